What follows belongs to an exercise in optimizing a design on an open flow for small area; a production flow would make more cautious choices.
The RTL was checked by simulation tests, not by an equivalence proof against the original design.
Runs are listed by start time; runs that overlapped did not see each other's results, and the first one shown may already differ from the original design.
Not every run is shown, and edits may drop behaviour that the tests do not exercise.
Power is estimated from default activity; no workload was simulated.

[flow/config.mk]
export PLATFORM = sky130hd
export DESIGN_NAME = nmr_controller
export DESIGN_NICKNAME = nmr_controller
export VERILOG_FILES = /design/flow/design.v
export SDC_FILE = /design/flow/constraint.sdc
export NUM_CORES = 4
export LEC_CHECK = 0
export CAP_MARGIN = 20
export CORE_MARGIN = 2
export CORE_UTILIZATION = 40
export SLEW_MARGIN = 20
[flow/constraint.sdc]
create_clock -name core_clock -period 8.5 [get_ports {pulseprog_clk}]
set_input_delay 1.7000 -clock core_clock [delete_from_list [all_inputs] [get_ports {pulseprog_clk}]]
set_output_delay 1.7000 -clock core_clock [all_outputs]
set_load 0.01 [all_outputs]
[flow/design.v]
package nmr_pkg;
	localparam int ADC_PHYS_WIDTH = 14;	 
	localparam int ADC_DATA_WIDTH = 16;	 
	localparam int TIMER_WIDTH    = 16;	 
	localparam int COUNT_WIDTH    = 16;	 
	typedef logic [TIMER_WIDTH-1:0]    timer_t;		 
	typedef logic [COUNT_WIDTH-1:0]    count_t;		 
	typedef logic [ADC_PHYS_WIDTH-1:0] adc_raw_t;	 
	typedef logic [ADC_DATA_WIDTH-1:0] sample_t;	 
	typedef struct packed {
		timer_t pulse_90;			 
		timer_t delay_nosig;		 
		timer_t pulse_180;			 
		timer_t delay_sig;			 
		count_t echoes_per_scan;	 
		count_t samples_per_echo;	 
		logic   phase_cycle;		 
	} seq_params_t;
	typedef struct packed {
		adc_raw_t code;	 
		logic     ovr;	 
	} adc_in_t;
	typedef struct packed {
		sample_t data;	 
		logic    ovr;	 
		count_t  echo;	 
	} echo_sample_t;
	typedef enum logic [2:0] {
		IDLE,		 
		P90,		 
		D_NOSIG,	 
		P180,		 
		D_SIG		 
	} seq_state_e;
endpackage
module cpmg_sequencer (
	input  logic                 pulseprog_clk,
	input  logic                 rst,
	input  logic                 start,			 
	input  nmr_pkg::seq_params_t params,		 
	output logic                 rf_gate,		 
	output logic                 rf_phase,		 
	output logic                 en_rx,			 
	output logic                 acq_window,	 
	output nmr_pkg::count_t      echo_index,	 
	output logic                 busy			 
);
	nmr_pkg::seq_state_e  state;		 
	nmr_pkg::seq_params_t prm;			 
	nmr_pkg::timer_t      timer;		 
	nmr_pkg::count_t      echo_cnt;		 
	nmr_pkg::timer_t      sig_elapsed;	 
	logic                 accept;		 
	logic                 last_echo;	 
	assign accept    = (state == nmr_pkg::IDLE) && start;	 
	assign last_echo = (echo_cnt == prm.echoes_per_scan - nmr_pkg::count_t'(1));
	always_ff @(posedge pulseprog_clk)
	begin
		if (accept)
		begin
			prm <= params;
		end
	end
	always_ff @(posedge pulseprog_clk)
	begin
		if (rst)
		begin
			state    <= nmr_pkg::IDLE;
			timer    <= '0;
			echo_cnt <= '0;
		end
		else if (state == nmr_pkg::IDLE)
		begin
			if (start)
			begin
				state    <= nmr_pkg::P90;	 
				timer    <= params.pulse_90 - nmr_pkg::timer_t'(1);
				echo_cnt <= '0;
			end
		end
		else if (timer != '0)
		begin
			timer <= timer - nmr_pkg::timer_t'(1);	 
		end
		else
		begin
			case (state)
				nmr_pkg::P90:
				begin
					state <= nmr_pkg::D_NOSIG;
					timer <= prm.delay_nosig - nmr_pkg::timer_t'(1);
				end
				nmr_pkg::D_NOSIG:
				begin
					state <= nmr_pkg::P180;	 
					timer <= prm.pulse_180 - nmr_pkg::timer_t'(1);
				end
				nmr_pkg::P180:
				begin
					state <= nmr_pkg::D_SIG;
					timer <= prm.delay_sig - nmr_pkg::timer_t'(1);
				end
				nmr_pkg::D_SIG:
				begin
					if (last_echo)
					begin
						state <= nmr_pkg::IDLE;	 
					end
					else
					begin
						state    <= nmr_pkg::P180;	 
						timer    <= prm.pulse_180 - nmr_pkg::timer_t'(1);
						echo_cnt <= echo_cnt + nmr_pkg::count_t'(1);
					end
				end
				default:
				begin
					state <= nmr_pkg::IDLE;
				end
			endcase
		end
	end
	assign sig_elapsed = prm.delay_sig - timer;
	assign rf_gate    = (state == nmr_pkg::P90) || (state == nmr_pkg::P180);
	assign rf_phase   = (state == nmr_pkg::P90) && prm.phase_cycle;	 
	assign en_rx      = (state == nmr_pkg::D_SIG);	 
	assign acq_window = en_rx && (sig_elapsed <= prm.samples_per_echo);	 
	assign echo_index = echo_cnt;
	assign busy       = (state != nmr_pkg::IDLE);
endmodule
module adc_sampler #(
	parameter int ADC_LATENCY = 5,	 
	parameter int FIFO_DEPTH  = 16	 
) (
	input  logic                  pulseprog_clk,
	input  logic                  rst,
	input  logic                  acq_window,	 
	input  nmr_pkg::count_t       echo_index,	 
	input  nmr_pkg::adc_in_t      adc_in,		 
	output logic                  push,			 
	output nmr_pkg::echo_sample_t push_data,
	input  logic                  push_credit,	 
	output logic                  lost_sample	 
);
	localparam int CRED_W = $clog2(FIFO_DEPTH + 1);
	localparam int EXT_W  = nmr_pkg::ADC_DATA_WIDTH - nmr_pkg::ADC_PHYS_WIDTH;
	logic [ADC_LATENCY-1:0] win_dly;					 
	nmr_pkg::count_t        echo_dly [ADC_LATENCY];		 
	logic [CRED_W-1:0]      credits;					 
	logic                   capture;					 
	logic                   take;						 
	always_ff @(posedge pulseprog_clk)
	begin
		if (rst)
		begin
			win_dly <= '0;
		end
		else
		begin
			win_dly[0] <= acq_window;
			for (int i = 1; i < ADC_LATENCY; i++)
			begin
				win_dly[i] <= win_dly[i-1];
			end
		end
	end
	always_ff @(posedge pulseprog_clk)
	begin
		echo_dly[0] <= echo_index;	 
		for (int i = 1; i < ADC_LATENCY; i++)
		begin
			echo_dly[i] <= echo_dly[i-1];
		end
	end
	assign capture = win_dly[ADC_LATENCY-1];
	assign take    = capture && (credits != '0);	 
	always_ff @(posedge pulseprog_clk)
	begin
		if (rst)
		begin
			credits     <= CRED_W'(FIFO_DEPTH);
			push        <= 1'b0;
			lost_sample <= 1'b0;
		end
		else
		begin
			case ({push_credit, take})
				2'b10:   credits <= credits + CRED_W'(1);	 
				2'b01:   credits <= credits - CRED_W'(1);	 
				default: credits <= credits;				 
			endcase
			push <= take;
			if (capture && !take)
			begin
				lost_sample <= 1'b1;	 
			end
		end
	end
	always_ff @(posedge pulseprog_clk)
	begin
		if (take)
		begin
			push_data.data <= {{EXT_W{adc_in.code[nmr_pkg::ADC_PHYS_WIDTH-1]}}, adc_in.code};
			push_data.ovr  <= adc_in.ovr;
			push_data.echo <= echo_dly[ADC_LATENCY-1];
		end
	end
endmodule
module sample_fifo #(
	parameter int FIFO_DEPTH = 16	 
) (
	input  logic                  pulseprog_clk,
	input  logic                  rst,
	input  logic                  push,			 
	input  nmr_pkg::echo_sample_t push_data,
	output logic                  push_credit,	 
	input  logic                  pop,
	output nmr_pkg::echo_sample_t head,			 
	output logic                  not_empty
);
	localparam int PTR_W = $clog2(FIFO_DEPTH);
	localparam int CNT_W = $clog2(FIFO_DEPTH + 1);
	localparam int ENT_W = nmr_pkg::ADC_DATA_WIDTH + 1 + nmr_pkg::COUNT_WIDTH;	 
	logic [ENT_W-1:0]      mem [FIFO_DEPTH];	 
	logic [PTR_W-1:0]      wr_ptr;				 
	logic [PTR_W-1:0]      rd_ptr;
	logic [CNT_W-1:0]      count;				 
	logic                  do_pop;				 
	assign do_pop    = pop && not_empty;
	assign not_empty = (count != '0);
	assign head      = mem[rd_ptr];	 
	always_ff @(posedge pulseprog_clk)
	begin
		if (push)
		begin
			mem[wr_ptr] <= push_data;
		end
	end
	always_ff @(posedge pulseprog_clk)
	begin
		if (rst)
		begin
			wr_ptr      <= '0;
			rd_ptr      <= '0;
			count       <= '0;
			push_credit <= 1'b0;
		end
		else
		begin
			if (push)
			begin
				wr_ptr <= wr_ptr + PTR_W'(1);
			end
			if (do_pop)
			begin
				rd_ptr <= rd_ptr + PTR_W'(1);
			end
			count       <= count + CNT_W'(push) - CNT_W'(do_pop);
			push_credit <= do_pop;	 
		end
	end
endmodule
module sample_streamer #(
	parameter int OUT_CREDITS = 4	 
) (
	input  logic                  pulseprog_clk,
	input  logic                  rst,
	input  logic                  not_empty,	 
	input  nmr_pkg::echo_sample_t head,			 
	output logic                  pop,			 
	output logic                  out_valid,	 
	output nmr_pkg::echo_sample_t out_sample,
	input  logic                  out_credit	 
);
	localparam int CRED_W = $clog2(OUT_CREDITS + 1);
	logic [CRED_W-1:0] credits;	 
	assign pop = not_empty && (credits != '0);
	always_ff @(posedge pulseprog_clk)
	begin
		if (rst)
		begin
			credits   <= CRED_W'(OUT_CREDITS);
			out_valid <= 1'b0;
		end
		else
		begin
			case ({out_credit, pop})
				2'b10:   credits <= credits + CRED_W'(1);	 
				2'b01:   credits <= credits - CRED_W'(1);	 
				default: credits <= credits;
			endcase
			out_valid <= pop;
		end
	end
	always_ff @(posedge pulseprog_clk)
	begin
		if (pop)
		begin
			out_sample <= head;	 
		end
	end
endmodule
module nmr_controller #(
	parameter int ADC_LATENCY = 5,	 
	parameter int FIFO_DEPTH  = 16,	 
	parameter int OUT_CREDITS = 4	 
) (
	input  logic                  pulseprog_clk,
	input  logic                  rst,
	input  logic [96:0]           params,		 
	input  logic                  start,		 
	input  logic [14:0]           adc_in,		 
	input  logic                  out_credit,	 
	output logic                  rf_gate,
	output logic                  rf_phase,
	output logic                  en_rx,
	output logic                  en_adc,		 
	output logic                  busy,
	output logic                  out_valid,
	output logic [32:0]           out_sample,	 
	output logic                  lost_sample	 
);
	nmr_pkg::count_t       echo_index;	 
	logic                  push;		 
	nmr_pkg::echo_sample_t push_data;
	logic                  push_credit;	 
	logic                  pop;			 
	nmr_pkg::echo_sample_t head;		 
	logic                  not_empty;
	cpmg_sequencer seq_i (
		.pulseprog_clk (pulseprog_clk),
		.rst           (rst),
		.start         (start),
		.params        (nmr_pkg::seq_params_t'(params)),
		.rf_gate       (rf_gate),
		.rf_phase      (rf_phase),
		.en_rx         (en_rx),
		.acq_window    (en_adc),	 
		.echo_index    (echo_index),
		.busy          (busy)
	);
	adc_sampler #(
		.ADC_LATENCY (ADC_LATENCY),
		.FIFO_DEPTH  (FIFO_DEPTH)
	) sampler_i (
		.pulseprog_clk (pulseprog_clk),
		.rst           (rst),
		.acq_window    (en_adc),
		.echo_index    (echo_index),
		.adc_in        (nmr_pkg::adc_in_t'(adc_in)),
		.push          (push),
		.push_data     (push_data),
		.push_credit   (push_credit),
		.lost_sample   (lost_sample)
	);
	sample_fifo #(
		.FIFO_DEPTH (FIFO_DEPTH)
	) fifo_i (
		.pulseprog_clk (pulseprog_clk),
		.rst           (rst),
		.push          (push),
		.push_data     (push_data),
		.push_credit   (push_credit),
		.pop           (pop),
		.head          (head),
		.not_empty     (not_empty)
	);
	sample_streamer #(
		.OUT_CREDITS (OUT_CREDITS)
	) streamer_i (
		.pulseprog_clk (pulseprog_clk),
		.rst           (rst),
		.not_empty     (not_empty),
		.head          (head),
		.pop           (pop),
		.out_valid     (out_valid),
		.out_sample    (out_sample),
		.out_credit    (out_credit)
	);
endmodule
[flow/run.sh]
#!/bin/bash
# synth_recipe.tcl (not shown) runs the flow's synth.tcl, then flattens the netlist and writes it again
# the make line also repeats each setting of config.mk as NAME=value (left out here)
make -C /OpenROAD-flow-scripts/flow DESIGN_CONFIG=/design/flow/config.mk WORK_HOME=/design/flow/orfs CLKGATE_MAP_FILE= SYNTH_SCRIPT=/design/flow/synth_recipe.tcl finish
==> results of run 1 <==
-- registers in the layout (all words and copies together), names as in the netlist --
name,flops
fifo_i.count,5
fifo_i.mem,496
fifo_i.rd_ptr,4
fifo_i.wr_ptr,4
sampler_i.credits,5
sampler_i.echo_dly,80
sampler_i.lost_sample,1
sampler_i.push,1
sampler_i.push_data,31
sampler_i.win_dly,5
seq_i.echo_cnt,16
seq_i.prm,81
seq_i.state,3
seq_i.timer,16
streamer_i.credits,3
streamer_i.out_sample,31
streamer_i.out_valid,1
-- how the worst max path moves through the flow --
| stage | to | startpoint | slack, ns |
|---|---|---|---|
| 3_5_place_dp | en_adc | seq_i.prm[33] | 2.60 |
| 4_1_cts | en_adc | seq_i.prm[33] | 1.92 |
| 3_3_place_gp | en_adc | seq_i.prm[33] | 2.69 |
| 2_1_floorplan | en_adc | seq_i.prm[33] | 3.61 |
| 5_1_grt | en_adc | seq_i.prm[33] | 1.67 |
| 6_report | en_adc | seq_i.prm[33] | 1.99 |
-- cells by family (layout without fill, tap and decap cells) --
kind of cell | Yosys count | after routing
mux | 158 | 158
simple gates | 306 | 306
buf+inv | 132 | 404
flops | 783 | 783
fa+ha+maj | 54 | 54
compound gates | 201 | 201
xor+xnor | 57 | 57
-- through the flow --
stage	setup WS [ns]	utilization [%]	power (W)	hold WS (ns)
2_1_floorplan	3.610	-	0.005678	0.3096
3_3_place_gp	2.686	44.25	0.006247	0.3128
3_5_place_dp	2.599	44.25	0.006273	0.3121
4_1_cts	1.922	47.82	0.009744	0.3256
5_1_grt	1.666	47.82	0.01002	0.3300
6_report	1.986	47.82	0.009614	0.3249
-- cell usage after synthesis (30+ instances only) --
library cell / n
a21oi_1: 53
clkbuf_1: 51
dfxtp_1: 144
edfxtp_1: 639
ha_1: 50
inv_1: 63
mux4_2: 155
nand2_1: 30
nor2_1: 105
o21ai_0: 46
xnor2_1: 34
-- where the power goes --
group	switching [W]	internal [W]
combinational	0.000784	0.000896
clock	0.00147	0.00199
sequential	0.000165	0.00431
total	0.00242	0.00720
-- metal layers --
layer / up-vias / wire length (µm) / GRT usage (%)
li1: 7119 / - / -
met1: 8090 / 27980 / 21.99
met2: 407 / 33760 / 29.79
met3: 102 / 3040 / 2.987
met4: 0 / 1401 / 4.742
met5: - / 0 / 0
-- cell type report --
cell class / count / area (µm²) / share of cell area, %
Sequential cell: 783 / 22080 / 61.82
Multi-Input combinational cell: 776 / 7734 / 21.65
Inverter: 64 / 241.5 / 0.6761
Clock buffer: 106 / 2216 / 6.204
Clock inverter: 47 / 447.9 / 1.254
Timing Repair Buffer: 187 / 1787 / 5.002
Tap cell: 969 / 1212 / 3.394
-- worst register-to-register path, cell delays in order, from the launching register on --
cell and delay [ns]:
dfxtp_1 0.30, buf_4 0.31, xor2_2 0.16, buf_4 0.27, nand2b_2 0.30, o221a_2 0.41
a21oi_1 0.17, nor2_1 0.05, a21oi_1 0.18, ha_1 0.23, nand2b_1 0.09, nand4bb_1 0.39
or3b_2 0.60, xnor2_1 0.15, a211oi_1 0.23
==> out/metrics.yaml, run 1 <==
status: "finished clean"
timing.rr.end: "seq_i.timer[10]"
slew_headroom_pct: 32.38
overflow: 0
critPathBufInv: 2
avgSynthCellArea_um2: 17.91
clockBufferDepth: 3
seq_area_frac_synth_pct: 72.89
grt_pass1_vias: 16620
dpl.hpwl_um: 38240
yosysTopAreaCellShare_pct: 63.37
slowest_stage: "clkdlybuf4s50_1"
yosys.area_share.simple_pct: 5.314
synth_comb_area_leader: "multiplexers"
drv.max_cap_violation_count: 0
clock_skew_ns: 0.04805
r2r-start: "seq_i.state[2]"
drive_gt1_share_pct: 18.39
synth_top_cell_by_area: "edfxtp_1"
slew_violations: 0
worstMarginPinSlew_ns: 1.014
ant_nets: 0
crit_type: "flip-flop to primary output"
routed_wl_um: 66190
drc_errors: 0
final_cells: 2932
ys_ff_latch: 783
hp-class: "flip-flop to flip-flop"
synth_ff_type: "edfxtp_1"
die_h_um: 279.1
synth-xor-area-share_pct: 1.674
diodes: 0
cp-end-kind: "primary output"
path_cells: "inv_1, ha_1, fa_1, nor2b_1, o21ai_0, a21boi_0, o211ai_1, nand2_1, nor2_1, xnor2_1, ha_1, a21o_1, a21o_1, a21oi_1, nor2b_1, o21ai_0, o211ai_1, a21oi_1, clkdlybuf4s50_1"
critPathLaunchType: "flip-flop"
fmax_mhz: 153.5
synth_cell_type_count: 72
worst-path-stages: 19
vias: 15720
cpPeakStageDelay_ns: 0.58
crit_fanout: 4
grt_first_pass_wirelength_um: 100300
dr.pass1.iters: 5
grt_antenna_before_repair: 0
worstPathRequired_ns: 6.80
placed_cell_area_mm2: 0.03306
area_growth_pct: 17.97
avgRoutedWirePerCell_um: 22.57
drt_iter0_markers: 1054
grt_max_degree: 82
r2r_cells: 14
place.gp.congestion: 0.8271
design_area_mm2: 0.03572
portBuffers: 155
synthTopCellsByArea: "edfxtp_1 (63%), mux4_2 (12%), dfxtp_1 (9.5%)"
most-common-layout-cells: "edfxtp_1 (639), mux4_2 (155), clkdlybuf4s50_1 (154)"
r2r_slack_ns: 4.59
hold_viol: 0
power.leakage_nw: 11.69
synth_compound_area_share_pct: 4.467
synth_mux_area_share_pct: 11.63
cts_resized: 0
cp_top_family: "compound AO/OA/AOI/OAI gates"
fillers: 6229
synth_edf_count: 639
ir_drop_mv: 0.1521
grt_setup_unrepaired: "no"
cts_buffers: 82
dieArea_mm2: 0.07791
period_minus_slack_ns: 6.514
rows: 100
setup_viol: 0
initial_core_util_pct: 40.54
postCtsHoldBufs: 0
finalCritPeriodShare_pct: 76.63
min_to: "sampler_i.echo_dly[3][7]"
io_pins: 156
clock_sinks: 783
min_from: "sampler_i.echo_dly[2][7]"
cts_tree: "built"
postSynth.asyncResetShare_pct: 0
insertion_delay_ns: 0.65
viasPerCell: 5.361
cp.arrival_ns: 4.81
synth_nets: 1861
clockRootBuffer: "clkbuf_16"
synthAdderAreaFrac_pct: 2.331
powerDensity_mw_per_mm2: 269.2
syn_inst: 1691
grt.total_usage_pct: 17.09
cts_setup_buffers: 0
final_common_cell: "edfxtp_1"
chipWidth_um: 279.1
place_inst: 2779
setup-tns-final_ns: 0
nets: 2064
ctsHtreeMaxLevel: 3
core_mm2: 0.07470
hold_depth: 0
clkTransAtPathRegs_ns: 0.06
yosysWarningCount: 5
netlist_area_mm2: 0.03028
==> run 2: changes to the inputs <==
==> flow/design.v (replaced) <==
package nmr_pkg;
	localparam int ADC_PHYS_WIDTH = 14;	 
	localparam int ADC_DATA_WIDTH = 16;	 
	localparam int TIMER_WIDTH    = 16;	 
	localparam int COUNT_WIDTH    = 16;	 
	typedef logic [TIMER_WIDTH-1:0]    timer_t;		 
	typedef logic [COUNT_WIDTH-1:0]    count_t;		 
	typedef logic [ADC_PHYS_WIDTH-1:0] adc_raw_t;	 
	typedef logic [ADC_DATA_WIDTH-1:0] sample_t;	 
	typedef struct packed {
		timer_t pulse_90;			 
		timer_t delay_nosig;		 
		timer_t pulse_180;			 
		timer_t delay_sig;			 
		count_t echoes_per_scan;	 
		count_t samples_per_echo;	 
		logic   phase_cycle;		 
	} seq_params_t;
	typedef struct packed {
		adc_raw_t code;	 
		logic     ovr;	 
	} adc_in_t;
	typedef struct packed {
		sample_t data;	 
		logic    ovr;	 
		count_t  echo;	 
	} echo_sample_t;
	typedef enum logic [2:0] {
		IDLE,		 
		P90,		 
		D_NOSIG,	 
		P180,		 
		D_SIG		 
	} seq_state_e;
endpackage
module nmr_controller #(
	parameter int ADC_LATENCY = 5,	 
	parameter int FIFO_DEPTH  = 16,	 
	parameter int OUT_CREDITS = 4	 
) (
	input  logic                  pulseprog_clk,
	input  logic                  rst,
	input  logic [96:0]           params,
	input  logic                  start,
	input  logic [14:0]           adc_in,
	input  logic                  out_credit,
	output logic                  rf_gate,
	output logic                  rf_phase,
	output logic                  en_rx,
	output logic                  en_adc,
	output logic                  busy,
	output logic                  out_valid,
	output logic [32:0]           out_sample,
	output logic                  lost_sample
);
	localparam logic [2:0] S_IDLE = 3'b000;
	localparam logic [2:0] S_P90  = 3'b100;
	localparam logic [2:0] S_DNS  = 3'b010;
	localparam logic [2:0] S_P180 = 3'b110;
	localparam logic [2:0] S_DSIG = 3'b011;
	logic [2:0]  st;
	logic        ph;		 
	logic [15:0] timer;		 
	logic [15:0] dns;
	logic [15:0] p180;
	logic [15:0] ds;
	logic [15:0] th;		 
	logic        spe_nz;	 
	logic [15:0] rem;		 
	logic        win;		 
	logic        inc_r;		 
	logic        idle;
	logic        accept;
	logic        fin;
	logic        last;
	logic [15:0] tdec;
	assign idle   = (st == S_IDLE);
	assign accept = idle && start;
	assign fin    = (timer == 16'd1);
	assign last   = (rem == 16'd1);
	assign tdec   = timer - 16'd1;
	always_ff @(posedge pulseprog_clk)
	begin
		if (accept)
		begin
			dns    <= params[80:65];
			p180   <= params[64:49];
			ds     <= params[48:33];
			th     <= params[48:33] - params[16:1];
			spe_nz <= (params[16:1] != 16'd0);
		end
	end
	always_ff @(posedge pulseprog_clk)
	begin
		if (accept)
			timer <= params[96:81];
		else if (!fin)
			timer <= tdec;
		else if (!st[2])
			timer <= p180;		 
		else if (st[1])
			timer <= ds;		 
		else
			timer <= dns;		 
	end
	always_ff @(posedge pulseprog_clk)
	begin
		if (accept)
			rem <= params[32:17];
		else if (st == S_DSIG && fin)
			rem <= rem - 16'd1;
	end
	always_ff @(posedge pulseprog_clk)
	begin
		if (rst)
		begin
			st <= S_IDLE;
			ph <= 1'b0;
		end
		else
		begin
			ph <= accept ? params[0] : (ph && !fin);
			case (st)
				S_IDLE:  if (start) st <= S_P90;
				S_P90:   if (fin) st <= S_DNS;
				S_DNS:   if (fin) st <= S_P180;
				S_P180:  if (fin) st <= S_DSIG;
				S_DSIG:  if (fin) st <= last ? S_IDLE : S_P180;
				default: st <= S_IDLE;
			endcase
		end
	end
	always_ff @(posedge pulseprog_clk)
	begin
		if (st[2])
			win <= spe_nz;
		else
			win <= win && (tdec != th);
	end
	always_ff @(posedge pulseprog_clk)
	begin
		inc_r <= (st == S_DSIG) && fin && !last;
	end
	assign rf_gate  = st[2];
	assign rf_phase = ph;
	assign en_rx    = st[0];
	assign busy     = !idle;
	assign en_adc   = st[0] && (win || (fin && ds == 16'd0));
	logic       ev_a;
	logic       ev_b;
	logic [4:0] a_d;
	logic [4:0] b_d;
	logic [15:0] tag;
	logic       capture;
	assign ev_a = en_adc || (accept && !rst);
	assign ev_b = inc_r || (accept && !rst);
	always_ff @(posedge pulseprog_clk)
	begin
		if (rst)
			a_d <= '0;
		else
			a_d <= {a_d[3:0], ev_a};
	end
	always_ff @(posedge pulseprog_clk)
	begin
		b_d <= {b_d[3:0], ev_b};
	end
	always_ff @(posedge pulseprog_clk)
	begin
		if (a_d[4] && b_d[4])
			tag <= '0;
		else if (b_d[4])
			tag <= tag + 16'd1;
	end
	assign capture = a_d[4] && !b_d[4];
	logic [30:0] mem [16];	 
	logic [4:0]  wr;		 
	logic [4:0]  rdl;		 
	logic        push;		 
	logic [4:0]  diff;		 
	logic        cred_ok;
	logic        take;
	logic        not_empty;
	logic        pop;
	logic [2:0]  oc;		 
	assign diff      = wr + ~rdl;
	assign cred_ok   = !(diff[4] || (diff == 5'd15 && out_valid));
	assign take      = capture && cred_ok;
	assign not_empty = (diff != {4'd0, push});
	assign pop       = not_empty && (oc != 3'd0);
	always_ff @(posedge pulseprog_clk)
	begin
		if (take)
			mem[wr[3:0]] <= {adc_in, tag};
	end
	always_ff @(posedge pulseprog_clk)
	begin
		if (rst)
		begin
			wr          <= '0;
			rdl         <= '1;
			push        <= 1'b0;
			out_valid   <= 1'b0;
			lost_sample <= 1'b0;
			oc          <= 3'(OUT_CREDITS);
		end
		else
		begin
			wr        <= wr + 5'(take);
			rdl       <= rdl + 5'(pop);
			push      <= take;
			out_valid <= pop;
			if (capture && !cred_ok)
				lost_sample <= 1'b1;
			case ({out_credit, pop})
				2'b10:   oc <= oc + 3'd1;
				2'b01:   oc <= oc - 3'd1;
				default: oc <= oc;
			endcase
		end
	end
	logic [30:0] head;
	assign head       = mem[rdl[3:0]];
	assign out_sample = {head[30], head[30], head};
endmodule
==> out/metrics.yaml, run 2 <==
r2r-start: "rdl[1]"  # was seq_i.state[2]
design_area_mm2: 0.03086  # was 0.03572 mm²
clockRootBuffer: "clkbuf_16"  # unchanged
synth_most_common_cell: "edfxtp_1"  # unchanged
ctsHtreeMaxLevel: 3  # unchanged
cpPeakStageDelay_ns: 0.88  # was 0.58 ns
clock_skew_ns: 0.02287  # was 0.04805 ns
critPathBufInv: 2  # unchanged
diodes: 0  # unchanged
drv.max_cap_violation_count: 0  # unchanged
worst_path_most_repeated_cell: "mux4_2"
final_common_cell: "edfxtp_1"  # unchanged
clkTransAtPathRegs_ns: 0.06  # about the same
dr.pass1.iters: 6  # was 5
area_growth_pct: 18.58  # was 17.97%
dpl.hpwl_um: 32190  # was 38240 µm
rows: 93  # was 100
ys_ff_latch: 641  # was 783
final_cells: 2516  # was 2932
ir_drop_mv: 0.1648  # was 0.1521 mV
cp.arrival_ns: 3.67  # was 4.81 ns
worstPathRequired_ns: 6.80  # about the same
slew_headroom_pct: 38.19  # was 32.38%
seq_area_frac_synth_pct: 71.51  # was 72.89%
drc_errors: 0  # unchanged
initial_core_util_pct: 40.44  # was 40.54%
grt.total_usage_pct: 17.47  # was 17.09%
yosysTopAreaCellShare_pct: 66.59  # was 63.37%
yosysWarningCount: 1  # was 5
r2r_cells: 9  # was 14
postSynth.asyncResetShare_pct: 0  # unchanged
avgSynthCellArea_um2: 18.27  # was 17.91 µm²
chipWidth_um: 259.1  # was 279.1 µm
core_mm2: 0.06435  # was 0.07470 mm²
grt_first_pass_wirelength_um: 86750  # was 100300 µm
synth_edf_count: 577  # was 639
hp-class: "flip-flop to flip-flop"  # unchanged
portBuffers: 155  # unchanged
viasPerCell: 5.304  # was 5.361
nets: 1759  # was 2064
final_util_pct: 47.95  # was 47.82%
min_to: "b_d[1]"  # was sampler_i.echo_dly[3][7]
grt_setup_unrepaired: "no"  # unchanged
routed_wl_um: 57580  # was 66190 µm
place_inst: 2396  # was 2779
synth_common_cells: "edfxtp_1 (577), mux4_2 (155), nor2_1 (83), dfxtp_1 (64), nand2_1 (53)"  # was edfxtp_1 (639), mux4_2 (155), dfxtp_1 (144), nor2_1 (105), inv_1 (63)
power.leakage_nw: 10.09  # was 11.69 nW
slowest_stage: "dfxtp_4"  # was clkdlybuf4s50_1
critPathLaunchType: "flip-flop"  # unchanged
io_pins: 156  # unchanged
insertion_delay_ns: 0.59  # was 0.65 ns
status: "finished clean"  # unchanged
place.gp.congestion: 0.8387  # was 0.8271
setup-tns-final_ns: 0  # unchanged
grt_max_degree: 125  # was 82
synth_top_cell_by_area: "edfxtp_1"  # unchanged
synth_cell_type_count: 62  # was 72
path_cells: "buf_6, mux4_2, mux4_2, clkdlybuf4s50_1"  # was inv_1, ha_1, fa_1, nor2b_1, o21ai_0, a21boi_0, o211ai_1, nand2_1, nor2_1, xnor2_1, ha_1, a21o_1, a21o_1, a21oi_1, nor2b_1, o21ai_0, o211ai_1, a21oi_1, clkdlybuf4s50_1
drt_iter0_markers: 840  # was 1054
powerDensity_mw_per_mm2: 277.2  # was 269.2 mW/mm²
cts_resized: 0  # unchanged
syn_inst: 1424  # was 1691
finalCritPeriodShare_pct: 63.19  # was 76.63%
most-common-layout-cells: "edfxtp_1 (577), mux4_2 (155), clkdlybuf4s50_1 (155)"  # was edfxtp_1 (639), mux4_2 (155), clkdlybuf4s50_1 (154)
dieArea_mm2: 0.06711  # was 0.07791 mm²
setup_viol: 0  # unchanged
vias: 13350  # was 15.72k
synthTopCellsByArea: "edfxtp_1 (67%), mux4_2 (13%), dfxtp_1 (4.9%)"  # was edfxtp_1 (63%), mux4_2 (12%), dfxtp_1 (9.5%)
cp-end-kind: "primary output"  # unchanged
largest_reg_flops: 496  # unchanged
cts_tree: "built"  # unchanged
synth_nets: 1572  # was 1861
slew_violations: 0  # unchanged
cts_buffers: 67  # was 82
clock_sinks: 641  # was 783
netlist_area_mm2: 0.02602  # was 0.03028 mm²
avgRoutedWirePerCell_um: 22.89  # was 22.57 µm
timing.rr.end: "mem[13][8]"  # was seq_i.timer[10]
clockBufferDepth: 3  # unchanged
cts_setup_buffers: 0  # unchanged
period_minus_slack_ns: 5.372  # was 6.514 ns
fmax_mhz: 186.2  # was 153.5 MHz
overflow: 0  # unchanged
grt_antenna_before_repair: 0  # unchanged
min_from: "b_d[0]"  # was sampler_i.echo_dly[2][7]
cp_top_family: "buffers and inverters"  # was compound AO/OA/AOI/OAI gates
crit_type: "flip-flop to primary output"  # unchanged
worstMarginPinSlew_ns: 0.9260  # was 1.014 ns
postCtsHoldBufs: 0  # unchanged
grt_pass1_vias: 14060  # was 16.62k
placed_cell_area_mm2: 0.02870  # was 0.03306 mm²
die_h_um: 259.1  # was 279.1 µm
drive_gt1_share_pct: 18.48  # was 18.39%
hold_viol: 0  # unchanged
ant_nets: 0  # unchanged
hold_depth: 0  # unchanged
r2r_slack_ns: 4.20  # was 4.59 ns
synth_ff_type: "edfxtp_1"  # unchanged
crit_fanout: 79  # was 4
run 2: final cells by class:
class                      instances  area, µm²
inverter                          42      158.9
multi-input combinational        675       7083
fill                            5280      33490
clock buffer                      94       1832
tap                              855       1070
sequential                       641      18620
clock inverter                    25      291.5
timing repair buffer             184       1805
run 2: worst max path at each step:
stage                     startpoint             end  slack, ns  cells past startpoint
after floorplan               rdl[1]       mem[0][0]       2.25                     12
after global placement        rdl[1]   out_sample[2]       3.47                      4
after detailed placement      rdl[1]   out_sample[3]       3.42                      4
after CTS                     rdl[1]  out_sample[16]       2.77                      4
after global routing          rdl[1]  out_sample[32]       2.98                      4
final                         rdl[1]  out_sample[32]       3.13                      4
run 2: cells by family (layout without fill, tap and decap cells):
logic type	Yosys count	after routing	share of synthesized area, %
DFF	641	641	71.51
and+or+nand+nor	264	264	5.159
muxes	174	174	14.15
AOI/OAI and AO/OA	123	123	2.832
buffers and inverters	108	345	1.644
xor gates and xnor gates	82	82	3.077
adders and majority gates	32	32	1.625
run 2: layer usage:
layer  vias up  wire (µm)  GRT usage [%]
li1       6049          -              -
met1      6871      23540          21.92
met2       339      30170          31.08
met3        87       2595          3.193
met4         0       1279          4.689
met5         -          0              0
run 2: power breakdown:
part	internal [W]	switching [W]
Combinational	0.000988	0.000744
Sequential	0.00371	0.000273
Clock	0.00166	0.00117
run 2: worst reg2reg max path, stage by stage, from the launching register on:
cell and delay, ns:
dfxtp_4 0.88, inv_1 0.11, ha_1 0.29, a21o_1 0.15, a21oi_1 0.26, xnor2_1 0.15
a2111oi_2 0.47, nand2_1 0.45, nor2_4 0.74, buf_4 0.45
run 2: stage by stage:
stage | setup WS (ns) | total power [W] | hold slack, ns
final | 3.128 | 0.008552 | 0.3241
after global routing | 2.983 | 0.008935 | 0.3341
after CTS | 2.770 | 0.008665 | 0.3269
after detailed placement | 3.417 | 0.005814 | 0.3132
after global placement | 3.466 | 0.005765 | 0.3127
after floorplan | 2.248 | 0.005145 | 0.3096
==> run 3: changes to the inputs <==
--- a/flow/design.v
+++ b/flow/design.v
@@ -65,5 +65,4 @@
 	logic [15:0] p180;
-	logic [15:0] ds;
-	logic [15:0] th;		 
-	logic        spe_nz;	 
+	logic [15:0] nds;		 
+	logic [15:0] nspe;		 
 	logic [15:0] rem;		 
@@ -78,3 +77,3 @@
 	assign accept = idle && start;
-	assign fin    = (timer == 16'd1);
+	assign fin    = st[0] ? (timer == nds) : (timer == 16'd1);
 	assign last   = (rem == 16'd1);
@@ -87,5 +86,4 @@
 			p180   <= params[64:49];
-			ds     <= params[48:33];
-			th     <= params[48:33] - params[16:1];
-			spe_nz <= (params[16:1] != 16'd0);
+			nds    <= ~params[48:33];
+			nspe   <= ~params[16:1];
 		end
@@ -101,3 +99,3 @@
 		else if (st[1])
-			timer <= ds;		 
+			timer <= 16'hfffe;	 
 		else
@@ -135,5 +133,5 @@
 		if (st[2])
-			win <= spe_nz;
-		else
-			win <= win && (tdec != th);
+			win <= (nspe != 16'hffff);
+		else
+			win <= win && (timer != nspe);
 	end
@@ -147,3 +145,3 @@
 	assign busy     = !idle;
-	assign en_adc   = st[0] && (win || (fin && ds == 16'd0));
+	assign en_adc   = st[0] && (win || (timer == 16'hffff));
 	logic       ev_a;
@@ -222,3 +220,10 @@
 	logic [30:0] head;
-	assign head       = mem[rdl[3:0]];
+	logic [15:0] rsel;
+	assign rsel = 16'd1 << rdl[3:0];
+	always_comb
+	begin
+		head = '0;
+		for (int i = 0; i < 16; i++)
+			head = head | (mem[i] & {31{rsel[i]}});
+	end
 	assign out_sample = {head[30], head[30], head};
==> flow/flow/run.sh (new file) <==
#!/bin/bash
set -euo pipefail
export BUFFER_PORTS_ARGS="-buffer_cell sky130_fd_sc_hd__buf_1"
export CTS_ARGS="-sink_clustering_enable -repair_clock_nets -dont_use_dummy_load -sink_clustering_size 30 -sink_clustering_max_diameter 100"
bash standard.sh finish > orfs_flow.log 2>&1
==> flow/standard.sh (new file) <==
#!/bin/bash
# synth_recipe.tcl (not shown) runs the flow's synth.tcl, then flattens the netlist and writes it again
# the make line also repeats each setting of config.mk as NAME=value (left out here)
make -C /OpenROAD-flow-scripts/flow DESIGN_CONFIG=/design/flow/config.mk WORK_HOME=/design/flow/orfs CLKGATE_MAP_FILE= SYNTH_SCRIPT=/design/flow/synth_recipe.tcl "${@:-finish}"
removed: flow/run.sh
==> out/metrics.yaml, run 3 <==
swShare_pct: 30.83  # was 25.58%
io_pins: 156  # unchanged
ir_drop_mv: 0.1631  # was 0.1648 mV
drc_errors: 0  # unchanged
grt_use_met1_pct: 26.16  # was 21.92%
placed_cell_area_mm2: 0.02634  # was 0.02870 mm²
slew_violations: 0  # unchanged
core_mm2: 0.06058  # was 0.06435 mm²
r2r_slack_ns: 3.53  # was 4.20 ns
routed_wl_um: 61740  # was 57580 µm
slowest_stage: "nor2_2"  # was dfxtp_4
power_w: 0.006916  # was 0.008552 W
drive_gt1_share_pct: 8.534  # was 18.48%
grt_max_degree: 94  # was 125
postSynth.asyncResetShare_pct: 0  # unchanged
dpl.hpwl_um: 37160  # was 32190 µm
setup-tns-final_ns: 0  # unchanged
place.gp.congestion: 0.8066  # was 0.8387
cts_setup_buffers: 0  # unchanged
final_common_cell: "edfxtp_1"  # unchanged
path_cells: "buf_4, nand2_1, nor2_2, buf_4, a22oi_1, nand3_1, a21oi_1, nand4_1, buf_1"  # was buf_6, mux4_2, mux4_2, clkdlybuf4s50_1
fmax_mhz: 176.5  # was 186.2 MHz
cp-end-kind: "primary output"  # unchanged
grt_antenna_before_repair: 0  # unchanged
clockRootBuffer: "clkbuf_16"  # unchanged
worstPathRequired_ns: 6.80  # about the same
initial_core_util_pct: 40.59  # was 40.44%
nets: 1834  # was 1759
cp.arrival_ns: 3.97  # was 3.67 ns
status: "finished clean"  # unchanged
seqPwrFrac_pct: 57.9  # was 46.6%
grt_setup_unrepaired: "no"  # unchanged
cp_top_family: "simple AND/OR/NAND/NOR gates"  # was buffers and inverters
seq_area_frac_synth_pct: 75.55  # was 71.51%
cts_buffers: 26  # was 67
synth_cell_type_count: 65  # was 62
syn_inst: 1558  # was 1424
power.leakage_nw: 8.470  # was 10.09 nW
area_growth_pct: 9.841  # was 18.58%
hp-class: "flip-flop to flip-flop"  # unchanged
die_h_um: 251.9  # was 259.1 µm
clock_sinks: 640  # was 641
drv.max_cap_violation_count: 0  # unchanged
cts_tree: "built"  # unchanged
insertion_delay_ns: 0.62  # was 0.59 ns
postCtsHoldBufs: 0  # unchanged
cpPeakStageDelay_ns: 0.81  # was 0.88 ns
worstMarginPinSlew_ns: 1.057  # was 0.9260 ns
viasPerCell: 5.731  # was 5.304
vias: 14220  # was 13.35k
synth_edf_count: 576  # was 577
synth_most_common_cell: "edfxtp_1"  # unchanged
dieArea_mm2: 0.06347  # was 0.06711 mm²
most-common-layout-cells: "edfxtp_1 (576), buf_1 (155), a22oi_1 (115)"  # was edfxtp_1 (577), mux4_2 (155), clkdlybuf4s50_1 (155)
ant_nets: 0  # unchanged
grt_pass1_vias: 14030  # was 14.06k
use_met3_pct: 2.631  # was 3.193%
crit_fanout: 29  # was 79
hold_viol: 0  # unchanged
p_comb_share_pct: 21.4  # was 20.3%
synth_common_cells: "edfxtp_1 (576), a22oi_1 (115), nor2_1 (76), clkbuf_1 (69), dfxtp_1 (64)"  # was edfxtp_1 (577), mux4_2 (155), nor2_1 (83), dfxtp_1 (64), nand2_1 (53)
netlist_area_mm2: 0.02459  # was 0.02602 mm²
synthTopCellsByArea: "edfxtp_1 (70%), dfxtp_1 (5.2%), a22oi_1 (3.5%)"  # was edfxtp_1 (67%), mux4_2 (13%), dfxtp_1 (4.9%)
avgRoutedWirePerCell_um: 24.88  # was 22.89 µm
clockBufferDepth: 3  # unchanged
cts_resized: 0  # unchanged
avgSynthCellArea_um2: 15.78  # was 18.27 µm²
critPathLaunchType: "flip-flop"  # unchanged
worst_path_most_repeated_cell: "buf_4"  # was mux4_2
crit_type: "flip-flop to primary output"  # unchanged
ctsHtreeMaxLevel: 1  # was 3
powerDensity_mw_per_mm2: 256.1  # was 277.2 mW/mm²
finalCritPeriodShare_pct: 66.66  # was 63.19%
clock_skew_ns: 0.07214  # was 0.02287 ns
synth_nets: 1691  # was 1572
rows: 90  # was 93
setup_viol: 0  # unchanged
grtUsageMet2_pct: 32.70  # was 31.08%
p_int_w: 0.004784  # was 0.006364 W
ys_ff_latch: 640  # was 641
diodes: 0  # unchanged
grt.total_usage_pct: 19.20  # was 17.47%
critPathBufInv: 3  # was 2
chipWidth_um: 251.9  # was 259.1 µm
globalRoute.busiestLayer: "met2"  # unchanged
drt_iter0_markers: 1472  # was 840
yosysTopAreaCellShare_pct: 70.34  # was 66.59%
design_area_mm2: 0.02701  # was 0.03086 mm²
yosysWarningCount: 1  # unchanged
synth_top_cell_by_area: "edfxtp_1"  # unchanged
synth_ff_type: "edfxtp_1"  # unchanged
dr.pass1.iters: 6  # unchanged
switchingPower_w: 0.002132  # was 0.002188 W
grt_first_pass_wirelength_um: 90890  # was 86750 µm
portBuffers: 155  # unchanged
period_minus_slack_ns: 5.666  # was 5.372 ns
clkTransAtPathRegs_ns: 0.11  # was 0.06 ns
p_clk_share_pct: 20.7  # was 33.2%
largest_reg_flops: 496  # unchanged
slew_headroom_pct: 29.24  # was 38.19%
overflow: 0  # unchanged
run 3: cell types whose count changed after synthesis, moves of 15 or more:
cell      change
a22o_1       +37
a221oi_1     +31
mux4_2      -155
nand3_1      +15
a222oi_1     +24
mux2_2       +24
a22oi_1     +115
clkbuf_1     +22
nand4_1      +17
run 3: worst register-to-register path, stage by stage (launching register included):
cell and delay, ns:
dfxtp_2 0.31, buf_4 0.50, clkinv_1 0.37, ha_1 0.41, nor2b_1 0.14, o21a_1 0.17, or3_1 0.36, a221oi_1 0.64
nand3b_1 0.45, nor3_2 0.79, buf_4 0.51
run 3: final cells by class:
cell class / count / area [µm²]
inverter: 52 / 197.7
fill: 5285 / 33570
multi-input combinational: 780 / 5670
sequential: 640 / 18580
clock buffer: 26 / 650.6
timing repair buffer: 201 / 930.9
tap: 782 / 978.4
run 3: power groups by stage:
stage	logic [W]	registers, W	clock network [W]
after floorplan	0.000954	0.00391	0
after global routing	0.00161	0.00403	0.00157
after CTS	0.00149	0.00400	0.00147
final	0.00148	0.00400	0.00143
after detailed placement	0.00148	0.00407	0
after global placement	0.00147	0.00406	0
run 3: kinds of logic after synthesis:
kind of cell / Yosys count / share of synthesized area (%)
AO/OA/AOI/OAI: 345 / 10.58
XOR/XNOR: 78 / 2.778
adder cells (fa/ha/maj): 17 / 0.9261
buffers and inverters: 138 / 2.198
flip-flops: 640 / 75.55
multiplexers: 34 / 1.511
AND/OR/NAND/NOR: 306 / 6.452
run 3: worst paths after layout:
check	startpoint	end	depth (start not counted)
worst max-delay path	rdl[1]	out_sample[2]	9
worst min-delay path	b_d[1]	b_d[2]	0
worst max register to register	rdl[2]	mem[8][13]	10
worst min register to register	b_d[1]	b_d[2]	0
run 3: metal layers:
metal / up-vias / wire (µm)
li1: 6405 / -
met1: 7108 / 25280
met2: 633 / 29920
met3: 73 / 5025
met4: 0 / 1508
met5: - / 0
run 3: per-stage QoR:
step           instances  hold WS [ns]  utilization, %  worst slack (ns)
2_1_floorplan       1558        0.3096               -             3.089
3_3_place_gp        2454        0.3158           43.48             3.590
3_5_place_dp        2454        0.3121           43.48             3.483
4_1_cts             2480        0.3264           44.55             2.861
5_1_grt             2481        0.3334           44.58             2.735
6_report            2481        0.3247           44.58             2.834
==> run 4: changes to the inputs <==
--- a/flow/design.v
+++ b/flow/design.v
@@ -63,4 +63,4 @@
 	logic [15:0] timer;		 
-	logic [15:0] dns;
-	logic [15:0] p180;
+	logic [15:0] ndns;		 
+	logic [15:0] np180;		 
 	logic [15:0] nds;		 
@@ -77,3 +77,5 @@
 	assign accept = idle && start;
-	assign fin    = st[0] ? (timer == nds) : (timer == 16'd1);
+	logic [15:0] target;	 
+	assign target = (st == S_P90) ? 16'd1 : st[2] ? np180 : st[0] ? nds : ndns;
+	assign fin    = (timer == target);
 	assign last   = (rem == 16'd1);
@@ -82,9 +84,6 @@
 	begin
-		if (accept)
-		begin
-			dns    <= params[80:65];
-			p180   <= params[64:49];
-			nds    <= ~params[48:33];
-			nspe   <= ~params[16:1];
-		end
+		ndns  <= (~params[80:65] & {16{accept}}) | (ndns & {16{busy}});
+		np180 <= (~params[64:49] & {16{accept}}) | (np180 & {16{busy}});
+		nds   <= (~params[48:33] & {16{accept}}) | (nds & {16{busy}});
+		nspe  <= (~params[16:1] & {16{accept}}) | (nspe & {16{busy}});
 	end
@@ -96,8 +95,4 @@
 			timer <= tdec;
-		else if (!st[2])
-			timer <= p180;		 
-		else if (st[1])
+		else
 			timer <= 16'hfffe;	 
-		else
-			timer <= dns;		 
 	end
@@ -188,6 +183,14 @@
 	assign pop       = not_empty && (oc != 3'd0);
-	always_ff @(posedge pulseprog_clk)
-	begin
-		if (take)
-			mem[wr[3:0]] <= {adc_in, tag};
+	logic [30:0] wdata;
+	assign wdata = {adc_in, tag};
+	for (genvar i = 0; i < 16; i++)
+	begin : g_slot
+		logic we;
+		logic keep;
+		assign we   = take && !rst && (wr[3:0] == 4'(i));
+		assign keep = !(rst || (out_valid && rdl[3:0] == 4'(i)));
+		always_ff @(posedge pulseprog_clk)
+		begin
+			mem[i] <= (wdata & {31{we}}) | (mem[i] & {31{keep}});
+		end
 	end
==> flow/flow/run.sh (replaced) <==
#!/bin/bash
set -euo pipefail
here=$(pwd)
export AREA_ABC_SCRIPT="$here/flow/area.abc"
export FLOW_SYNTH_TCL="$here/synth_recipe.tcl"
export BUFFER_PORTS_ARGS="-buffer_cell sky130_fd_sc_hd__buf_1"
export CTS_ARGS="-sink_clustering_enable -repair_clock_nets -dont_use_dummy_load -sink_clustering_size 30 -sink_clustering_max_diameter 100"
sed -e "s#SYNTH_SCRIPT=[^ ]*#SYNTH_SCRIPT=$here/flow/area_synth.tcl#" standard.sh > area_standard.sh
grep -q "area_synth.tcl" area_standard.sh
bash area_standard.sh finish > orfs_flow.log 2>&1
==> flow/flow/area.abc (new file) <==
&get -n
&st
&syn3
&dch -f
&nf -R 1000
&st
&dch -f
&nf -R 1000
&st
&dch -f
&nf -R 1000
&put
topo
==> flow/flow/area_synth.tcl (new file) <==
# The standard synthesis script, with one change: ABC maps the logic with
# the area-oriented script flow/area.abc instead of ORFS's speed script.
# Flip-flop mapping, names and everything else stay as synth_recipe.tcl does them.
proc abc {args} {
  set i [lsearch -exact $args -script]
  if {$i >= 0} {
    set args [lreplace $args [expr {$i + 1}] [expr {$i + 1}] $::env(AREA_ABC_SCRIPT)]
  }
  yosys abc {*}$args
}
source $::env(FLOW_SYNTH_TCL)
==> out/metrics.yaml, run 4 <==
status: "finished clean"  # unchanged
postCtsHoldBufs: 0  # unchanged
hold_viol: 0  # unchanged
worstPathRequired_ns: 6.80  # about the same
area_growth_pct: 13.43  # was 9.841%
grt_first_pass_wirelength_um: 125700  # was 90890 µm
ir_drop_mv: 0.1635  # was 0.1631 mV
vias: 20020  # was 14.22k
cpPeakStageDelay_ns: 0.88  # was 0.81 ns
syn_inst: 2034  # was 1558
drt_iter0_markers: 2566  # was 1472
clock_sinks: 640  # unchanged
cp-end-kind: "primary output"  # unchanged
hp-class: "flip-flop to flip-flop"  # unchanged
path_cells: "nand2_1, nor3_2, buf_4, a222oi_1, and3_1, nand4_1, buf_1"  # was buf_4, nand2_1, nor2_2, buf_4, a22oi_1, nand3_1, a21oi_1, nand4_1, buf_1
synth_common_cells: "dfxtp_1 (624), a22o_1 (520), nand2_1 (120), o21ai_0 (98)"  # was edfxtp_1 (576), a22oi_1 (115), nor2_1 (76), clkbuf_1 (69), dfxtp_1 (64)
final_cells: 3030  # was 2481
overflow: 0  # unchanged
seq_area_frac_synth_pct: 56.40  # was 75.55%
drc_errors: 0  # unchanged
avgSynthCellArea_um2: 11.31  # was 15.78 µm²
timing.rr.end: "mem[1][4]"  # was mem[8][13]
yosysTopAreaCellShare_pct: 54.31  # was 70.34%
synth_nets: 2166  # was 1691
viasPerCell: 6.607  # was 5.731
synth_cell_type_count: 49  # was 65
routed_wl_um: 85040  # was 61740 µm
dpl.hpwl_um: 46510  # was 37160 µm
critPathLaunchType: "flip-flop"  # unchanged
yosysWarningCount: 2  # was 1
place_inst: 3003  # was 2454
crit_type: "flip-flop to primary output"  # unchanged
postSynth.asyncResetShare_pct: 0  # unchanged
clock_skew_ns: 0.06491  # was 0.07214 ns
most-common-layout-cells: "dfxtp_1 (624), a22o_1 (520), buf_1 (154)"  # was edfxtp_1 (576), buf_1 (155), a22oi_1 (115)
portBuffers: 155  # unchanged
crit_fanout: 20  # was 29
cts_tree: "built"  # unchanged
nets: 2408  # was 1834
cts_setup_buffers: 0  # unchanged
grt_max_degree: 114  # was 94
cp.arrival_ns: 3.80  # was 3.97 ns
cts_resized: 0  # unchanged
fillers: 5303  # was 5285
synth_top_cell_by_area: "dfxtp_1"  # was edfxtp_1
synth_ff_type: "dfxtp_1"  # was edfxtp_1
synth_most_common_cell: "dfxtp_1"  # was edfxtp_1
grt_setup_unrepaired: "no"  # unchanged
p_clk_share_pct: 26.6  # was 20.7%
finalCritPeriodShare_pct: 64.72  # was 66.66%
initial_core_util_pct: 40.63  # was 40.59%
r2r_slack_ns: 4.09  # was 3.53 ns
ctsHtreeMaxLevel: 1  # unchanged
core_mm2: 0.05660  # was 0.06058 mm²
slowest_stage: "dfxtp_1"  # was nor2_2
grt.total_usage_pct: 27.55  # was 19.20%
r2r-start: "rdl[0]"  # was rdl[2]
avgRoutedWirePerCell_um: 28.07  # was 24.88 µm
p_int_w: 0.003880  # was 0.004784 W
chipWidth_um: 243.8  # was 251.9 µm
swShare_pct: 31.77  # was 30.83%
slew_violations: 0  # unchanged
p_comb_share_pct: 15.2  # was 21.4%
dieArea_mm2: 0.05944  # was 0.06347 mm²
synthTopCellsByArea: "dfxtp_1 (54%), a22o_1 (20%), a222oi_1 (4.0%)"  # was edfxtp_1 (70%), dfxtp_1 (5.2%), a22oi_1 (3.5%)
largest_reg_flops: 496  # unchanged
netlist_area_mm2: 0.02300  # was 0.02459 mm²
slew_headroom_pct: 30.39  # was 29.24%
ys_ff_latch: 640  # unchanged
die_h_um: 243.8  # was 251.9 µm
crit_start: "rdl[1]"  # unchanged
synth_edf_count: 16  # was 576
insertion_delay_ns: 0.61  # was 0.62 ns
final_common_cell: "dfxtp_1"  # was edfxtp_1
dr.pass1.iters: 6  # unchanged
cts_buffers: 27  # was 26
place.gp.congestion: 0.8313  # was 0.8066
grt_pass1_vias: 19300  # was 14.03k
rows: 87  # was 90
final_util_pct: 46.09  # was 44.58%
period_minus_slack_ns: 5.501  # was 5.666 ns
drive_gt1_share_pct: 6.025  # was 8.534%
switchingPower_w: 0.001807  # was 0.002132 W
worstMarginPinSlew_ns: 1.044  # was 1.057 ns
setup-tns-final_ns: 0  # unchanged
cp-endpoint: "out_sample[15]"  # was out_sample[2]
ant_nets: 0  # unchanged
clockRootBuffer: "clkbuf_16"  # unchanged
r2r_cells: 13  # was 10
seqPwrFrac_pct: 58.2  # was 57.9%
setup_viol: 0  # unchanged
grt_antenna_before_repair: 0  # unchanged
fmax_mhz: 181.8  # was 176.5 MHz
io_pins: 156  # unchanged
power.leakage_nw: 9.171  # was 8.470 nW
diodes: 0  # unchanged
drv.max_cap_violation_count: 0  # unchanged
clockBufferDepth: 3  # unchanged
clkTransAtPathRegs_ns: 0.10  # was 0.11 ns
powerDensity_mw_per_mm2: 218.0  # was 256.1 mW/mm²
run 4: critical path: cells and delay by family, from the launching register on:
| kind | cells | cell delay [ns] |
|---|---|---|
| AO/OA/AOI/OAI | 1 | 0.16 |
| flip-flops | 1 | 0.88 |
| buffers and inverters | 2 | 0.69 |
| AND/OR/NAND/NOR | 4 | 1.45 |
run 4: power groups by stage:
stage               sequential [W]  combinational, W  clock (W)
CTS                        0.00330          0.000842    0.00152
global route               0.00333          0.000902    0.00163
finish                     0.00331          0.000865    0.00151
detailed placement         0.00337          0.000841          0
global placement           0.00337          0.000825          0
floorplan                  0.00330          0.000392          0
run 4: per-stage QoR:
step | power [W] | hold WS (ns) | setup slack [ns] | cell area [µm²]
6_report | 0.005687 | 0.3396 | 2.999 | 26090
2_1_floorplan | 0.003694 | 0.3096 | 3.319 | 23000
3_5_place_dp | 0.004213 | 0.3178 | 3.743 | 25410
5_1_grt | 0.005859 | 0.3471 | 2.903 | 26090
4_1_cts | 0.005670 | 0.3438 | 3.090 | 26090
3_3_place_gp | 0.004191 | 0.3132 | 3.790 | 25370
run 4: worst min path at each step:
stage | startpoint | to | slack [ns] | depth (start not counted)
global route | b_d[2] | b_d[3] | 0.35 | 0
global placement | b_d[3] | b_d[4] | 0.31 | 0
CTS | b_d[2] | b_d[3] | 0.34 | 0
floorplan | b_d[0] | b_d[1] | 0.31 | 0
detailed placement | b_d[2] | b_d[3] | 0.32 | 0
finish | b_d[2] | b_d[3] | 0.34 | 0
run 4: final cells by class:
cell class	instances	area [µm²]	area share, %
Clock buffer	27	675.6	2.590
Sequential cell	640	12970	49.72
Multi-Input combinational cell	1361	10310	39.53
Inverter	31	116.4	0.4460
Timing Repair Buffer	215	1066	4.086
Tap cell	756	945.9	3.626
run 4: logic make-up (layout without fill, tap and decap cells):
group	after synthesis	count (layout)	share of synthesized area [%]
xor+xnor	38	38	1.447
buf+inv	33	273	0.5712
simple gates	398	398	8.502
fa+ha+maj	16	16	0.9357
mux	15	15	0.6528
compound gates	894	894	31.49
flops	640	640	56.40
run 4: routing by layer:
metal | global-route usage [%] | vias to the layer above | share of wire (%)
met5 | 0 | - | 0
met2 | 45.11 | 1107 | 46
met4 | 11.87 | 0 | 4.7
li1 | - | 8745 | -
met1 | 36.03 | 9917 | 41
met3 | 4.296 | 249 | 9.0
==> run 5: changes to the inputs <==
--- a/flow/design.v
+++ b/flow/design.v
@@ -98,8 +98,8 @@
 	end
-	always_ff @(posedge pulseprog_clk)
-	begin
-		if (accept)
-			rem <= params[32:17];
-		else if (st == S_DSIG && fin)
-			rem <= rem - 16'd1;
+	logic rem_dec;
+	assign rem_dec = (st == S_DSIG) && fin;
+	always_ff @(posedge pulseprog_clk)
+	begin
+		rem <= (params[32:17] & {16{accept}}) | ((rem - 16'd1) & {16{rem_dec}})
+			| (rem & {16{busy && !rem_dec}});
 	end
==> out/metrics.yaml, run 5 <==
status: "finished clean"  # unchanged
p_clk_share_pct: 23.1  # was 26.6%
synth_cell_type_count: 49  # unchanged
swShare_pct: 34.61  # was 31.77%
period_minus_slack_ns: 5.663  # was 5.501 ns
grt_max_degree: 80  # was 114
synth_top_cell_by_area: "dfxtp_1"  # unchanged
setup_viol: 0  # unchanged
finalCritPeriodShare_pct: 66.63  # was 64.72%
slowest_stage: "nor3_2"  # was dfxtp_1
slew_violations: 0  # unchanged
critPathLaunchType: "flip-flop"  # unchanged
multiInputGateArea_mm2: 0.01040  # was 0.01031 mm²
use_met3_pct: 3.944  # was 4.296%
clock_skew_ns: 0.04070  # was 0.06491 ns
cts_buffers: 27  # unchanged
final_util_pct: 45.94  # was 46.09%
dr.pass1.iters: 7  # was 6
design_area_mm2: 0.02596  # was 0.02609 mm²
portBuffers: 155  # unchanged
crit_type: "flip-flop to primary output"  # unchanged
slew_headroom_pct: 28.27  # was 30.39%
cp-end-kind: "primary output"  # unchanged
avgRoutedWirePerCell_um: 27.83  # was 28.07 µm
grt_pass1_vias: 19240  # was 19.30k
ir_drop_mv: 0.3380  # was 0.1635 mV
area_growth_pct: 13.35  # was 13.43%
postCtsHoldBufs: 0  # unchanged
yosysWarningCount: 2  # unchanged
io_pins: 156  # unchanged
drv.max_cap_violation_count: 0  # unchanged
drive_gt1_share_pct: 5.994  # was 6.025%
clkTransAtPathRegs_ns: 0.11  # was 0.10 ns
drc_errors: 0  # unchanged
final_common_cell: "dfxtp_1"  # unchanged
clockRootBuffer: "clkbuf_16"  # unchanged
crit_fanout: 24  # was 20
grt_use_met1_pct: 36.80  # was 36.03%
drt_iter0_markers: 2345  # was 2566
synth_most_common_cell: "dfxtp_1"  # unchanged
cp_top_family: "simple AND/OR/NAND/NOR gates"  # unchanged
worstPathRequired_ns: 6.80  # about the same
insertion_delay_ns: 0.62  # was 0.61 ns
hp-class: "flip-flop to flip-flop"  # unchanged
seq_area_frac_synth_pct: 55.95  # was 56.40%
initial_core_util_pct: 40.53  # was 40.63%
p_comb_share_pct: 21.6  # was 15.2%
place_inst: 2997  # was 3003
vias: 19970  # was 20.02k
avgSynthCellArea_um2: 11.27  # was 11.31 µm²
die_h_um: 243.3  # was 243.8 µm
hold_viol: 0  # unchanged
clockBufferDepth: 3  # unchanged
final_cells: 3025  # was 3030
postSynth.asyncResetShare_pct: 0  # unchanged
viasPerCell: 6.601  # was 6.607
grt.total_usage_pct: 27.46  # was 27.55%
synth_common_cells: "dfxtp_1 (640), a22o_1 (523), nand2_1 (150), o21ai_0 (95), a222oi_1 (88)"  # was dfxtp_1 (624), a22o_1 (520), nand2_1 (120), o21ai_0 (98)
grt_setup_unrepaired: "no"  # unchanged
overflow: 0  # unchanged
most-common-layout-cells: "dfxtp_1 (640), a22o_1 (523), buf_1 (154)"  # was dfxtp_1 (624), a22o_1 (520), buf_1 (154)
synth_ff_type: "dfxtp_1"  # unchanged
ys_ff_latch: 640  # unchanged
grtUsageMet2_pct: 44.50  # was 45.11%
path_cells: "nand2_1, nor3_2, buf_4, a222oi_1, and4_1, nand3_1, buf_1"  # was nand2_1, nor3_2, buf_4, a222oi_1, and3_1, nand4_1, buf_1
placed_cell_area_mm2: 0.02525  # was 0.02541 mm²
dpl.hpwl_um: 45520  # was 46510 µm
cts_setup_buffers: 0  # unchanged
diodes: 0  # unchanged
cts_tree: "built"  # unchanged
seqPwrFrac_pct: 55.3  # was 58.2%
setup-tns-final_ns: 0  # unchanged
critPathBufInv: 2  # unchanged
largest_reg_flops: 496  # unchanged
clock_sinks: 640  # unchanged
cp.arrival_ns: 3.96  # was 3.80 ns
routed_wl_um: 84180  # was 85040 µm
ant_nets: 0  # unchanged
chipWidth_um: 243.3  # was 243.8 µm
cpPeakStageDelay_ns: 0.90  # was 0.88 ns
rows: 87  # unchanged
synth_edf_count: 0  # was 16
place.gp.congestion: 0.8198  # was 0.8313
grt_antenna_before_repair: 0  # unchanged
nets: 2403  # was 2408
regArea_mm2: 0.01281  # was 0.01297 mm²
fmax_mhz: 176.6  # was 181.8 MHz
netlist_area_mm2: 0.02290  # was 0.02300 mm²
yosysTopAreaCellShare_pct: 55.95  # was 54.31%
switchingPower_w: 0.002248  # was 0.001807 W
syn_inst: 2032  # was 2034
synth_nets: 2164  # was 2166
globalRoute.busiestLayer: "met2"  # unchanged
power.leakage_nw: 9.146  # was 9.171 nW
synthTopCellsByArea: "dfxtp_1 (56%), a22o_1 (20%), a222oi_1 (3.8%)"  # was dfxtp_1 (54%), a22o_1 (20%), a222oi_1 (4.0%)
p_int_w: 0.004247  # was 0.003880 W
core_mm2: 0.05650  # was 0.05660 mm²
fillers: 5318  # was 5303
worstMarginPinSlew_ns: 1.068  # was 1.044 ns
cts_resized: 0  # unchanged
dieArea_mm2: 0.05918  # was 0.05944 mm²
ctsHtreeMaxLevel: 1  # unchanged
grt_first_pass_wirelength_um: 125300  # was 125700 µm
powerDensity_mw_per_mm2: 250.2  # was 218.0 mW/mm²
run 5: worst paths after layout:
path         depth (start not counted)  slack (ns)    from       endpoint
min                                  0        0.33  b_d[2]         b_d[3]
max                                  7        2.84  rdl[3]  out_sample[4]
max reg2reg                         13        4.19  rdl[0]     mem[2][27]
min reg2reg                          0        0.33  b_d[2]         b_d[3]
run 5: stage by stage:
step | power [W] | hold WS (ns) | setup WS (ns)
2_1_floorplan | 0.004353 | 0.3096 | 3.165
3_3_place_gp | 0.004996 | 0.3152 | 3.290
3_5_place_dp | 0.005038 | 0.3135 | 3.558
4_1_cts | 0.006493 | 0.3310 | 2.948
5_1_grt | 0.006774 | 0.3452 | 2.725
6_report | 0.006495 | 0.3304 | 2.837
run 5: final cells by class:
class | count | share of cell area (%)
flip-flops and latches | 640 | 49.36
repair buffers | 212 | 3.972
well taps | 756 | 3.644
multi-input cells | 1365 | 40.06
inverters | 25 | 0.3615
clock buffers | 27 | 2.603
run 5: power groups by stage:
stage | combinational, W | clock (W) | sequential [W]
after floorplan | 0.000781 | 0 | 0.00357
after global routing | 0.00152 | 0.00161 | 0.00364
after CTS | 0.00139 | 0.00152 | 0.00359
final | 0.00141 | 0.00150 | 0.00359
after global placement | 0.00136 | 0 | 0.00364
after detailed placement | 0.00138 | 0 | 0.00366
run 5: cells by family after synthesis:
family	share of synthesized area (%)
multiplexers	0.7431
XOR/XNOR	1.492
AO/OA/AOI/OAI	31.93
buffers and inverters	0.4754
adder cells (fa/ha/maj)	0.9399
flip-flops	55.95
AND/OR/NAND/NOR	8.469
run 5: metal layers:
metal | share of wire, % | routed length (µm)
met3 | 9.6 | 8057
met5 | 0 | 0
met2 | 45 | 37850
met1 | 41 | 34480
met4 | 4.5 | 3795
==> run 6: changes to the inputs <==
--- a/flow/design.v
+++ b/flow/design.v
@@ -130,3 +130,3 @@
 		else
-			win <= win && (timer != nspe);
+			win <= (win && (timer != nspe)) || (timer == 16'd0);
 	end
@@ -140,3 +140,3 @@
 	assign busy     = !idle;
-	assign en_adc   = st[0] && (win || (timer == 16'hffff));
+	assign en_adc   = st[0] && win;
 	logic       ev_a;
==> out/metrics.yaml, run 6 <==
dieArea_mm2: 0.05897  # was 0.05918 mm²
diodes: 0  # unchanged
insertion_delay_ns: 0.61  # was 0.62 ns
syn_inst: 2022  # was 2032
grt_first_pass_wirelength_um: 122600  # was 125300 µm
drv.max_cap_violation_count: 0  # unchanged
netlist_area_mm2: 0.02282  # was 0.02290 mm²
grt_pass1_vias: 19420  # was 19.24k
dpl.hpwl_um: 43820  # was 45520 µm
vias: 19850  # was 19.97k
drive_gt1_share_pct: 5.976  # was 5.994%
avgRoutedWirePerCell_um: 27.06  # was 27.83 µm
postCtsHoldBufs: 0  # unchanged
synthTopCellsByArea: "dfxtp_1 (56%), a22o_1 (20%), a222oi_1 (4.1%)"  # was dfxtp_1 (56%), a22o_1 (20%), a222oi_1 (3.8%)
crit_fanout: 22  # was 24
powerDensity_mw_per_mm2: 252.4  # was 250.2 mW/mm²
synth_nets: 2153  # was 2164
fmax_mhz: 187.7  # was 176.6 MHz
worstMarginPinSlew_ns: 0.9757  # was 1.068 ns
overflow: 0  # unchanged
power.leakage_nw: 9.105  # was 9.146 nW
clock_skew_ns: 0.04163  # was 0.04070 ns
yosysWarningCount: 2  # unchanged
finalCritPeriodShare_pct: 62.67  # was 66.63%
clockRootBuffer: "clkbuf_16"  # unchanged
fillers: 5340  # was 5318
routed_wl_um: 81600  # was 84180 µm
clkTransAtPathRegs_ns: 0.11  # about the same
ir_drop_mv: 0.2199  # was 0.3380 mV
status: "finished clean"  # unchanged
grt_setup_unrepaired: "no"  # unchanged
synth_most_common_cell: "dfxtp_1"  # unchanged
ys_ff_latch: 640  # unchanged
most-common-layout-cells: "dfxtp_1 (640), a22o_1 (520), buf_1 (154)"  # was dfxtp_1 (640), a22o_1 (523), buf_1 (154)
viasPerCell: 6.584  # was 6.601
setup_viol: 0  # unchanged
holdWs_ns: 0.3206  # was 0.3304 ns
clockBufferDepth: 3  # unchanged
design_area_mm2: 0.02587  # was 0.02596 mm²
multiInputGateArea_mm2: 0.01029  # was 0.01040 mm²
place.gp.congestion: 0.7893  # was 0.8198
rows: 87  # unchanged
avgSynthCellArea_um2: 11.28  # was 11.27 µm²
period_minus_slack_ns: 5.327  # was 5.663 ns
power_w: 0.006532  # was 0.006495 W
final_common_cell: "dfxtp_1"  # unchanged
initial_core_util_pct: 40.47  # was 40.53%
hp-class: "flip-flop to flip-flop"  # unchanged
largest_reg_flops: 496  # unchanged
portBuffers: 155  # unchanged
cp-end-kind: "primary output"  # unchanged
cts_buffers: 26  # was 27
cp.arrival_ns: 3.63  # was 3.96 ns
nets: 2392  # was 2403
grt_antenna_before_repair: 0  # unchanged
yosysTopAreaCellShare_pct: 56.15  # was 55.95%
area_growth_pct: 13.40  # was 13.35%
synth_top_cell_by_area: "dfxtp_1"  # unchanged
critPathLaunchType: "flip-flop"  # unchanged
dr.pass1.iters: 9  # was 7
drt_iter0_markers: 2302  # was 2345
cts_resized: 0  # unchanged
io_pins: 156  # unchanged
placed_cell_area_mm2: 0.02522  # was 0.02525 mm²
worstPathRequired_ns: 6.80  # about the same
grt.total_usage_pct: 26.73  # was 27.46%
setup-tns-final_ns: 0  # unchanged
ctsHtreeMaxLevel: 1  # unchanged
slew_violations: 0  # unchanged
synth_ff_type: "dfxtp_1"  # unchanged
regArea_mm2: 0.01281  # unchanged
grt_max_degree: 77  # was 80
synth_common_cells: "dfxtp_1 (640), a22o_1 (520), nand2_1 (142), a222oi_1 (94), o21ai_0 (91)"  # was dfxtp_1 (640), a22o_1 (523), nand2_1 (150), o21ai_0 (95), a222oi_1 (88)
slew_headroom_pct: 34.72  # was 28.27%
postSynth.asyncResetShare_pct: 0  # unchanged
synth_cell_type_count: 53  # was 49
seq_area_frac_synth_pct: 56.15  # was 55.95%
cts_setup_buffers: 0  # unchanged
crit_type: "flip-flop to primary output"  # unchanged
clock_sinks: 640  # unchanged
drc_errors: 0  # unchanged
core_mm2: 0.05639  # was 0.05650 mm²
die_h_um: 242.8  # was 243.3 µm
hold_viol: 0  # unchanged
ant_nets: 0  # unchanged
chipWidth_um: 242.8  # was 243.3 µm
cts_tree: "built"  # unchanged
synth_edf_count: 0  # unchanged
run 6: cell count changes after synthesis, moves of 4 or more:
cell / delta
a221oi_1: -4
nor3_1: +5
o22ai_1: +6
nand3_1: +5
and4_1: +4
o21ai_0: -4
a21oi_1: +4
a222oi_1: +6
clkinv_1: +5
nand2_1: -8
xor2_1: -5
a31oi_1: -5
run 6: final cells by class:
type | instances | area share (%)
inverters | 30 | 0.4352
flip-flops and latches | 640 | 49.52
well taps | 756 | 3.656
multi-input cells | 1350 | 39.77
clock buffers | 26 | 2.515
repair buffers | 213 | 4.110
run 6: worst max-delay path, stage by stage (launching register included):
cell and delay (ns):
dfxtp_1 0.93, clkinv_1 0.29, nand2_1 0.34, nor2_4 0.16
buf_4 0.31, a22o_1 0.23, a221oi_1 0.22, and4_1 0.25
nand3_1 0.12, buf_1 0.17
run 6: metal layers:
layer	wire [µm]	share of wire [%]	GRT usage, %	vias to the layer above
li1	-	-	-	8715
met1	33580	41	35.98	9860
met2	36770	45	42.95	1067
met3	8012	9.8	4.489	209
met4	3241	4.0	10.16	0
met5	0	0	0	-
run 6: report_power, final:
group          leakage (nW)  total, W  switching [W]  internal (W)
clock network         0.320   0.00147       0.000916      0.000551
registers              5.19   0.00365       0.000380       0.00327
logic                  3.60   0.00141       0.000986      0.000423
total                  9.10   0.00653        0.00228       0.00425
run 6: cell families after synthesis:
| logic type | count (synthesis) | synth area share [%] |
|---|---|---|
| buf+inv | 32 | 0.5593 |
| simple gates | 392 | 8.516 |
| flops | 640 | 56.15 |
| mux | 16 | 0.7019 |
| xor+xnor | 33 | 1.267 |
| compound gates | 894 | 31.92 |
| fa+ha+maj | 15 | 0.8883 |
run 6: final timing paths:
| check | start | endpoint | slack (ns) | cells past startpoint |
|---|---|---|---|---|
| worst max-delay path | rdl[1] | out_sample[28] | 3.17 | 9 |
| worst min-delay path | b_d[2] | b_d[3] | 0.32 | 0 |
| worst max register to register | st[0] | rem[14] | 3.86 | 15 |
| worst min register to register | b_d[2] | b_d[3] | 0.32 | 0 |
run 6: metrics by stage:
step                      util (%)  worst slack, ns  instances
final                        45.89            3.173       3015
after global routing         45.89            3.026       3015
after CTS                    45.89            3.173       3015
after detailed placement     44.73            3.802       2989
after global placement       44.61            3.889       2986
after floorplan                  -            3.271       2022

==> port drivers added, routing unchanged <==
How much do the figures lean on ideal ports? The routed layouts below were timed once more, with nothing changed but the port constraints.
Step 1, drivers: a clkbuf_16 drives pulseprog_clk and a buf_2 each remaining input, both assumed.
Step 2 adds t to the input delays and takes it off the output delays; t is the mean of the earliest and latest rising clock arrival at the registers after step 1. Input paths then give back, and output paths get back, about the clock's delay inside the block.
Slacks: ideal ports / drivers / drivers and shift; pairs: ideal ports / drivers.
| run | t (ns) | setup slack, ns | hold WS [ns] |
|---|---|---|---|
| run 1 | 0.682 | 1.986 / 1.925 / 2.607 | 0.325 / 0.325 / 0.325 |
| run 2 | 0.645 | 3.128 / 3.064 / 3.708 | 0.324 / 0.324 / 0.324 |
| run 3 | 0.647 | 2.834 / 2.774 / 3.421 | 0.325 / 0.325 / 0.325 |
| run 4 | 0.643 | 2.999 / 2.937 / 3.580 | 0.340 / 0.340 / 0.340 |
| run 5 | 0.659 | 2.837 / 2.777 / 3.436 | 0.330 / 0.330 / 0.330 |
| run 6 | 0.645 | 3.173 / 3.115 / 3.760 | 0.321 / 0.321 / 0.321 |
After both steps setup and hold are still met in every run listed.
